Context: an optimization exercise on an open-source flow, tuned for small area, a short achievable clock period and few clock cycles. The choices shown serve that exercise and are no tape-out recipe.
RTL that was checked went through simulation tests only; none was proved equivalent to the original.
The runs stand in the order in which they began. Some may have run side by side, so a run need not build on the results above it, and the first need not be the original design.
Not every run is shown, and edits may drop behaviour that the tests do not exercise.
The RTL of runs 2 and 3 was laid out without a check of its function.

**design/flow/config.mk**
```make
export PLATFORM = sky130hd
export DESIGN_NAME = batch_classifier_top
export DESIGN_NICKNAME = batch_classifier_top
export VERILOG_FILES = /design/flow/design.v
export SDC_FILE = /design/flow/constraint.sdc
export NUM_CORES = 4
export LEC_CHECK = 0
export CAP_MARGIN = 20
export CORE_MARGIN = 2
export CORE_UTILIZATION = 40
export SLEW_MARGIN = 20
```
**design/flow/constraint.sdc**
```tcl
create_clock -name core_clock -period 12.0 [get_ports {clk}]
set_input_delay 2.4000 -clock core_clock [delete_from_list [all_inputs] [get_ports {clk}]]
set_output_delay 2.4000 -clock core_clock [all_outputs]
set_load 0.01 [all_outputs]
```
**design/flow/design.v**
```verilog
package nn_pkg;
    localparam int LANES = 4;
    localparam int PIXEL_W = 8;
    localparam int WEIGHT_W = 8;
    localparam int ACC_W = 22;
    localparam int SCORE_W = 8;
    typedef logic [LANES*PIXEL_W-1:0] pixel_vec_t;
    typedef logic [LANES*WEIGHT_W-1:0] weight_vec_t;
    typedef struct packed {
        logic        valid;
        logic        first;
        logic        last;
        pixel_vec_t  pixels;
        weight_vec_t weights;
        logic [7:0]  score_addr;
    } operand_beat_t;
    typedef struct packed {
        logic               en;
        logic [7:0]         addr;
        logic [SCORE_W-1:0] score;
    } score_wr_t;
    typedef struct packed {
        logic       en;
        logic [7:0] addr;
        pixel_vec_t pixels;
    } image_wr_t;
    typedef struct packed {
        logic        en;
        logic [7:0]  addr;
        weight_vec_t weights;
    } weight_wr_t;
endpackage
`timescale 1ns/1ps
module dual_port_ram #(
    parameter int  width  = 8,
    parameter int  depth  = 16
) (
    input  logic                                     clk,
    input  logic                                     wr_en,
    input  logic [$clog2(depth > 1 ? depth : 2)-1:0] wr_addr,
    input  logic [width-1:0]                         wr_data,
    input  logic                                     rd_en,
    input  logic [$clog2(depth > 1 ? depth : 2)-1:0] rd_addr,
    output logic [width-1:0]                         rd_data
);
    logic [width-1:0] mem [depth];
    always_ff @(posedge clk) begin
        if (wr_en) begin
            mem[wr_addr] <= wr_data;
        end
    end
    always_ff @(posedge clk) begin
        if (rd_en) begin
            rd_data <= mem[rd_addr];
        end
    end
endmodule
`timescale 1ns/1ps
module batch_sequencer #(
    parameter int num_images  = 4,
    parameter int num_classes = 4
) (
    input  logic              clk,
    input  logic              resetn,
    input  logic              start,
    input  nn_pkg::score_wr_t score_wr,
    output logic              image_start,
    output logic [7:0]        image_idx,
    output logic              done
);
    localparam int idx_w = $clog2(num_images > 1 ? num_images : 2);
    typedef enum logic [1:0] {
        st_idle,
        st_run,
        st_finished
    } state_t;
    state_t           state_q;
    logic [idx_w-1:0] idx_q;
    logic [7:0]       last_addr;
    logic             image_end;
    logic             last_image;
    assign last_addr = 8'(idx_q * num_classes + num_classes - 1);
    assign image_end  = score_wr.en && (score_wr.addr == last_addr);
    assign last_image = idx_q == idx_w'(num_images - 1);
    assign image_idx = 8'(idx_q);
    always_ff @(posedge clk or negedge resetn) begin
        if (!resetn) begin
            state_q     <= st_idle;
            idx_q       <= '0;
            image_start <= 1'b0;
            done        <= 1'b0;
        end else begin
            image_start <= 1'b0;
            case (state_q)
                st_idle, st_finished: begin
                    if (start) begin
                        state_q     <= st_run;
                        idx_q       <= '0;
                        image_start <= 1'b1;
                        done        <= 1'b0;
                    end
                end
                st_run: begin
                    if (image_end) begin
                        if (last_image) begin
                            state_q <= st_finished;
                            done    <= 1'b1;
                        end else begin
                            idx_q       <= idx_q + 1'b1;
                            image_start <= 1'b1;
                        end
                    end
                end
                default: begin
                    state_q <= st_idle;
                end
            endcase
        end
    end
endmodule
`timescale 1ns/1ps
module feature_fetch #(
    parameter int num_classes      = 4,
    parameter int chunks_per_image = 4
) (
    input  logic                  clk,
    input  logic                  resetn,
    input  logic                  image_start,
    input  logic [7:0]            image_idx,
    output logic                  img_rd_en,
    output logic [7:0]            img_rd_addr,
    input  nn_pkg::pixel_vec_t    img_rd_data,
    output logic                  wgt_rd_en,
    output logic [7:0]            wgt_rd_addr,
    input  nn_pkg::weight_vec_t   wgt_rd_data,
    output nn_pkg::operand_beat_t beat
);
    localparam int cls_w = $clog2(num_classes > 1 ? num_classes : 2);
    localparam int chk_w = $clog2(chunks_per_image > 1 ? chunks_per_image : 2);
    logic             busy_q;
    logic [cls_w-1:0] cls_q;
    logic [chk_w-1:0] chk_q;
    logic             chk_end;
    logic             cls_end;
    logic             rd_valid_q;
    logic             first_q;
    logic             last_q;
    logic [7:0]       score_addr_q;
    assign chk_end = chk_q == chk_w'(chunks_per_image - 1);
    assign cls_end = cls_q == cls_w'(num_classes - 1);
    always_ff @(posedge clk or negedge resetn) begin
        if (!resetn) begin
            busy_q <= 1'b0;
            cls_q  <= '0;
            chk_q  <= '0;
        end else if (image_start) begin
            busy_q <= 1'b1;
            cls_q  <= '0;
            chk_q  <= '0;
        end else if (busy_q) begin
            if (chk_end) begin
                chk_q <= '0;
                if (cls_end) begin
                    busy_q <= 1'b0;
                end else begin
                    cls_q <= cls_q + 1'b1;
                end
            end else begin
                chk_q <= chk_q + 1'b1;
            end
        end
    end
    assign img_rd_en = busy_q;
    assign wgt_rd_en = busy_q;
    assign img_rd_addr = 8'(image_idx * chunks_per_image + chk_q);
    assign wgt_rd_addr = 8'(cls_q * chunks_per_image + chk_q);
    always_ff @(posedge clk or negedge resetn) begin
        if (!resetn) begin
            rd_valid_q <= 1'b0;
        end else begin
            rd_valid_q <= busy_q;
        end
    end
    always_ff @(posedge clk) begin
        first_q      <= chk_q == '0;
        last_q       <= chk_end;
        score_addr_q <= 8'(image_idx * num_classes + cls_q);
    end
    always_comb begin
        beat.valid      = rd_valid_q;
        beat.first      = first_q;
        beat.last       = last_q;
        beat.pixels     = img_rd_data;
        beat.weights    = wgt_rd_data;
        beat.score_addr = score_addr_q;
    end
endmodule
`timescale 1ns/1ps
module dot_product_pe (
    input  logic                  clk,
    input  logic                  resetn,
    input  nn_pkg::operand_beat_t beat,
    output nn_pkg::score_wr_t     score_wr
);
    localparam int score_max = (1 << nn_pkg::SCORE_W) - 1;
    logic signed [nn_pkg::ACC_W-1:0] lane_sum;
    logic signed [nn_pkg::ACC_W-1:0] total;
    logic signed [nn_pkg::ACC_W-1:0] acc_q;
    logic [nn_pkg::SCORE_W-1:0]      clipped;
    logic                            open_q;
    logic                            wr_en_q;
    logic [7:0]                      wr_addr_q;
    logic [nn_pkg::SCORE_W-1:0]      wr_score_q;
    always_comb begin
        lane_sum = '0;
        for (int i = 0; i < nn_pkg::LANES; i++) begin
            lane_sum = lane_sum + ($signed({1'b0, beat.pixels[i*nn_pkg::PIXEL_W +: nn_pkg::PIXEL_W]}) * $signed(beat.weights[i*nn_pkg::WEIGHT_W +: nn_pkg::WEIGHT_W]));
        end
    end
    assign total = beat.first ? lane_sum : acc_q + lane_sum;
    always_ff @(posedge clk) begin
        if (beat.valid) begin
            acc_q <= total;
        end
    end
    always_comb begin
        if (total < 0) begin
            clipped = '0;
        end else if (total > score_max) begin
            clipped = '1;
        end else begin
            clipped = total[nn_pkg::SCORE_W-1:0];
        end
    end
    always_ff @(posedge clk or negedge resetn) begin
        if (!resetn) begin
            wr_en_q <= 1'b0;
        end else begin
            wr_en_q <= beat.valid && beat.last;
        end
    end
    always_ff @(posedge clk) begin
        if (beat.valid && beat.last) begin
            wr_addr_q  <= beat.score_addr;
            wr_score_q <= clipped;
        end
    end
    assign score_wr.en    = wr_en_q;
    assign score_wr.addr  = wr_addr_q;
    assign score_wr.score = wr_score_q;
endmodule
`timescale 1ns/1ps
module batch_classifier_top #(
    parameter int num_images       = 4,
    parameter int num_classes      = 4,
    parameter int chunks_per_image = 4
) (
    input  logic                       clk,
    input  logic                       resetn,
    input  logic                       start,
    output logic                       done,
    input  logic                       img_wr_en,
    input  logic [7:0]                 img_wr_addr,
    input  logic [31:0]                img_wr_pixels,
    input  logic                       wgt_wr_en,
    input  logic [7:0]                 wgt_wr_addr,
    input  logic [31:0]                wgt_wr_weights,
    input  logic                       score_rd_en,
    input  logic [7:0]                 score_rd_addr,
    output logic [nn_pkg::SCORE_W-1:0] score_rd_data
);
    localparam int img_depth   = num_images * chunks_per_image;
    localparam int wgt_depth   = num_classes * chunks_per_image;
    localparam int score_depth = num_images * num_classes;
    localparam int img_aw      = $clog2(img_depth > 1 ? img_depth : 2);
    localparam int wgt_aw      = $clog2(wgt_depth > 1 ? wgt_depth : 2);
    localparam int score_aw    = $clog2(score_depth > 1 ? score_depth : 2);
    logic                  image_start;
    logic [7:0]            image_idx;
    logic                  img_rd_en;
    logic [7:0]            img_rd_addr;
    nn_pkg::pixel_vec_t    img_rd_data;
    logic                  wgt_rd_en;
    logic [7:0]            wgt_rd_addr;
    nn_pkg::weight_vec_t   wgt_rd_data;
    nn_pkg::operand_beat_t beat;
    nn_pkg::score_wr_t     score_wr;
    batch_sequencer #(
        .num_images  (num_images),
        .num_classes (num_classes)
    ) batch_sequencer_i (
        .clk         (clk),
        .resetn      (resetn),
        .start       (start),
        .score_wr    (score_wr),
        .image_start (image_start),
        .image_idx   (image_idx),
        .done        (done)
    );
    dual_port_ram #(
        .width  (nn_pkg::LANES * nn_pkg::PIXEL_W),
        .depth  (img_depth)
    ) image_ram_i (
        .clk     (clk),
        .wr_en   (img_wr_en),
        .wr_addr (img_wr_addr[img_aw-1:0]),
        .wr_data (img_wr_pixels),
        .rd_en   (img_rd_en),
        .rd_addr (img_rd_addr[img_aw-1:0]),
        .rd_data (img_rd_data)
    );
    dual_port_ram #(
        .width  (nn_pkg::LANES * nn_pkg::WEIGHT_W),
        .depth  (wgt_depth)
    ) weight_ram_i (
        .clk     (clk),
        .wr_en   (wgt_wr_en),
        .wr_addr (wgt_wr_addr[wgt_aw-1:0]),
        .wr_data (wgt_wr_weights),
        .rd_en   (wgt_rd_en),
        .rd_addr (wgt_rd_addr[wgt_aw-1:0]),
        .rd_data (wgt_rd_data)
    );
    dual_port_ram #(
        .width  (nn_pkg::SCORE_W),
        .depth  (score_depth)
    ) score_ram_i (
        .clk     (clk),
        .wr_en   (score_wr.en),
        .wr_addr (score_wr.addr[score_aw-1:0]),
        .wr_data (score_wr.score),
        .rd_en   (score_rd_en),
        .rd_addr (score_rd_addr[score_aw-1:0]),
        .rd_data (score_rd_data)
    );
    feature_fetch #(
        .num_classes      (num_classes),
        .chunks_per_image (chunks_per_image)
    ) feature_fetch_i (
        .clk         (clk),
        .resetn      (resetn),
        .image_start (image_start),
        .image_idx   (image_idx),
        .img_rd_en   (img_rd_en),
        .img_rd_addr (img_rd_addr),
        .img_rd_data (img_rd_data),
        .wgt_rd_en   (wgt_rd_en),
        .wgt_rd_addr (wgt_rd_addr),
        .wgt_rd_data (wgt_rd_data),
        .beat        (beat)
    );
    dot_product_pe dot_product_pe_i (
        .clk      (clk),
        .resetn   (resetn),
        .beat     (beat),
        .score_wr (score_wr)
    );
endmodule
```
**design/flow/run.sh**
```bash
#!/bin/bash
# synth_recipe.tcl (not shown) runs the flow's synth.tcl, then flattens the netlist and writes it again
# the make line also repeats each setting of config.mk as NAME=value (left out here)
make -C /OpenROAD-flow-scripts/flow DESIGN_CONFIG=/design/flow/config.mk WORK_HOME=/design/flow/orfs CLKGATE_MAP_FILE= SYNTH_SCRIPT=/design/flow/synth_recipe.tcl finish
```
==> results of run 1 <==
## final cells by class
type | count | share of cell area
sequential | 1277 | 0.572
multi-input combinational | 1566 | 0.291
clock buffer | 171 | 0.0535
tap | 1917 | 0.0359
timing repair buffer | 139 | 0.0194
inverter | 310 | 0.0174
clock inverter | 80 | 0.0111
antenna | 2 | 0.0000748
## cells by family (layout without fill, tap and decap cells)
logic type | count (synthesis) | after routing
buffers and inverters | 402 | 700
adders and majority gates | 402 | 402
other | 0 | 2
DFF | 1277 | 1277
and+or+nand+nor | 515 | 515
muxes | 372 | 372
AOI/OAI and AO/OA | 195 | 195
xor gates and xnor gates | 82 | 82
## placed cells by master (no fill, tap or decap), types with 25 or more instances in the layout
cell                n
a21oi_1            63
and2_1            163
buf_4              46
clkbuf_1           33
clkbuf_16         138
clkdlybuf4s50_1    88
clkinv_1           37
edfxtp_1         1258
fa_1              184
ha_1              218
inv_1             306
mux4_2            360
nand2_1           119
nand2b_1           26
nor2_1             91
o21ai_0            34
xnor2_1            57
xor2_1             25
## flip-flops by register name (all words and copies together) (netlist names), 4 cells and up
signal,flops
dot_product_pe_i.wr_addr_q,4
score_ram_i.rd_data,8
weight_ram_i.mem,512
weight_ram_i.rd_data,32
image_ram_i.mem,512
image_ram_i.rd_data,32
dot_product_pe_i.acc_q,22
feature_fetch_i.score_addr_q,4
dot_product_pe_i.wr_score_q,8
score_ram_i.mem,128
## per-stage QoR
step                hold slack (ps)  instance area, sq um
global route                    404                 66900
finish                          397                 66900
floorplan                       369                 59000
CTS                             400                 66900
detailed placement              389                 62600
global placement                387                 62600
## final timing paths
kind / from / to / slack, ps / cells past startpoint
max in group asynchronous: resetn / feature_fetch_i.cls_q[0] / 9450 / 1
min in group asynchronous: resetn / batch_sequencer_i.done / 2040 / 1
min: feature_fetch_i.score_addr_q[2] / dot_product_pe_i.wr_addr_q[2] / 400 / 0
max: weight_ram_i.rd_data[24] / dot_product_pe_i.wr_score_q[6] / 2410 / 37
max reg2reg: weight_ram_i.rd_data[24] / dot_product_pe_i.wr_score_q[6] / 2410 / 37
min reg2reg: feature_fetch_i.score_addr_q[2] / dot_product_pe_i.wr_addr_q[2] / 400 / 0
## worst max-delay path: cells and delay by family (launching register included)
| kind | cells | cell delay, ps |
|---|---|---|
| buf+inv | 5 | 300 |
| compound gates | 13 | 2530 |
| mux | 1 | 220 |
| fa+ha+maj | 10 | 3890 |
| simple gates | 6 | 1190 |
| flops | 1 | 530 |
| xor+xnor | 2 | 620 |
## metal layers
metal  GRT usage  wire length, um
met5           0               85
met4      0.0556             3310
met3      0.0321             6590
met2       0.283            62400
met1       0.236            56200
==> summary.txt, run 1 <==
worst slew pin tran=1230 ps; Fin. Hold Viols=0; DRT Wirelength=129000 um; top cell type's share of synthesized area=0.641; filler instances=12500; fraction of synthesized area in multiplexers=0.140; RSZ-0062 raised after global routing=false; Max-cap violations=0; grt total ovfl=0; clk sinks=1277; Final #Nets=3926; Final Wtd Congestion=0.814; placed cells=5209; largest net degree at the start of global routing=129; placed wire-length estimate=76500 um; Syn Std Cell Area=59000 sq um; vias per cell=5.27; DRC viols=0; max_slew headroom=0.182; Critical Path Sink Type=flip-flop; ranking of synthesized cells by area=edfxtp_1 (64%), mux4_2 (14%), fa_1 (6.2%); Clock Skews=40.0 ps; multi-input logic area=19500 sq um; Async SR Flop Fraction=0.0102; first-pass GRT wire length=194000 um; crit start category=flip-flop; CP max stage cell=fa_1; clock latency on the worst-skew pair=790 ps; status=timing/DRC/antenna clean; Syn Inst Count=3245; CP peak stage delay=570 ps; share of post-route cells with drive strength above 1=0.184; largest family of logic cells by synthesized area=multiplexers; TritonCTS clock tree=built; fin util=0.458; post-synth top area cell=edfxtp_1; initial core utilization=0.404; Mapped Avg Cell Area=18.2 sq um; drt pass-1 iters=5; post-CTS sizing=0; Fin Setup TNS=0 ps; Final Non-Filler Cells=5462; core area=146000 sq um; htree depth=4; Ports=103; Slew Viols, Final=0; Worst Path Class, Setup=reg2reg; FP Rows=140; number of synthesized flops with an enable pin=1258; count of final setup violators=0; post-route worst setup slack=2410 ps; synthesized flop and latch total=1277; post-synthesis sequential area ratio=0.648; Post-CTS Hold Buffers=0; period utilization=0.799; most frequently used flop master after synthesis=edfxtp_1; Adder-Cell Fraction of Synth Area=0.109; WP data required=12480 ps; top-count cell post-synth=edfxtp_1; Net Count, Synth=3741; FF/Latch Area=38200 sq um; die area=151000 sq um; Post-synth top cells=edfxtp_1 (1258), mux4_2 (360), inv_1 (306); via count=28800; number of global-route vias before repair=30200; DRT iter0 DRCs=2134; postcts setup bufs=0; Synth Warn #=5; clk slew on worst S/H paths=60 ps; Num CTS Buffers=136; Area Growth Syn to Fin=13.4%; wire per inst=23.5 um; DP Worst Slack=2410 ps; Arr. time, crit path=10060 ps; Distinct cells, synth=62; minimum clock period=9590 ps; FMAX=0.104 GHz; number of port buffers=90; xor/xnor share of the synthesized area=0.0122; root buffer cell=clkbuf_16; HP Class=reg2reg; initial antenna violation count=8; GRT Util Overall=0.173; Clock Path Buffers=3; Die Width=388 um; Max FO, Critical Path=8; compound-cell area share of the yosys netlist=0.0216; Die Height=388 um; simple-gate area share of the yosys netlist=0.0441; DRT antenna net count=0
Testbench counts, summed over its fixed seeds: cycles 10,472.
Power of run 1 is left out: the tool's default activity adds up to more than one toggle a clock period on the data nets, which glitch-free logic cannot reach.
==> run 2, diff against run 1 <==
==> design/flow/design.v (replaced) <==
package nn_pkg;
    localparam int LANES = 4;
    localparam int PIXEL_W = 8;
    localparam int WEIGHT_W = 8;
    localparam int ACC_W = 22;
    localparam int SCORE_W = 8;
    typedef logic [LANES*PIXEL_W-1:0] pixel_vec_t;
    typedef logic [LANES*WEIGHT_W-1:0] weight_vec_t;
    typedef struct packed {
        logic        valid;
        logic        first;
        logic        last;
        pixel_vec_t  pixels;
        weight_vec_t weights;
        logic [7:0]  score_addr;
    } operand_beat_t;
    typedef struct packed {
        logic               en;
        logic [7:0]         addr;
        logic [SCORE_W-1:0] score;
    } score_wr_t;
    typedef struct packed {
        logic       en;
        logic [7:0] addr;
        pixel_vec_t pixels;
    } image_wr_t;
    typedef struct packed {
        logic        en;
        logic [7:0]  addr;
        weight_vec_t weights;
    } weight_wr_t;
endpackage
`timescale 1ns/1ps
module dot_product_pe (
    input  logic [31:0] p,
    input  logic [31:0] w,
    output logic [19:0] r0,
    output logic [19:0] r1,
    output logic [19:0] r2
);
    logic pp1, pp2, pp3, pp4, pp5, pp6, pp7, pp8, pp9, pp10, pp11, pp12;
    logic pp13, pp14, pp15, pp16, pp17, pp18, pp19, pp20, pp21, pp22, pp23, pp24;
    logic pp25, pp26, pp27, pp28, pp29, pp30, pp31, pp32, pp33, pp34, pp35, pp36;
    logic pp37, pp38, pp39, pp40, pp41, pp42, pp43, pp44, pp45, pp46, pp47, pp48;
    logic pp49, pp50, pp51, pp52, pp53, pp54, pp55, pp56, pp57, pp58, pp59, pp60;
    logic pp61, pp62, pp63, pp64, pp65, pp66, pp67, pp68, pp69, pp70, pp71, pp72;
    logic pp73, pp74, pp75, pp76, pp77, pp78, pp79, pp80, pp81, pp82, pp83, pp84;
    logic pp85, pp86, pp87, pp88, pp89, pp90, pp91, pp92, pp93, pp94, pp95, pp96;
    logic pp97, pp98, pp99, pp100, pp101, pp102, pp103, pp104, pp105, pp106, pp107, pp108;
    logic pp109, pp110, pp111, pp112, pp113, pp114, pp115, pp116, pp117, pp118, pp119, pp120;
    logic pp121, pp122, pp123, pp124, pp125, pp126, pp127, pp128, pp129, pp130, pp131, pp132;
    logic pp133, pp134, pp135, pp136, pp137, pp138, pp139, pp140, pp141, pp142, pp143, pp144;
    logic pp145, pp146, pp147, pp148, pp149, pp150, pp151, pp152, pp153, pp154, pp155, pp156;
    logic pp157, pp158, pp159, pp160, pp161, pp162, pp163, pp164, pp165, pp166, pp167, pp168;
    logic pp169, pp170, pp171, pp172, pp173, pp174, pp175, pp176, pp177, pp178, pp179, pp180;
    logic pp181, pp182, pp183, pp184, pp185, pp186, pp187, pp188, pp189, pp190, pp191, pp192;
    logic pp193, pp194, pp195, pp196, pp197, pp198, pp199, pp200, pp201, pp202, pp203, pp204;
    logic pp205, pp206, pp207, pp208, pp209, pp210, pp211, pp212, pp213, pp214, pp215, pp216;
    logic pp217, pp218, pp219, pp220, pp221, pp222, pp223, pp224, pp225, pp226, pp227, pp228;
    logic pp229, pp230, pp231, pp232, pp233, pp234, pp235, pp236, pp237, pp238, pp239, pp240;
    logic pp241, pp242, pp243, pp244, pp245, pp246, pp247, pp248, pp249, pp250, pp251, pp252;
    logic pp253, pp254, pp255, pp256, s257, c258, s259, c260, s261, c262, s263, c264;
    logic s265, c266, s267, c268, s269, c270, s271, c272, s273, c274, s275, c276;
    logic s277, c278, s279, c280, s281, c282, s283, c284, s285, c286, s287, c288;
    logic s289, c290, s291, c292, s293, c294, s295, c296, s297, c298, s299, c300;
    logic s301, c302, s303, c304, s305, c306, s307, c308, s309, c310, s311, c312;
    logic s313, c314, s315, c316, s317, c318, s319, c320, s321, c322, s323, c324;
    logic s325, c326, s327, c328, s329, c330, s331, c332, s333, c334, s335, c336;
    logic s337, c338, s339, c340, s341, c342, s343, c344, s345, c346, s347, c348;
    logic s349, c350, s351, c352, s353, c354, s355, c356, s357, c358, s359, c360;
    logic s361, c362, s363, c364, s365, c366, s367, c368, s369, c370, s371, c372;
    logic s373, c374, s375, c376, s377, c378, s379, c380, s381, c382, s383, c384;
    logic s385, c386, s387, c388, s389, c390, s391, c392, s393, c394, s395, c396;
    logic s397, c398, s399, c400, s401, c402, s403, c404, s405, c406, s407, c408;
    logic s409, c410, s411, c412, s413, c414, s415, c416, s417, c418, s419, c420;
    logic s421, c422, s423, c424, s425, c426, s427, c428, s429, c430, s431, c432;
    logic s433, c434, s435, c436, s437, c438, s439, c440, s441, c442, s443, c444;
    logic s445, c446, s447, c448, s449, c450, s451, c452, s453, c454, s455, c456;
    logic s457, c458, s459, c460, s461, c462, s463, c464, s465, c466, s467, c468;
    logic s469, c470, s471, c472, s473, c474, s475, c476, s477, c478, s479, c480;
    logic s481, c482, s483, c484, s485, c486, s487, c488, s489, c490, s491, c492;
    logic s493, c494, s495, c496, s497, c498, s499, c500, s501, c502, s503, c504;
    logic s505, c506, s507, c508, s509, c510, s511, c512, s513, c514, s515, c516;
    logic s517, c518, s519, c520, s521, c522, s523, c524, s525, c526, s527, c528;
    logic s529, c530, s531, c532, s533, c534, s535, c536, s537, c538, s539, c540;
    logic s541, c542, s543, c544, s545, c546, s547, c548, s549, c550, s551, c552;
    logic s553, c554, s555, c556, s557, c558, s559, c560, s561, c562, s563, c564;
    logic s565, c566, s567, c568, s569, c570, s571, c572, s573, c574, s575, c576;
    logic s577, c578, s579, c580, s581, c582, s583, c584, s585, c586, s587, c588;
    logic s589, c590, s591, c592, s593, c594, s595, c596, s597, c598, s599, c600;
    logic s601, c602, s603, c604, s605, c606, s607, c608, s609, c610, s611, c612;
    logic s613, c614, s615, c616, s617, c618, s619, c620, s621, c622, s623, c624;
    logic s625, c626, s627, c628, s629, c630, s631, c632, s633, c634, s635, c636;
    logic s637, c638, s639, c640, s641, c642, s643, c644, s645, c646, s647, c648;
    logic s649, c650, s651, c652, s653, c654, s655, c656, s657, c658, s659, c660;
    logic s661, c662, s663, c664, s665, c666, s667, c668, s669, c670, s671, c672;
    logic s673, c674, s675, c676, s677, c678, s679, c680, s681, c682, s683, c684;
    logic s685, c686, s687, c688, s689, c690, s691, c692, s693, c694;
    assign pp1 = (p[0] & w[0]);
    assign pp2 = (p[0] & w[1]);
    assign pp3 = (p[0] & w[2]);
    assign pp4 = (p[0] & w[3]);
    assign pp5 = (p[0] & w[4]);
    assign pp6 = (p[0] & w[5]);
    assign pp7 = (p[0] & w[6]);
    assign pp8 = ~(p[0] & w[7]);
    assign pp9 = (p[1] & w[0]);
    assign pp10 = (p[1] & w[1]);
    assign pp11 = (p[1] & w[2]);
    assign pp12 = (p[1] & w[3]);
    assign pp13 = (p[1] & w[4]);
    assign pp14 = (p[1] & w[5]);
    assign pp15 = (p[1] & w[6]);
    assign pp16 = ~(p[1] & w[7]);
    assign pp17 = (p[2] & w[0]);
    assign pp18 = (p[2] & w[1]);
    assign pp19 = (p[2] & w[2]);
    assign pp20 = (p[2] & w[3]);
    assign pp21 = (p[2] & w[4]);
    assign pp22 = (p[2] & w[5]);
    assign pp23 = (p[2] & w[6]);
    assign pp24 = ~(p[2] & w[7]);
    assign pp25 = (p[3] & w[0]);
    assign pp26 = (p[3] & w[1]);
    assign pp27 = (p[3] & w[2]);
    assign pp28 = (p[3] & w[3]);
    assign pp29 = (p[3] & w[4]);
    assign pp30 = (p[3] & w[5]);
    assign pp31 = (p[3] & w[6]);
    assign pp32 = ~(p[3] & w[7]);
    assign pp33 = (p[4] & w[0]);
    assign pp34 = (p[4] & w[1]);
    assign pp35 = (p[4] & w[2]);
    assign pp36 = (p[4] & w[3]);
    assign pp37 = (p[4] & w[4]);
    assign pp38 = (p[4] & w[5]);
    assign pp39 = (p[4] & w[6]);
    assign pp40 = ~(p[4] & w[7]);
    assign pp41 = (p[5] & w[0]);
    assign pp42 = (p[5] & w[1]);
    assign pp43 = (p[5] & w[2]);
    assign pp44 = (p[5] & w[3]);
    assign pp45 = (p[5] & w[4]);
    assign pp46 = (p[5] & w[5]);
    assign pp47 = (p[5] & w[6]);
    assign pp48 = ~(p[5] & w[7]);
    assign pp49 = (p[6] & w[0]);
    assign pp50 = (p[6] & w[1]);
    assign pp51 = (p[6] & w[2]);
    assign pp52 = (p[6] & w[3]);
    assign pp53 = (p[6] & w[4]);
    assign pp54 = (p[6] & w[5]);
    assign pp55 = (p[6] & w[6]);
    assign pp56 = ~(p[6] & w[7]);
    assign pp57 = (p[7] & w[0]);
    assign pp58 = (p[7] & w[1]);
    assign pp59 = (p[7] & w[2]);
    assign pp60 = (p[7] & w[3]);
    assign pp61 = (p[7] & w[4]);
    assign pp62 = (p[7] & w[5]);
    assign pp63 = (p[7] & w[6]);
    assign pp64 = ~(p[7] & w[7]);
    assign pp65 = (p[8] & w[8]);
    assign pp66 = (p[8] & w[9]);
    assign pp67 = (p[8] & w[10]);
    assign pp68 = (p[8] & w[11]);
    assign pp69 = (p[8] & w[12]);
    assign pp70 = (p[8] & w[13]);
    assign pp71 = (p[8] & w[14]);
    assign pp72 = ~(p[8] & w[15]);
    assign pp73 = (p[9] & w[8]);
    assign pp74 = (p[9] & w[9]);
    assign pp75 = (p[9] & w[10]);
    assign pp76 = (p[9] & w[11]);
    assign pp77 = (p[9] & w[12]);
    assign pp78 = (p[9] & w[13]);
    assign pp79 = (p[9] & w[14]);
    assign pp80 = ~(p[9] & w[15]);
    assign pp81 = (p[10] & w[8]);
    assign pp82 = (p[10] & w[9]);
    assign pp83 = (p[10] & w[10]);
    assign pp84 = (p[10] & w[11]);
    assign pp85 = (p[10] & w[12]);
    assign pp86 = (p[10] & w[13]);
    assign pp87 = (p[10] & w[14]);
    assign pp88 = ~(p[10] & w[15]);
    assign pp89 = (p[11] & w[8]);
    assign pp90 = (p[11] & w[9]);
    assign pp91 = (p[11] & w[10]);
    assign pp92 = (p[11] & w[11]);
    assign pp93 = (p[11] & w[12]);
    assign pp94 = (p[11] & w[13]);
    assign pp95 = (p[11] & w[14]);
    assign pp96 = ~(p[11] & w[15]);
    assign pp97 = (p[12] & w[8]);
    assign pp98 = (p[12] & w[9]);
    assign pp99 = (p[12] & w[10]);
    assign pp100 = (p[12] & w[11]);
    assign pp101 = (p[12] & w[12]);
    assign pp102 = (p[12] & w[13]);
    assign pp103 = (p[12] & w[14]);
    assign pp104 = ~(p[12] & w[15]);
    assign pp105 = (p[13] & w[8]);
    assign pp106 = (p[13] & w[9]);
    assign pp107 = (p[13] & w[10]);
    assign pp108 = (p[13] & w[11]);
    assign pp109 = (p[13] & w[12]);
    assign pp110 = (p[13] & w[13]);
    assign pp111 = (p[13] & w[14]);
    assign pp112 = ~(p[13] & w[15]);
    assign pp113 = (p[14] & w[8]);
    assign pp114 = (p[14] & w[9]);
    assign pp115 = (p[14] & w[10]);
    assign pp116 = (p[14] & w[11]);
    assign pp117 = (p[14] & w[12]);
    assign pp118 = (p[14] & w[13]);
    assign pp119 = (p[14] & w[14]);
    assign pp120 = ~(p[14] & w[15]);
    assign pp121 = (p[15] & w[8]);
    assign pp122 = (p[15] & w[9]);
    assign pp123 = (p[15] & w[10]);
    assign pp124 = (p[15] & w[11]);
    assign pp125 = (p[15] & w[12]);
    assign pp126 = (p[15] & w[13]);
    assign pp127 = (p[15] & w[14]);
    assign pp128 = ~(p[15] & w[15]);
    assign pp129 = (p[16] & w[16]);
    assign pp130 = (p[16] & w[17]);
    assign pp131 = (p[16] & w[18]);
    assign pp132 = (p[16] & w[19]);
    assign pp133 = (p[16] & w[20]);
    assign pp134 = (p[16] & w[21]);
    assign pp135 = (p[16] & w[22]);
    assign pp136 = ~(p[16] & w[23]);
    assign pp137 = (p[17] & w[16]);
    assign pp138 = (p[17] & w[17]);
    assign pp139 = (p[17] & w[18]);
    assign pp140 = (p[17] & w[19]);
    assign pp141 = (p[17] & w[20]);
    assign pp142 = (p[17] & w[21]);
    assign pp143 = (p[17] & w[22]);
    assign pp144 = ~(p[17] & w[23]);
    assign pp145 = (p[18] & w[16]);
    assign pp146 = (p[18] & w[17]);
    assign pp147 = (p[18] & w[18]);
    assign pp148 = (p[18] & w[19]);
    assign pp149 = (p[18] & w[20]);
    assign pp150 = (p[18] & w[21]);
    assign pp151 = (p[18] & w[22]);
    assign pp152 = ~(p[18] & w[23]);
    assign pp153 = (p[19] & w[16]);
    assign pp154 = (p[19] & w[17]);
    assign pp155 = (p[19] & w[18]);
    assign pp156 = (p[19] & w[19]);
    assign pp157 = (p[19] & w[20]);
    assign pp158 = (p[19] & w[21]);
    assign pp159 = (p[19] & w[22]);
    assign pp160 = ~(p[19] & w[23]);
    assign pp161 = (p[20] & w[16]);
    assign pp162 = (p[20] & w[17]);
    assign pp163 = (p[20] & w[18]);
    assign pp164 = (p[20] & w[19]);
    assign pp165 = (p[20] & w[20]);
    assign pp166 = (p[20] & w[21]);
    assign pp167 = (p[20] & w[22]);
    assign pp168 = ~(p[20] & w[23]);
    assign pp169 = (p[21] & w[16]);
    assign pp170 = (p[21] & w[17]);
    assign pp171 = (p[21] & w[18]);
    assign pp172 = (p[21] & w[19]);
    assign pp173 = (p[21] & w[20]);
    assign pp174 = (p[21] & w[21]);
    assign pp175 = (p[21] & w[22]);
    assign pp176 = ~(p[21] & w[23]);
    assign pp177 = (p[22] & w[16]);
    assign pp178 = (p[22] & w[17]);
    assign pp179 = (p[22] & w[18]);
    assign pp180 = (p[22] & w[19]);
    assign pp181 = (p[22] & w[20]);
    assign pp182 = (p[22] & w[21]);
    assign pp183 = (p[22] & w[22]);
    assign pp184 = ~(p[22] & w[23]);
    assign pp185 = (p[23] & w[16]);
    assign pp186 = (p[23] & w[17]);
    assign pp187 = (p[23] & w[18]);
    assign pp188 = (p[23] & w[19]);
    assign pp189 = (p[23] & w[20]);
    assign pp190 = (p[23] & w[21]);
    assign pp191 = (p[23] & w[22]);
    assign pp192 = ~(p[23] & w[23]);
    assign pp193 = (p[24] & w[24]);
    assign pp194 = (p[24] & w[25]);
    assign pp195 = (p[24] & w[26]);
    assign pp196 = (p[24] & w[27]);
    assign pp197 = (p[24] & w[28]);
    assign pp198 = (p[24] & w[29]);
    assign pp199 = (p[24] & w[30]);
    assign pp200 = ~(p[24] & w[31]);
    assign pp201 = (p[25] & w[24]);
    assign pp202 = (p[25] & w[25]);
    assign pp203 = (p[25] & w[26]);
    assign pp204 = (p[25] & w[27]);
    assign pp205 = (p[25] & w[28]);
    assign pp206 = (p[25] & w[29]);
    assign pp207 = (p[25] & w[30]);
    assign pp208 = ~(p[25] & w[31]);
    assign pp209 = (p[26] & w[24]);
    assign pp210 = (p[26] & w[25]);
    assign pp211 = (p[26] & w[26]);
    assign pp212 = (p[26] & w[27]);
    assign pp213 = (p[26] & w[28]);
    assign pp214 = (p[26] & w[29]);
    assign pp215 = (p[26] & w[30]);
    assign pp216 = ~(p[26] & w[31]);
    assign pp217 = (p[27] & w[24]);
    assign pp218 = (p[27] & w[25]);
    assign pp219 = (p[27] & w[26]);
    assign pp220 = (p[27] & w[27]);
    assign pp221 = (p[27] & w[28]);
    assign pp222 = (p[27] & w[29]);
    assign pp223 = (p[27] & w[30]);
    assign pp224 = ~(p[27] & w[31]);
    assign pp225 = (p[28] & w[24]);
    assign pp226 = (p[28] & w[25]);
    assign pp227 = (p[28] & w[26]);
    assign pp228 = (p[28] & w[27]);
    assign pp229 = (p[28] & w[28]);
    assign pp230 = (p[28] & w[29]);
    assign pp231 = (p[28] & w[30]);
    assign pp232 = ~(p[28] & w[31]);
    assign pp233 = (p[29] & w[24]);
    assign pp234 = (p[29] & w[25]);
    assign pp235 = (p[29] & w[26]);
    assign pp236 = (p[29] & w[27]);
    assign pp237 = (p[29] & w[28]);
    assign pp238 = (p[29] & w[29]);
    assign pp239 = (p[29] & w[30]);
    assign pp240 = ~(p[29] & w[31]);
    assign pp241 = (p[30] & w[24]);
    assign pp242 = (p[30] & w[25]);
    assign pp243 = (p[30] & w[26]);
    assign pp244 = (p[30] & w[27]);
    assign pp245 = (p[30] & w[28]);
    assign pp246 = (p[30] & w[29]);
    assign pp247 = (p[30] & w[30]);
    assign pp248 = ~(p[30] & w[31]);
    assign pp249 = (p[31] & w[24]);
    assign pp250 = (p[31] & w[25]);
    assign pp251 = (p[31] & w[26]);
    assign pp252 = (p[31] & w[27]);
    assign pp253 = (p[31] & w[28]);
    assign pp254 = (p[31] & w[29]);
    assign pp255 = (p[31] & w[30]);
    assign pp256 = ~(p[31] & w[31]);
    assign s257 = pp8 ^ pp15 ^ pp22;
    assign c258 = (pp8 & pp15) | (pp8 & pp22) | (pp15 & pp22);
    assign s259 = pp29 ^ pp36 ^ pp43;
    assign c260 = (pp29 & pp36) | (pp29 & pp43) | (pp36 & pp43);
    assign s261 = pp16 ^ pp23 ^ pp30;
    assign c262 = (pp16 & pp23) | (pp16 & pp30) | (pp23 & pp30);
    assign s263 = pp5 ^ pp12;
    assign c264 = pp5 & pp12;
    assign s265 = pp6 ^ pp13 ^ pp20;
    assign c266 = (pp6 & pp13) | (pp6 & pp20) | (pp13 & pp20);
    assign s267 = pp27 ^ pp34 ^ pp41;
    assign c268 = (pp27 & pp34) | (pp27 & pp41) | (pp34 & pp41);
    assign s269 = pp70 ^ pp77 ^ pp84;
    assign c270 = (pp70 & pp77) | (pp70 & pp84) | (pp77 & pp84);
    assign s271 = pp7 ^ pp14 ^ pp21;
    assign c272 = (pp7 & pp14) | (pp7 & pp21) | (pp14 & pp21);
    assign s273 = pp28 ^ pp35 ^ pp42;
    assign c274 = (pp28 & pp35) | (pp28 & pp42) | (pp35 & pp42);
    assign s275 = pp49 ^ pp71 ^ pp78;
    assign c276 = (pp49 & pp71) | (pp49 & pp78) | (pp71 & pp78);
    assign s277 = pp85 ^ pp92 ^ pp99;
    assign c278 = (pp85 & pp92) | (pp85 & pp99) | (pp92 & pp99);
    assign s279 = pp106 ^ pp113 ^ pp135;
    assign c280 = (pp106 & pp113) | (pp106 & pp135) | (pp113 & pp135);
    assign s281 = pp142 ^ pp149 ^ pp156;
    assign c282 = (pp142 & pp149) | (pp142 & pp156) | (pp149 & pp156);
    assign s283 = pp50 ^ pp57 ^ pp72;
    assign c284 = (pp50 & pp57) | (pp50 & pp72) | (pp57 & pp72);
    assign s285 = pp79 ^ pp86 ^ pp93;
    assign c286 = (pp79 & pp86) | (pp79 & pp93) | (pp86 & pp93);
    assign s287 = pp100 ^ pp107 ^ pp114;
    assign c288 = (pp100 & pp107) | (pp100 & pp114) | (pp107 & pp114);
    assign s289 = pp121 ^ pp136 ^ pp143;
    assign c290 = (pp121 & pp136) | (pp121 & pp143) | (pp136 & pp143);
    assign s291 = pp150 ^ pp157 ^ pp164;
    assign c292 = (pp150 & pp157) | (pp150 & pp164) | (pp157 & pp164);
    assign s293 = pp171 ^ pp178 ^ pp185;
    assign c294 = (pp171 & pp178) | (pp171 & pp185) | (pp178 & pp185);
    assign s295 = pp200 ^ pp207 ^ pp214;
    assign c296 = (pp200 & pp207) | (pp200 & pp214) | (pp207 & pp214);
    assign s297 = pp221 ^ pp228;
    assign c298 = pp221 & pp228;
    assign s299 = pp37 ^ pp44 ^ pp51;
    assign c300 = (pp37 & pp44) | (pp37 & pp51) | (pp44 & pp51);
    assign s301 = pp58 ^ pp80 ^ pp87;
    assign c302 = (pp58 & pp80) | (pp58 & pp87) | (pp80 & pp87);
    assign s303 = pp94 ^ pp101 ^ pp108;
    assign c304 = (pp94 & pp101) | (pp94 & pp108) | (pp101 & pp108);
    assign s305 = pp115 ^ pp122 ^ pp144;
    assign c306 = (pp115 & pp122) | (pp115 & pp144) | (pp122 & pp144);
    assign s307 = pp151 ^ pp158 ^ pp165;
    assign c308 = (pp151 & pp158) | (pp151 & pp165) | (pp158 & pp165);
    assign s309 = pp172 ^ pp179 ^ pp186;
    assign c310 = (pp172 & pp179) | (pp172 & pp186) | (pp179 & pp186);
    assign s311 = pp208 ^ pp215 ^ pp222;
    assign c312 = (pp208 & pp215) | (pp208 & pp222) | (pp215 & pp222);
    assign s313 = pp229 ^ pp236 ^ pp243;
    assign c314 = (pp229 & pp236) | (pp229 & pp243) | (pp236 & pp243);
    assign s315 = pp250 ^ s261;
    assign c316 = pp250 & s261;
    assign s317 = pp24 ^ pp31 ^ pp38;
    assign c318 = (pp24 & pp31) | (pp24 & pp38) | (pp31 & pp38);
    assign s319 = pp45 ^ pp52 ^ pp59;
    assign c320 = (pp45 & pp52) | (pp45 & pp59) | (pp52 & pp59);
    assign s321 = pp88 ^ pp95 ^ pp102;
    assign c322 = (pp88 & pp95) | (pp88 & pp102) | (pp95 & pp102);
    assign s323 = pp109 ^ pp116 ^ pp123;
    assign c324 = (pp109 & pp116) | (pp109 & pp123) | (pp116 & pp123);
    assign s325 = pp152 ^ pp159 ^ pp166;
    assign c326 = (pp152 & pp159) | (pp152 & pp166) | (pp159 & pp166);
    assign s327 = pp173 ^ pp180 ^ pp187;
    assign c328 = (pp173 & pp180) | (pp173 & pp187) | (pp180 & pp187);
    assign s329 = pp216 ^ pp223 ^ pp230;
    assign c330 = (pp216 & pp223) | (pp216 & pp230) | (pp223 & pp230);
    assign s331 = pp237 ^ pp244 ^ pp251;
    assign c332 = (pp237 & pp244) | (pp237 & pp251) | (pp244 & pp251);
    assign s333 = pp32 ^ pp39 ^ pp46;
    assign c334 = (pp32 & pp39) | (pp32 & pp46) | (pp39 & pp46);
    assign s335 = pp53 ^ pp60 ^ pp96;
    assign c336 = (pp53 & pp60) | (pp53 & pp96) | (pp60 & pp96);
    assign s337 = pp103 ^ pp110 ^ pp117;
    assign c338 = (pp103 & pp110) | (pp103 & pp117) | (pp110 & pp117);
    assign s339 = pp124 ^ pp160 ^ pp167;
    assign c340 = (pp124 & pp160) | (pp124 & pp167) | (pp160 & pp167);
    assign s341 = pp174 ^ pp181;
    assign c342 = pp174 & pp181;
    assign s343 = pp40 ^ pp47 ^ pp54;
    assign c344 = (pp40 & pp47) | (pp40 & pp54) | (pp47 & pp54);
    assign s345 = pp4 ^ pp11 ^ pp18;
    assign c346 = (pp4 & pp11) | (pp4 & pp18) | (pp11 & pp18);
    assign s347 = pp25 ^ pp68;
    assign c348 = pp25 & pp68;
    assign s349 = pp19 ^ pp26 ^ pp33;
    assign c350 = (pp19 & pp26) | (pp19 & pp33) | (pp26 & pp33);
    assign s351 = pp69 ^ pp76 ^ pp83;
    assign c352 = (pp69 & pp76) | (pp69 & pp83) | (pp76 & pp83);
    assign s353 = pp90 ^ pp97 ^ pp133;
    assign c354 = (pp90 & pp97) | (pp90 & pp133) | (pp97 & pp133);
    assign s355 = pp140 ^ pp147 ^ pp154;
    assign c356 = (pp140 & pp147) | (pp140 & pp154) | (pp147 & pp154);
    assign s357 = pp91 ^ pp98 ^ pp105;
    assign c358 = (pp91 & pp98) | (pp91 & pp105) | (pp98 & pp105);
    assign s359 = pp134 ^ pp141 ^ pp148;
    assign c360 = (pp134 & pp141) | (pp134 & pp148) | (pp141 & pp148);
    assign s361 = pp155 ^ pp162 ^ pp169;
    assign c362 = (pp155 & pp162) | (pp155 & pp169) | (pp162 & pp169);
    assign s363 = pp198 ^ pp205 ^ pp212;
    assign c364 = (pp198 & pp205) | (pp198 & pp212) | (pp205 & pp212);
    assign s365 = pp219 ^ pp226 ^ pp233;
    assign c366 = (pp219 & pp226) | (pp219 & pp233) | (pp226 & pp233);
    assign s367 = pp163 ^ pp170 ^ pp177;
    assign c368 = (pp163 & pp170) | (pp163 & pp177) | (pp170 & pp177);
    assign s369 = pp199 ^ pp206 ^ pp213;
    assign c370 = (pp199 & pp206) | (pp199 & pp213) | (pp206 & pp213);
    assign s371 = pp220 ^ pp227 ^ pp234;
    assign c372 = (pp220 & pp227) | (pp220 & pp234) | (pp227 & pp234);
    assign s373 = pp241 ^ s271 ^ s273;
    assign c374 = (pp241 & s271) | (pp241 & s273) | (s271 & s273);
    assign s375 = s275 ^ s277 ^ s279;
    assign c376 = (s275 & s277) | (s275 & s279) | (s277 & s279);
    assign s377 = s281 ^ c266;
    assign c378 = s281 & c266;
    assign s379 = pp235 ^ pp242 ^ pp249;
    assign c380 = (pp235 & pp242) | (pp235 & pp249) | (pp242 & pp249);
    assign s381 = s257 ^ s259 ^ s283;
    assign c382 = (s257 & s259) | (s257 & s283) | (s259 & s283);
    assign s383 = s285 ^ s287 ^ s289;
    assign c384 = (s285 & s287) | (s285 & s289) | (s287 & s289);
    assign s385 = s291 ^ s293 ^ s295;
    assign c386 = (s291 & s293) | (s291 & s295) | (s293 & s295);
    assign s387 = s297 ^ c272 ^ c274;
    assign c388 = (s297 & c272) | (s297 & c274) | (c272 & c274);
    assign s389 = c276 ^ c278 ^ c280;
    assign c390 = (c276 & c278) | (c276 & c280) | (c278 & c280);
    assign s391 = c258 ^ c260 ^ s299;
    assign c392 = (c258 & c260) | (c258 & s299) | (c260 & s299);
    assign s393 = s301 ^ s303 ^ s305;
    assign c394 = (s301 & s303) | (s301 & s305) | (s303 & s305);
    assign s395 = s307 ^ s309 ^ s311;
    assign c396 = (s307 & s309) | (s307 & s311) | (s309 & s311);
    assign s397 = s313 ^ s315 ^ c284;
    assign c398 = (s313 & s315) | (s313 & c284) | (s315 & c284);
    assign s399 = c286 ^ c288 ^ c290;
    assign c400 = (c286 & c288) | (c286 & c290) | (c288 & c290);
    assign s401 = c292 ^ c294 ^ c296;
    assign c402 = (c292 & c294) | (c292 & c296) | (c294 & c296);
    assign s403 = 1'b1 ^ c262 ^ s317;
    assign c404 = (1'b1 & c262) | (1'b1 & s317) | (c262 & s317);
    assign s405 = s319 ^ s321 ^ s323;
    assign c406 = (s319 & s321) | (s319 & s323) | (s321 & s323);
    assign s407 = s325 ^ s327 ^ s329;
    assign c408 = (s325 & s327) | (s325 & s329) | (s327 & s329);
    assign s409 = s331 ^ c300 ^ c302;
    assign c410 = (s331 & c300) | (s331 & c302) | (c300 & c302);
    assign s411 = c304 ^ c306 ^ c308;
    assign c412 = (c304 & c306) | (c304 & c308) | (c306 & c308);
    assign s413 = c310 ^ c312 ^ c314;
    assign c414 = (c310 & c312) | (c310 & c314) | (c312 & c314);
    assign s415 = pp188 ^ pp224 ^ pp231;
    assign c416 = (pp188 & pp224) | (pp188 & pp231) | (pp224 & pp231);
    assign s417 = pp238 ^ pp245 ^ pp252;
    assign c418 = (pp238 & pp245) | (pp238 & pp252) | (pp245 & pp252);
    assign s419 = s333 ^ s335 ^ s337;
    assign c420 = (s333 & s335) | (s333 & s337) | (s335 & s337);
    assign s421 = s339 ^ s341 ^ c318;
    assign c422 = (s339 & s341) | (s339 & c318) | (s341 & c318);
    assign s423 = c320 ^ c322 ^ c324;
    assign c424 = (c320 & c322) | (c320 & c324) | (c322 & c324);
    assign s425 = c326 ^ c328 ^ c330;
    assign c426 = (c326 & c328) | (c326 & c330) | (c328 & c330);
    assign s427 = pp61 ^ pp104 ^ pp111;
    assign c428 = (pp61 & pp104) | (pp61 & pp111) | (pp104 & pp111);
    assign s429 = pp118 ^ pp125 ^ pp168;
    assign c430 = (pp118 & pp125) | (pp118 & pp168) | (pp125 & pp168);
    assign s431 = pp175 ^ pp182 ^ pp189;
    assign c432 = (pp175 & pp182) | (pp175 & pp189) | (pp182 & pp189);
    assign s433 = pp232 ^ pp239 ^ pp246;
    assign c434 = (pp232 & pp239) | (pp232 & pp246) | (pp239 & pp246);
    assign s435 = pp253 ^ s343 ^ c334;
    assign c436 = (pp253 & s343) | (pp253 & c334) | (s343 & c334);
    assign s437 = c336 ^ c338 ^ c340;
    assign c438 = (c336 & c338) | (c336 & c340) | (c338 & c340);
    assign s439 = pp48 ^ pp55 ^ pp62;
    assign c440 = (pp48 & pp55) | (pp48 & pp62) | (pp55 & pp62);
    assign s441 = pp112 ^ pp119 ^ pp126;
    assign c442 = (pp112 & pp119) | (pp112 & pp126) | (pp119 & pp126);
    assign s443 = pp176 ^ pp183 ^ pp190;
    assign c444 = (pp176 & pp183) | (pp176 & pp190) | (pp183 & pp190);
    assign s445 = pp3 ^ pp10 ^ pp17;
    assign c446 = (pp3 & pp10) | (pp3 & pp17) | (pp10 & pp17);
    assign s447 = pp67 ^ pp74;
    assign c448 = pp67 & pp74;
    assign s449 = pp75 ^ pp82 ^ pp89;
    assign c450 = (pp75 & pp82) | (pp75 & pp89) | (pp82 & pp89);
    assign s451 = pp132 ^ pp139 ^ pp146;
    assign c452 = (pp132 & pp139) | (pp132 & pp146) | (pp139 & pp146);
    assign s453 = pp153 ^ pp196 ^ pp203;
    assign c454 = (pp153 & pp196) | (pp153 & pp203) | (pp196 & pp203);
    assign s455 = pp161 ^ pp197 ^ pp204;
    assign c456 = (pp161 & pp197) | (pp161 & pp204) | (pp197 & pp204);
    assign s457 = pp211 ^ pp218 ^ pp225;
    assign c458 = (pp211 & pp218) | (pp211 & pp225) | (pp218 & pp225);
    assign s459 = s263 ^ s349 ^ s351;
    assign c460 = (s263 & s349) | (s263 & s351) | (s349 & s351);
    assign s461 = s353 ^ s355;
    assign c462 = s353 & s355;
    assign s463 = s265 ^ s267 ^ s269;
    assign c464 = (s265 & s267) | (s265 & s269) | (s267 & s269);
    assign s465 = c264 ^ s357 ^ s359;
    assign c466 = (c264 & s357) | (c264 & s359) | (s357 & s359);
    assign s467 = s361 ^ s363 ^ s365;
    assign c468 = (s361 & s363) | (s361 & s365) | (s363 & s365);
    assign s469 = c350 ^ c352 ^ c354;
    assign c470 = (c350 & c352) | (c350 & c354) | (c352 & c354);
    assign s471 = c268 ^ c270 ^ s367;
    assign c472 = (c268 & c270) | (c268 & s367) | (c270 & s367);
    assign s473 = s369 ^ s371 ^ s373;
    assign c474 = (s369 & s371) | (s369 & s373) | (s371 & s373);
    assign s475 = s375 ^ s377 ^ c358;
    assign c476 = (s375 & s377) | (s375 & c358) | (s377 & c358);
    assign s477 = c360 ^ c362 ^ c364;
    assign c478 = (c360 & c362) | (c360 & c364) | (c362 & c364);
    assign s479 = c282 ^ s379 ^ s381;
    assign c480 = (c282 & s379) | (c282 & s381) | (s379 & s381);
    assign s481 = s383 ^ s385 ^ s387;
    assign c482 = (s383 & s385) | (s383 & s387) | (s385 & s387);
    assign s483 = s389 ^ c368 ^ c370;
    assign c484 = (s389 & c368) | (s389 & c370) | (c368 & c370);
    assign s485 = c372 ^ c374 ^ c376;
    assign c486 = (c372 & c374) | (c372 & c376) | (c374 & c376);
    assign s487 = c298 ^ s391 ^ s393;
    assign c488 = (c298 & s391) | (c298 & s393) | (s391 & s393);
    assign s489 = s395 ^ s397 ^ s399;
    assign c490 = (s395 & s397) | (s395 & s399) | (s397 & s399);
    assign s491 = s401 ^ c380 ^ c382;
    assign c492 = (s401 & c380) | (s401 & c382) | (c380 & c382);
    assign s493 = c384 ^ c386 ^ c388;
    assign c494 = (c384 & c386) | (c384 & c388) | (c386 & c388);
    assign s495 = c316 ^ s403 ^ s405;
    assign c496 = (c316 & s403) | (c316 & s405) | (s403 & s405);
    assign s497 = s407 ^ s409 ^ s411;
    assign c498 = (s407 & s409) | (s407 & s411) | (s409 & s411);
    assign s499 = s413 ^ c392 ^ c394;
    assign c500 = (s413 & c392) | (s413 & c394) | (c392 & c394);
    assign s501 = c396 ^ c398 ^ c400;
    assign c502 = (c396 & c398) | (c396 & c400) | (c398 & c400);
    assign s503 = c332 ^ s415 ^ s417;
    assign c504 = (c332 & s415) | (c332 & s417) | (s415 & s417);
    assign s505 = s419 ^ s421 ^ s423;
    assign c506 = (s419 & s421) | (s419 & s423) | (s421 & s423);
    assign s507 = s425 ^ c404 ^ c406;
    assign c508 = (s425 & c404) | (s425 & c406) | (c404 & c406);
    assign s509 = c408 ^ c410 ^ c412;
    assign c510 = (c408 & c410) | (c408 & c412) | (c410 & c412);
    assign s511 = c342 ^ s427 ^ s429;
    assign c512 = (c342 & s427) | (c342 & s429) | (s427 & s429);
    assign s513 = s431 ^ s433 ^ s435;
    assign c514 = (s431 & s433) | (s431 & s435) | (s433 & s435);
    assign s515 = s437 ^ c416 ^ c418;
    assign c516 = (s437 & c416) | (s437 & c418) | (c416 & c418);
    assign s517 = c420 ^ c422 ^ c424;
    assign c518 = (c420 & c422) | (c420 & c424) | (c422 & c424);
    assign s519 = pp240 ^ pp247 ^ pp254;
    assign c520 = (pp240 & pp247) | (pp240 & pp254) | (pp247 & pp254);
    assign s521 = c344 ^ s439 ^ s441;
    assign c522 = (c344 & s439) | (c344 & s441) | (s439 & s441);
    assign s523 = s443 ^ c428 ^ c430;
    assign c524 = (s443 & c428) | (s443 & c430) | (c428 & c430);
    assign s525 = c432 ^ c434 ^ c436;
    assign c526 = (c432 & c434) | (c432 & c436) | (c434 & c436);
    assign s527 = pp56 ^ pp63 ^ pp120;
    assign c528 = (pp56 & pp63) | (pp56 & pp120) | (pp63 & pp120);
    assign s529 = pp127 ^ pp184 ^ pp191;
    assign c530 = (pp127 & pp184) | (pp127 & pp191) | (pp184 & pp191);
    assign s531 = pp248 ^ pp255 ^ c440;
    assign c532 = (pp248 & pp255) | (pp248 & c440) | (pp255 & c440);
    assign s533 = pp2 ^ pp9 ^ pp66;
    assign c534 = (pp2 & pp9) | (pp2 & pp66) | (pp9 & pp66);
    assign s535 = pp81 ^ pp131 ^ pp138;
    assign c536 = (pp81 & pp131) | (pp81 & pp138) | (pp131 & pp138);
    assign s537 = pp145 ^ pp195 ^ pp202;
    assign c538 = (pp145 & pp195) | (pp145 & pp202) | (pp195 & pp202);
    assign s539 = pp210 ^ pp217 ^ s345;
    assign c540 = (pp210 & pp217) | (pp210 & s345) | (pp217 & s345);
    assign s541 = s347 ^ s449 ^ s451;
    assign c542 = (s347 & s449) | (s347 & s451) | (s449 & s451);
    assign s543 = s453 ^ c446;
    assign c544 = s453 & c446;
    assign s545 = c346 ^ c348 ^ s455;
    assign c546 = (c346 & c348) | (c346 & s455) | (c348 & s455);
    assign s547 = s457 ^ s459 ^ s461;
    assign c548 = (s457 & s459) | (s457 & s461) | (s459 & s461);
    assign s549 = c450 ^ c452 ^ c454;
    assign c550 = (c450 & c452) | (c450 & c454) | (c452 & c454);
    assign s551 = c356 ^ s463 ^ s465;
    assign c552 = (c356 & s463) | (c356 & s465) | (s463 & s465);
    assign s553 = s467 ^ s469 ^ c456;
    assign c554 = (s467 & s469) | (s467 & c456) | (s469 & c456);
    assign s555 = c458 ^ c460 ^ c462;
    assign c556 = (c458 & c460) | (c458 & c462) | (c460 & c462);
    assign s557 = c366 ^ s471 ^ s473;
    assign c558 = (c366 & s471) | (c366 & s473) | (s471 & s473);
    assign s559 = s475 ^ s477 ^ c464;
    assign c560 = (s475 & s477) | (s475 & c464) | (s477 & c464);
    assign s561 = c466 ^ c468 ^ c470;
    assign c562 = (c466 & c468) | (c466 & c470) | (c468 & c470);
    assign s563 = c378 ^ s479 ^ s481;
    assign c564 = (c378 & s479) | (c378 & s481) | (s479 & s481);
    assign s565 = s483 ^ s485 ^ c472;
    assign c566 = (s483 & s485) | (s483 & c472) | (s485 & c472);
    assign s567 = c474 ^ c476 ^ c478;
    assign c568 = (c474 & c476) | (c474 & c478) | (c476 & c478);
    assign s569 = c390 ^ s487 ^ s489;
    assign c570 = (c390 & s487) | (c390 & s489) | (s487 & s489);
    assign s571 = s491 ^ s493 ^ c480;
    assign c572 = (s491 & s493) | (s491 & c480) | (s493 & c480);
    assign s573 = c482 ^ c484 ^ c486;
    assign c574 = (c482 & c484) | (c482 & c486) | (c484 & c486);
    assign s575 = c402 ^ s495 ^ s497;
    assign c576 = (c402 & s495) | (c402 & s497) | (s495 & s497);
    assign s577 = s499 ^ s501 ^ c488;
    assign c578 = (s499 & s501) | (s499 & c488) | (s501 & c488);
    assign s579 = c490 ^ c492 ^ c494;
    assign c580 = (c490 & c492) | (c490 & c494) | (c492 & c494);
    assign s581 = c414 ^ s503 ^ s505;
    assign c582 = (c414 & s503) | (c414 & s505) | (s503 & s505);
    assign s583 = s507 ^ s509 ^ c496;
    assign c584 = (s507 & s509) | (s507 & c496) | (s509 & c496);
    assign s585 = c498 ^ c500 ^ c502;
    assign c586 = (c498 & c500) | (c498 & c502) | (c500 & c502);
    assign s587 = c426 ^ s511 ^ s513;
    assign c588 = (c426 & s511) | (c426 & s513) | (s511 & s513);
    assign s589 = s515 ^ s517 ^ c504;
    assign c590 = (s515 & s517) | (s515 & c504) | (s517 & c504);
    assign s591 = c506 ^ c508 ^ c510;
    assign c592 = (c506 & c508) | (c506 & c510) | (c508 & c510);
    assign s593 = c438 ^ s519 ^ s521;
    assign c594 = (c438 & s519) | (c438 & s521) | (s519 & s521);
    assign s595 = s523 ^ s525 ^ c512;
    assign c596 = (s523 & s525) | (s523 & c512) | (s525 & c512);
    assign s597 = c514 ^ c516 ^ c518;
    assign c598 = (c514 & c516) | (c514 & c518) | (c516 & c518);
    assign s599 = c442 ^ c444 ^ s527;
    assign c600 = (c442 & c444) | (c442 & s527) | (c444 & s527);
    assign s601 = s529 ^ s531 ^ c520;
    assign c602 = (s529 & s531) | (s529 & c520) | (s531 & c520);
    assign s603 = c522 ^ c524 ^ c526;
    assign c604 = (c522 & c524) | (c522 & c526) | (c524 & c526);
    assign s605 = pp64 ^ pp128 ^ pp192;
    assign c606 = (pp64 & pp128) | (pp64 & pp192) | (pp128 & pp192);
    assign s607 = pp256 ^ c528 ^ c530;
    assign c608 = (pp256 & c528) | (pp256 & c530) | (c528 & c530);
    assign s609 = pp73 ^ pp130 ^ pp137;
    assign c610 = (pp73 & pp130) | (pp73 & pp137) | (pp130 & pp137);
    assign s611 = pp209 ^ s445 ^ s447;
    assign c612 = (pp209 & s445) | (pp209 & s447) | (s445 & s447);
    assign s613 = s535 ^ s537;
    assign c614 = s535 & s537;
    assign s615 = c448 ^ s539 ^ s541;
    assign c616 = (c448 & s539) | (c448 & s541) | (s539 & s541);
    assign s617 = s543 ^ c536 ^ c538;
    assign c618 = (s543 & c536) | (s543 & c538) | (c536 & c538);
    assign s619 = s545 ^ s547 ^ s549;
    assign c620 = (s545 & s547) | (s545 & s549) | (s547 & s549);
    assign s621 = c540 ^ c542 ^ c544;
    assign c622 = (c540 & c542) | (c540 & c544) | (c542 & c544);
    assign s623 = s551 ^ s553 ^ s555;
    assign c624 = (s551 & s553) | (s551 & s555) | (s553 & s555);
    assign s625 = c546 ^ c548 ^ c550;
    assign c626 = (c546 & c548) | (c546 & c550) | (c548 & c550);
    assign s627 = s557 ^ s559 ^ s561;
    assign c628 = (s557 & s559) | (s557 & s561) | (s559 & s561);
    assign s629 = c552 ^ c554 ^ c556;
    assign c630 = (c552 & c554) | (c552 & c556) | (c554 & c556);
    assign s631 = s563 ^ s565 ^ s567;
    assign c632 = (s563 & s565) | (s563 & s567) | (s565 & s567);
    assign s633 = c558 ^ c560 ^ c562;
    assign c634 = (c558 & c560) | (c558 & c562) | (c560 & c562);
    assign s635 = s569 ^ s571 ^ s573;
    assign c636 = (s569 & s571) | (s569 & s573) | (s571 & s573);
    assign s637 = c564 ^ c566 ^ c568;
    assign c638 = (c564 & c566) | (c564 & c568) | (c566 & c568);
    assign s639 = s575 ^ s577 ^ s579;
    assign c640 = (s575 & s577) | (s575 & s579) | (s577 & s579);
    assign s641 = c570 ^ c572 ^ c574;
    assign c642 = (c570 & c572) | (c570 & c574) | (c572 & c574);
    assign s643 = s581 ^ s583 ^ s585;
    assign c644 = (s581 & s583) | (s581 & s585) | (s583 & s585);
    assign s645 = c576 ^ c578 ^ c580;
    assign c646 = (c576 & c578) | (c576 & c580) | (c578 & c580);
    assign s647 = s587 ^ s589 ^ s591;
    assign c648 = (s587 & s589) | (s587 & s591) | (s589 & s591);
    assign s649 = c582 ^ c584 ^ c586;
    assign c650 = (c582 & c584) | (c582 & c586) | (c584 & c586);
    assign s651 = s593 ^ s595 ^ s597;
    assign c652 = (s593 & s595) | (s593 & s597) | (s595 & s597);
    assign s653 = c588 ^ c590 ^ c592;
    assign c654 = (c588 & c590) | (c588 & c592) | (c590 & c592);
    assign s655 = s599 ^ s601 ^ s603;
    assign c656 = (s599 & s601) | (s599 & s603) | (s601 & s603);
    assign s657 = c594 ^ c596 ^ c598;
    assign c658 = (c594 & c596) | (c594 & c598) | (c596 & c598);
    assign s659 = c532 ^ s605 ^ s607;
    assign c660 = (c532 & s605) | (c532 & s607) | (s605 & s607);
    assign s661 = c600 ^ c602 ^ c604;
    assign c662 = (c600 & c602) | (c600 & c604) | (c602 & c604);
    assign s663 = pp1 ^ pp65;
    assign c664 = pp1 & pp65;
    assign s665 = pp194 ^ pp201 ^ s533;
    assign c666 = (pp194 & pp201) | (pp194 & s533) | (pp201 & s533);
    assign s667 = c534 ^ s611 ^ s613;
    assign c668 = (c534 & s611) | (c534 & s613) | (s611 & s613);
    assign s669 = s615 ^ s617 ^ c612;
    assign c670 = (s615 & s617) | (s615 & c612) | (s617 & c612);
    assign s671 = s619 ^ s621 ^ c616;
    assign c672 = (s619 & s621) | (s619 & c616) | (s621 & c616);
    assign s673 = s623 ^ s625 ^ c620;
    assign c674 = (s623 & s625) | (s623 & c620) | (s625 & c620);
    assign s675 = s627 ^ s629 ^ c624;
    assign c676 = (s627 & s629) | (s627 & c624) | (s629 & c624);
    assign s677 = s631 ^ s633 ^ c628;
    assign c678 = (s631 & s633) | (s631 & c628) | (s633 & c628);
    assign s679 = s635 ^ s637 ^ c632;
    assign c680 = (s635 & s637) | (s635 & c632) | (s637 & c632);
    assign s681 = s639 ^ s641 ^ c636;
    assign c682 = (s639 & s641) | (s639 & c636) | (s641 & c636);
    assign s683 = s643 ^ s645 ^ c640;
    assign c684 = (s643 & s645) | (s643 & c640) | (s645 & c640);
    assign s685 = s647 ^ s649 ^ c644;
    assign c686 = (s647 & s649) | (s647 & c644) | (s649 & c644);
    assign s687 = s651 ^ s653 ^ c648;
    assign c688 = (s651 & s653) | (s651 & c648) | (s653 & c648);
    assign s689 = s655 ^ s657 ^ c652;
    assign c690 = (s655 & s657) | (s655 & c652) | (s657 & c652);
    assign s691 = s659 ^ s661 ^ c656;
    assign c692 = (s659 & s661) | (s659 & c656) | (s661 & c656);
    assign s693 = c606 ^ c608 ^ c660;
    assign c694 = (c606 & c608) | (c606 & c660) | (c608 & c660);
    assign r0 = {1'b1, 1'b1, 1'b1, c694, c662, c658, c654, c650, c646, c642, c638, c634, c630, c626, c622, c618, c614, c610, s609, pp129};
    assign r1 = {1'b0, 1'b0, 1'b0, 1'b0, s693, s691, s689, s687, s685, s683, s681, s679, s677, s675, s673, s671, s669, s667, s665, pp193};
    assign r2 = {1'b0, 1'b0, 1'b0, 1'b0, c692, c690, c688, c686, c684, c682, c680, c678, c676, c674, c672, c670, c668, c666, c664, s663};
endmodule
`timescale 1ns/1ps
module batch_classifier_top (
    input  logic        clk,
    input  logic        resetn,
    input  logic        start,
    output logic        done,
    input  logic        img_wr_en,
    input  logic [7:0]  img_wr_addr,
    input  logic [31:0] img_wr_pixels,
    input  logic        wgt_wr_en,
    input  logic [7:0]  wgt_wr_addr,
    input  logic [31:0] wgt_wr_weights,
    input  logic        score_rd_en,
    input  logic [7:0]  score_rd_addr,
    output logic [7:0]  score_rd_data
);
    logic [31:0] img_q [16];
    logic [31:0] wgt_q [16];
    always_ff @(posedge clk) begin
        if (img_wr_en) img_q[img_wr_addr[3:0]] <= img_wr_pixels;
        if (wgt_wr_en) wgt_q[wgt_wr_addr[3:0]] <= wgt_wr_weights;
    end
    logic [15:0] written_q;    
    logic        dup_q;        
    logic        dirty_q;      
    logic        recomp_q;     
    logic [3:0]  cnt_q;        
    logic        need;
    logic        issue;
    logic [3:0]  row_empty;
    assign need  = dirty_q || dup_q || !(&written_q);
    assign issue = img_wr_en || recomp_q || (start && need);
    always_comb begin
        for (int i = 0; i < 4; i++)
            row_empty[i] = (written_q[4*i +: 4] == 4'b0);
    end
    always_ff @(posedge clk or negedge resetn) begin
        if (!resetn) begin
            written_q <= '0;
            dup_q     <= 1'b0;
            dirty_q   <= 1'b1;
            recomp_q  <= 1'b0;
            cnt_q     <= '0;
        end else begin
            if (img_wr_en) begin
                written_q[img_wr_addr[3:0]] <= 1'b1;
                if (written_q[img_wr_addr[3:0]]) dup_q <= 1'b1;
            end
            if (wgt_wr_en) dirty_q <= 1'b1;
            if (start) begin
                written_q <= '0;
                dup_q     <= 1'b0;
                dirty_q   <= 1'b0;
                if (need) begin
                    recomp_q <= 1'b1;
                    cnt_q    <= 4'd1;
                end
            end
            if (recomp_q) begin
                cnt_q <= cnt_q + 4'd1;
                if (cnt_q == 4'd15) recomp_q <= 1'b0;
            end
        end
    end
    logic [1:0]  csel;
    logic        cap_v_q;
    logic        cap_tok_q;
    logic [1:0]  cap_row_q;
    logic        cap_first_q;
    logic [31:0] pix_q;
    logic [31:0] wsel_q [4];
    assign csel = img_wr_en ? img_wr_addr[1:0] : cnt_q[1:0];
    always_ff @(posedge clk or negedge resetn) begin
        if (!resetn) begin
            cap_v_q   <= 1'b0;
            cap_tok_q <= 1'b0;
        end else begin
            cap_v_q   <= issue;
            cap_tok_q <= recomp_q && (cnt_q == 4'd15);
        end
    end
    always_ff @(posedge clk) begin
        if (img_wr_en) begin
            cap_row_q   <= img_wr_addr[3:2];
            cap_first_q <= row_empty[img_wr_addr[3:2]];
            pix_q       <= img_wr_pixels;
        end else begin
            cap_row_q   <= cnt_q[3:2];
            cap_first_q <= cnt_q[1:0] == 2'd0;
            pix_q       <= img_q[cnt_q];
        end
        for (int k = 0; k < 4; k++) wsel_q[k] <= wgt_q[{2'(k), csel}];
    end
    logic [19:0] r0 [4];
    logic [19:0] r1 [4];
    logic [19:0] r2 [4];
    for (genvar k = 0; k < 4; k++) begin : g_dot
        dot_product_pe dot_i (
            .p  (pix_q),
            .w  (wsel_q[k]),
            .r0 (r0[k]),
            .r1 (r1[k]),
            .r2 (r2[k])
        );
    end
    logic        b_v_q;
    logic        b_tok_q;
    logic [1:0]  b_row_q;
    logic        b_first_q;
    logic [19:0] b_r0_q [4];
    logic [19:0] b_r1_q [4];
    logic [19:0] b_r2_q [4];
    always_ff @(posedge clk or negedge resetn) begin
        if (!resetn) begin
            b_v_q   <= 1'b0;
            b_tok_q <= 1'b0;
            done    <= 1'b0;
        end else begin
            b_v_q   <= cap_v_q;
            b_tok_q <= cap_tok_q || (start && !need);
            if (start)   done <= 1'b0;
            if (b_tok_q) done <= 1'b1;
        end
    end
    always_ff @(posedge clk) begin
        b_row_q   <= cap_row_q;
        b_first_q <= cap_first_q;
        for (int k = 0; k < 4; k++) begin
            b_r0_q[k] <= r0[k];
            b_r1_q[k] <= r1[k];
            b_r2_q[k] <= r2[k];
        end
    end
    logic [19:0] acc_q [16];
    logic [19:0] base [4];
    logic [19:0] s1 [4];
    logic [19:0] c1 [4];
    logic [19:0] s2 [4];
    logic [19:0] c2 [4];
    always_comb begin
        for (int k = 0; k < 4; k++) begin
            base[k] = b_first_q ? 20'd0 : acc_q[{b_row_q, 2'(k)}];
            s1[k]   = b_r0_q[k] ^ b_r1_q[k] ^ b_r2_q[k];
            c1[k]   = {((b_r0_q[k] & b_r1_q[k]) | (b_r0_q[k] & b_r2_q[k]) | (b_r1_q[k] & b_r2_q[k])), 1'b0};
            s2[k]   = s1[k] ^ c1[k] ^ base[k];
            c2[k]   = {((s1[k] & c1[k]) | (s1[k] & base[k]) | (c1[k] & base[k])), 1'b0};
        end
    end
    always_ff @(posedge clk) begin
        if (b_v_q) begin
            for (int k = 0; k < 4; k++)
                acc_q[{b_row_q, 2'(k)}] <= s2[k] + c2[k];
        end
    end
    logic [7:0] clipped [16];
    always_comb begin
        for (int a = 0; a < 16; a++) begin
            if (acc_q[a][19])            clipped[a] = 8'd0;
            else if (|acc_q[a][18:8])    clipped[a] = 8'hff;
            else                         clipped[a] = acc_q[a][7:0];
        end
    end
    always_ff @(posedge clk) begin
        if (score_rd_en) score_rd_data <= clipped[score_rd_addr[3:0]];
    end
endmodule
--- a/design/flow/config.mk
+++ b/design/flow/config.mk
@@ -5,7 +5,9 @@
 export SDC_FILE = /design/flow/constraint.sdc
 export NUM_CORES = 4
 export LEC_CHECK = 0
+export ABC_CLOCK_PERIOD_IN_PS = 4000
 export CAP_MARGIN = 20
 export CORE_MARGIN = 2
 export CORE_UTILIZATION = 40
+export SETUP_SLACK_MARGIN = 5
 export SLEW_MARGIN = 20
==> summary.txt, run 2 <==
htree depth=4 (unchanged); Syn Inst Count=6581 (was 3245); Fin. Hold Viols=0 (unchanged); Distinct cells, synth=73 (was 62); number of global-route vias before repair=56200 (was 30200); max_slew headroom=0.241 (was 0.182); Final #Nets=7926 (was 3926); Max-cap violations=0 (unchanged); initial core utilization=0.402 (was 0.404); Adder-Cell Fraction of Synth Area=0.223 (was 0.109); Async SR Flop Fraction=0.0161 (was 0.0102); Die Width=488 um (was 388 um); Mapped Avg Cell Area=14.2 sq um (was 18.2 sq um); M2 GR Usage=0.316 (was 0.283); Post-CTS Hold Buffers=0 (unchanged); clk slew on worst S/H paths=60 ps (about the same); Final Wtd Congestion=0.886 (was 0.814); DRT Wirelength=239000 um (was 129000 um); largest family of logic cells by synthesized area=adder cells (was multiplexers); compound-cell area share of the yosys netlist=0.0218 (was 0.0216); drt pass-1 iters=5 (unchanged); WP data required=12560 ps (was 12480 ps); DRC viols=0 (unchanged); number of synthesized flops with an enable pin=1352 (was 1258); Max FO, Critical Path=45 (was 8); top-count cell post-synth=edfxtp_1 (unchanged); simple-gate area share of the yosys netlist=0.0830 (was 0.0441); clock latency on the worst-skew pair=870 ps (was 790 ps); GRT Util Overall=0.205 (was 0.173); Worst Path Class, Setup=reg2reg (unchanged); Slew Viols, Final=0 (unchanged); RSZ-0062 raised after global routing=false (unchanged); core area=233000 sq um (was 146000 sq um); number of port buffers=90 (unchanged); crit start category=flip-flop (unchanged); commonest non-fill, non-tap cell in the layout=edfxtp_1 (unchanged); Clock Path Buffers=3 (unchanged); DRT antenna net count=0 (unchanged); xor/xnor share of the synthesized area=0.00673 (was 0.0122); initial antenna violation count=21 (was 8); synthesized flop and latch total=1742 (was 1277); period utilization=0.499 (was 0.799); worst slew pin tran=1130 ps (was 1230 ps); HP Class=reg2reg (unchanged); GRT busiest layer=met2 (unchanged); ranking of synthesized cells by area=edfxtp_1 (43%), fa_1 (21%), mux4_2 (8.9%) (was edfxtp_1 (64%), mux4_2 (14%), fa_1 (6.2%)); minimum clock period=5990 ps (was 9590 ps); die area=238000 sq um (was 151000 sq um); GR Util met3=0.0430 (was 0.0321); clk sinks=1742 (was 1277); Hold Slack=323 ps (was 397 ps); filler instances=20500 (was 12500); postcts setup bufs=0 (unchanged); FP Rows=177 (was 140); post-synthesis sequential area ratio=0.518 (was 0.648); Post-synth top cells=edfxtp_1 (1352), inv_1 (1199), fa_1 (960) (was edfxtp_1 (1258), mux4_2 (360), inv_1 (306)); fraction of synthesized area in multiplexers=0.0897 (was 0.140); placed wire-length estimate=161000 um (was 76500 um); FMAX=0.167 GHz (was 0.104 GHz); grt total ovfl=0 (unchanged); fin util=0.451 (was 0.458); Critical Path Sink Type=flip-flop (unchanged); share of post-route cells with drive strength above 1=0.118 (was 0.184); root buffer cell=clkbuf_16 (unchanged); Net Count, Synth=7766 (was 3741); Ports=103 (unchanged); vias per cell=5.23 (was 5.27); routing usage on met1=0.293 (was 0.236); DRT iter0 DRCs=4755 (was 2134); TritonCTS clock tree=built (unchanged); Clock Skews=68.9 ps (was 40.0 ps); largest net degree at the start of global routing=61 (was 129); Fin Setup TNS=0 ps (unchanged); Synth Warn #=24 (was 5); top cell type's share of synthesized area=0.433 (was 0.641); post-synth top area cell=edfxtp_1 (unchanged); Area Growth Syn to Fin=12.1% (was 13.4%); most frequent cells in the layout=edfxtp_1 (1352), inv_1 (1199), fa_1 (960), nand2_1 (664), and2_1 (491) (was edfxtp_1 (1258), mux4_2 (360), inv_1 (306), ha_1 (218), fa_1 (184)); Arr. time, crit path=6550 ps (was 10060 ps); wire per inst=23.8 um (was 23.5 um); first-pass GRT wire length=361000 um (was 194000 um); via count=52500 (was 28800); post-CTS sizing=0 (unchanged); Syn Std Cell Area=93700 sq um (was 59000 sq um); Die Height=488 um (was 388 um); most frequently used flop master after synthesis=edfxtp_1 (unchanged); count of final setup violators=0 (unchanged); Num CTS Buffers=184 (was 136); status=timing/DRC/antenna clean (unchanged)
==> run 2: changes by cell type in the layout (fill, tap and decap cells not counted), sizes merged, moves of 87 or more <==
cell | before | now
inv | 317 | 1211
fa | 184 | 960
nand2 | 119 | 664
dfxtp | 6 | 362
and2 | 163 | 498
o21ai | 39 | 160
edfxtp | 1258 | 1352
ha | 218 | 131
==> run 2: cell families after synthesis <==
group,Yosys count
flops,1742
simple gates,1544
buf+inv,1411
compound gates,343
fa+ha+maj,1091
mux,378
xor+xnor,72
==> run 2: routing by layer <==
metal	vias up	routed length, um
li1	22300	-
met1	27700	104000
met2	2055	109000
met3	429	19300
met4	26	6950
met5	-	166
==> run 2: final timing paths <==
check	start	endpoint	slack, ps	cells after the start
worst max-delay path	b_row_q[0]	acc_q[3][59]	6010	13
worst min-delay path	cap_row_q[1]	b_row_q[1]	320	0
worst max register to register	b_row_q[0]	acc_q[3][59]	6010	13
worst min register to register	cap_row_q[1]	b_row_q[1]	320	0
max in group asynchronous	resetn	dirty_q	9750	2
min in group asynchronous	resetn	written_q[11]	1930	2
==> run 2: cell type report <==
class	count	area, sq um	share of cell area
flip-flops and latches	1742	48600	0.463
multi-input cells	3428	39900	0.380
clock buffers	244	5030	0.0479
inverters	1200	4500	0.0429
well taps	3132	3920	0.0373
repair buffers	185	1730	0.0165
clock inverters	99	1270	0.0121
diodes	8	20.0	0.000191
==> run 2: critical path, cell delays in order, from the launching register on <==
cell       delay, ps
dfxtp_4          500
buf_4            620
buf_4            810
mux4_2           600
nor2b_1          190
fa_1             520
ha_1             360
a21oi_1          310
o211ai_1         200
nand3_1          140
a21boi_1         100
a31oi_1          440
mux2i_1          170
a2111oi_2        630
==> run 2: stage by stage <==
stage	cells	instance area (sq um)	setup WS, ps
floorplan	6581	93700	6100
global placement	9680	98500	5910
detailed placement	9687	98600	5890
CTS	10000	105000	5840
global route	10000	105000	5550
finish	10000	105000	6010
Power of run 2 is left out for the same reason.
==> run 3, diff against run 2 <==
--- a/design/flow/config.mk
+++ b/design/flow/config.mk
@@ -5,9 +5,7 @@
 export SDC_FILE = /design/flow/constraint.sdc
 export NUM_CORES = 4
 export LEC_CHECK = 0
-export ABC_CLOCK_PERIOD_IN_PS = 4000
 export CAP_MARGIN = 20
 export CORE_MARGIN = 2
 export CORE_UTILIZATION = 40
-export SETUP_SLACK_MARGIN = 5
 export SLEW_MARGIN = 20
==> summary.txt, run 3 <==
Die Height=488 um (unchanged); clk sinks=1742 (unchanged); status=timing/DRC/antenna clean (unchanged); htree depth=4 (unchanged); Net Count, Synth=7766 (unchanged); period utilization=0.525 (was 0.499); crit start category=flip-flop (unchanged); clock latency on the worst-skew pair=850 ps (was 870 ps); top-count cell post-synth=edfxtp_1 (unchanged); Max FO, Critical Path=42 (was 45); post-synth top area cell=edfxtp_1 (unchanged); largest net degree at the start of global routing=97 (was 61); DRT Wirelength=239000 um (about the same); most frequently used flop master after synthesis=edfxtp_1 (unchanged); number of global-route vias before repair=55900 (was 56200); Fin Setup TNS=0 ps (unchanged); Max-cap violations=0 (unchanged); FMAX=0.159 GHz (was 0.167 GHz); number of synthesized flops with an enable pin=1352 (unchanged); Clock Skews=44.3 ps (was 68.9 ps); grt total ovfl=0 (unchanged); drt pass-1 iters=8 (was 5); Num CTS Buffers=181 (was 184); vias per cell=5.21 (was 5.23); Distinct cells, synth=73 (unchanged); Synth Warn #=24 (unchanged); initial core utilization=0.402 (unchanged); TritonCTS clock tree=built (unchanged); Slew Viols, Final=0 (unchanged); Final Wtd Congestion=0.878 (was 0.886); die area=238000 sq um (unchanged); count of final setup violators=0 (unchanged); DRT iter0 DRCs=4963 (was 4755); minimum clock period=6300 ps (was 5990 ps); max_slew headroom=0.264 (was 0.241); HP Class=reg2reg (unchanged); Mapped Avg Cell Area=14.2 sq um (unchanged); initial antenna violation count=22 (was 21); core area=233000 sq um (unchanged); Post-CTS Hold Buffers=0 (unchanged); Fin. Hold Viols=0 (unchanged); commonest non-fill, non-tap cell in the layout=edfxtp_1 (unchanged); CP Cell Sequence=buf_4, buf_4, mux4_2, nor2b_1, fa_1, ha_1, fa_1, a21o_1, a21oi_2, o211ai_1, o311ai_1, o21ai_1, and4_1, nor3_1 (was buf_4, buf_4, mux4_2, nor2b_1, fa_1, ha_1, a21oi_1, o211ai_1, nand3_1, a21boi_1, a31oi_1, mux2i_1, a2111oi_2); CP peak stage delay=740 ps (was 810 ps); top cell type's share of synthesized area=0.433 (unchanged); Arr. time, crit path=6890 ps (was 6550 ps); Area Growth Syn to Fin=12.0% (was 12.1%); placed wire-length estimate=160000 um (was 161000 um); first-pass GRT wire length=360000 um (was 361000 um); post-synthesis sequential area ratio=0.518 (unchanged); via count=52300 (was 52500); Clock Path Buffers=3 (unchanged); number of port buffers=90 (unchanged); DRC viols=0 (unchanged); postcts setup bufs=0 (unchanged); FP Rows=177 (unchanged); CP bufs+invs=2 (unchanged); Async SR Flop Fraction=0.0161 (unchanged); RSZ-0062 raised after global routing=false (unchanged); most frequent cells in the layout=edfxtp_1 (1352), inv_1 (1199), fa_1 (960), nand2_1 (664), and2_1 (491) (unchanged); ranking of synthesized cells by area=edfxtp_1 (43%), fa_1 (21%), mux4_2 (8.9%) (unchanged); Syn Std Cell Area=93700 sq um (unchanged); Syn Inst Count=6581 (unchanged); Top delay family on crit path=buffers and inverters (was compound AO/OA/AOI/OAI gates); Hold Slack=322 ps (was 323 ps); Critical Path Sink Type=flip-flop (unchanged); CP max stage cell=buf_4 (unchanged); root buffer cell=clkbuf_16 (unchanged); WP data required=12590 ps (was 12560 ps); Final #Nets=7920 (was 7926); Die Width=488 um (unchanged); wire per inst=23.8 um (about the same); worst slew pin tran=1100 ps (was 1130 ps); synthesized flop and latch total=1742 (unchanged); Post-synth top cells=edfxtp_1 (1352), inv_1 (1199), fa_1 (960) (unchanged); Worst Path Class, Setup=reg2reg (unchanged); fin util=0.451 (about the same); GRT Util Overall=0.204 (was 0.205); Ports=103 (unchanged); R2R Setup Slk=5700 ps (was 6010 ps); post-CTS sizing=0 (unchanged); DRT antenna net count=0 (unchanged); share of post-route cells with drive strength above 1=0.118 (about the same); clk slew on worst S/H paths=60 ps (about the same)
-- run 3: cell counts after synthesis --
Identical to the previous run, type by type.
-- run 3: worst paths after layout --
path / startpoint / end / cells past startpoint
worst min register to register: cap_row_q[1] / b_row_q[1] / 0
min in group asynchronous: resetn / written_q[8] / 2
worst min-delay path: cap_row_q[1] / b_row_q[1] / 0
worst max-delay path: b_row_q[0] / acc_q[0][79] / 14
worst max register to register: b_row_q[0] / acc_q[0][79] / 14
max in group asynchronous: resetn / dirty_q / 2
-- run 3: per-stage QoR --
stage                     cell area [sq um]  setup slack [ps]  cells
after floorplan                       93700              4610   6581
after global placement                98400              5750   9675
after detailed placement              98500              5690   9680
after CTS                            105000              5630  10000
after global routing                 105000              5180  10000
final                                105000              5700  10000
-- run 3: worst reg2reg max path, delay by kind of cell, from the launching register on --
family	cells	cell delay [ps]
muxes	1	660
buffers and inverters	2	1420
DFF	1	660
adders and majority gates	3	1220
and+or+nand+nor	3	820
AOI/OAI and AO/OA	5	1270
-- run 3: logic make-up (layout without fill, tap and decap cells) --
kind of cell,count (synthesis),count (layout),synth area share
other cells,0,8,0
buf+inv,1411,1722,0.0579
simple gates,1544,1544,0.0830
flops,1742,1742,0.518
mux,378,378,0.0897
compound gates,343,343,0.0218
xor+xnor,72,72,0.00673
fa+ha+maj,1091,1091,0.223
-- run 3: layout make-up --
| class | instances | area [sq um] |
|---|---|---|
| Clock buffer | 244 | 5020 |
| Clock inverter | 96 | 1240 |
| Tap cell | 3132 | 3920 |
| Inverter | 1200 | 4500 |
| Sequential cell | 1742 | 48600 |
| Fill cell | 20600 | 128000 |
| Multi-Input combinational cell | 3428 | 39900 |
| Timing Repair Buffer | 182 | 1730 |
| Antenna cell | 8 | 20.0 |
-- run 3: layer usage --
layer | vias up | share of wire | global-route usage
met2 | 2150 | 0.45 | 0.316
met3 | 414 | 0.080 | 0.0398
met1 | 27500 | 0.44 | 0.295
met4 | 26 | 0.026 | 0.0561
li1 | 22300 | - | -
met5 | - | 0.00069 | 0
Power of run 3 is left out for the same reason.

## afterwards: timing with drivers on the ports
Ports are ideal in the flow. The routed layouts listed here were re-timed in OpenROAD. Step 1 assumes that a clkbuf_16 drives the clock port and a buf_2 every other input. Step 2 adds t to the input delays and takes it off the output delays; t is the mean of the earliest and latest rising clock arrival at the registers after step 1. Input paths then give back, and output paths get back, about the clock's delay inside the block. a / b / c = ideal / step 1 / step 2; a / b = the first two.
run | shift t [ns] | slack for setup (ns) | worst slew at a driven data input, ns
run 1 | 0.850 | 2.413 / 2.413 / 2.413 | 0.17
run 2 | 0.925 | 6.010 / 6.010 / 6.010 | 0.11
run 3 | 0.915 | 5.699 / 5.699 / 5.699 | 0.12
After both steps setup and hold are still met in every run listed.
